Context: an optimization exercise on an open-source flow, tuned for small area, a short achievable clock period and few clock cycles. The choices shown serve that exercise and are no tape-out recipe. In this exercise RTL edits were held to simulation tests only and were not proved equivalent to the original. Order is by start time. A run may have started before the one above it ended, and the first run may already hold edits. The series may have gaps, and a smaller design here may also do less where the tests do not look. Power is estimated from default activity; no workload was simulated.

==> flow/design.v <==
package bra_pkg;
   localparam int MAX_BITS   = 1024;
   localparam int WORD_BITS  = 32;
   localparam int WORD_COUNT = (MAX_BITS + WORD_BITS - 1) / WORD_BITS;
   localparam int WADDR_W    = $clog2(WORD_COUNT);
   localparam int BPOS_W     = $clog2(WORD_BITS);
   localparam int CMD_W      = 3;
   localparam int IDX_W      = 10;
   localparam int CNT_W      = 11;
   typedef enum logic [CMD_W-1:0] {
      CMD_MARK       = 3'd0,
      CMD_CLEAR      = 3'd1,
      CMD_TEST       = 3'd2,
      CMD_FIND_MARK  = 3'd3,
      CMD_FIND_FIRST = 3'd4,
      CMD_FIND_LAST  = 3'd5
   } cmd_type;
   typedef enum logic [2:0] {
      ST_IDLE,
      ST_DECODE,
      ST_BIT_MOD,
      ST_SCAN
   } state_type;
   typedef struct packed {
      logic              hit;
      logic [BPOS_W-1:0] pos;
      logic [CNT_W-1:0]  run_out;
   } eval_type;
endpackage
module bra_ram #(
   parameter int WIDTH = 32,
   parameter int DEPTH = 32
) (
   input  logic                     clock,
   input  logic                     wr_en,
   input  logic [$clog2(DEPTH)-1:0] wr_addr,
   input  logic [WIDTH-1:0]         wr_data,
   input  logic                     rd_en,
   input  logic [$clog2(DEPTH)-1:0] rd_addr,
   output logic [WIDTH-1:0]         rd_data
);
   logic [WIDTH-1:0] mem_ff [DEPTH];
   logic [WIDTH-1:0] rd_data_ff;
   always_ff @(posedge clock) begin
      if (wr_en) begin
         mem_ff[wr_addr] <= wr_data;
      end
      if (rd_en) begin
         rd_data_ff <= mem_ff[rd_addr];
      end
   end
   assign rd_data = rd_data_ff;
endmodule
import bra_pkg::*;
module bra_word_eval
(
   input  logic [bra_pkg::WORD_BITS-1:0] word_bits,
   input  logic [bra_pkg::CNT_W-1:0]     carry_run,
   input  logic [bra_pkg::CNT_W-1:0]     run_len,
   output bra_pkg::eval_type             eval
);
   always_comb begin
      logic [BPOS_W-1:0]    last_pos;
      logic                 any_set;
      logic [CNT_W:0]       run_j;
      logic [CNT_W:0]       run_last;
      logic [WORD_BITS-1:0] hit_vec;
      run_last = '0;
      hit_vec  = '0;
      for (int j = 0; j < WORD_BITS; j++) begin
         any_set  = 1'b0;
         last_pos = '0;
         for (int k = 0; k < WORD_BITS; k++) begin
            if (k <= j && word_bits[k]) begin
               any_set  = 1'b1;
               last_pos = BPOS_W'(k);
            end
         end
         if (any_set) begin
            run_j = (CNT_W+1)'(j) - (CNT_W+1)'(last_pos);
         end else begin
            run_j = {1'b0, carry_run} + (CNT_W+1)'(j + 1);
         end
         hit_vec[j] = run_j >= {1'b0, run_len};
         if (j == WORD_BITS - 1) begin
            run_last = run_j;
         end
      end
      eval.hit     = |hit_vec;
      eval.pos     = '0;
      eval.run_out = run_last[CNT_W-1:0];
      for (int j = WORD_BITS - 1; j >= 0; j--) begin
         if (hit_vec[j]) begin
            eval.pos = BPOS_W'(j);
         end
      end
   end
endmodule
import bra_pkg::*;
module bitmap_run_allocator
(
   input  logic              clock,
   input  logic              reset,
   input  logic              start,
   output logic              busy,
   input  logic [bra_pkg::CMD_W-1:0]  req_command,
   input  logic [bra_pkg::IDX_W-1:0]  req_bit_index,
   input  logic [bra_pkg::CNT_W-1:0]  req_run_length,
   output logic              rsp_strobe,
   output logic              rsp_found,
   output logic [bra_pkg::IDX_W-1:0]  rsp_result_index,
   output logic              rsp_bit_value,
   output logic [bra_pkg::CNT_W-1:0]  rsp_free_count,
   output logic              rsp_index_error,
   input  logic              csr_wr_en,
   input  logic [bra_pkg::CNT_W-1:0]  csr_wr_data
);
   bra_pkg::state_type              state_ff, state_in;
   bra_pkg::cmd_type                cmd_ff, cmd_in;
   logic [IDX_W-1:0]       idx_ff, idx_in;
   logic [CNT_W-1:0]       len_ff, len_in;
   logic [CNT_W-1:0]       scan_len_ff, scan_len_in;
   logic                   fwd_ff, fwd_in;
   logic [CNT_W-1:0]       num_bits_ff, num_bits_in;
   logic [CNT_W-1:0]       count_ff, count_in;
   logic [WORD_COUNT-1:0]  valid_ff, valid_in;
   logic [WADDR_W-1:0]     rd_ptr_ff, rd_ptr_in;
   logic [WADDR_W:0]       rd_left_ff, rd_left_in;
   logic [WADDR_W-1:0]     ev_addr_ff, ev_addr_in;
   logic                   rd_vld_ff, rd_vld_in;
   logic                   ev_last_ff, ev_last_in;
   logic [CNT_W-1:0]       run_ff, run_in;
   logic                   rsp_strobe_ff, rsp_strobe_in;
   logic                   rsp_found_ff, rsp_found_in;
   logic [IDX_W-1:0]       rsp_index_ff, rsp_index_in;
   logic                   rsp_bval_ff, rsp_bval_in;
   logic [CNT_W-1:0]       rsp_free_ff, rsp_free_in;
   logic                   rsp_err_ff, rsp_err_in;
   logic                   ram_wr_en;
   logic [WADDR_W-1:0]     ram_wr_addr;
   logic [WORD_BITS-1:0]   ram_wr_data;
   logic                   ram_rd_en;
   logic [WADDR_W-1:0]     ram_rd_addr;
   logic [WORD_BITS-1:0]   ram_rd_data;
   logic [WORD_BITS-1:0]   word_eff;
   logic [WORD_BITS-1:0]   scan_word;
   bra_pkg::eval_type               eval;
   logic [WADDR_W-1:0]     top_word;
   logic [WADDR_W:0]       word_total;
   logic [BPOS_W-1:0]      hit_local;
   logic [IDX_W-1:0]       hit_glob;
   logic [CNT_W:0]         res_wide;
   logic                   bit_cur;
   logic                   accept;
   logic [CNT_W-1:0]       csr_clamped;
   bra_ram #(
      .WIDTH (WORD_BITS),
      .DEPTH (WORD_COUNT)
   ) u_map_ram (
      .clock   (clock),
      .wr_en   (ram_wr_en),
      .wr_addr (ram_wr_addr),
      .wr_data (ram_wr_data),
      .rd_en   (ram_rd_en),
      .rd_addr (ram_rd_addr),
      .rd_data (ram_rd_data)
   );
   bra_word_eval u_word_eval (
      .word_bits (scan_word),
      .carry_run (run_ff),
      .run_len   (scan_len_ff),
      .eval      (eval)
   );
   assign busy     = state_ff != ST_IDLE;
   assign accept   = start && !busy;
   assign word_eff = valid_ff[ev_addr_ff] ? ram_rd_data : '0;
   assign bit_cur  = word_eff[idx_ff[BPOS_W-1:0]];
   assign top_word = WADDR_W'((num_bits_ff - CNT_W'(1)) >> BPOS_W);
   assign word_total = {1'b0, top_word} + (WADDR_W+1)'(1);
   assign hit_local  = fwd_ff ? eval.pos : ~eval.pos;
   assign hit_glob   = IDX_W'({ev_addr_ff, hit_local});
   always_comb begin
      logic [BPOS_W-1:0]  p_local;
      logic [IDX_W-1:0]   p_glob;
      for (int j = 0; j < WORD_BITS; j++) begin
         p_local = fwd_ff ? BPOS_W'(j) : BPOS_W'(WORD_BITS - 1 - j);
         p_glob  = IDX_W'({ev_addr_ff, p_local});
         scan_word[j] = word_eff[p_local] || (CNT_W'(p_glob) >= num_bits_ff);
      end
   end
   always_comb begin
      if (fwd_ff) begin
         res_wide = (CNT_W+1)'(hit_glob) + (CNT_W+1)'(1) - (CNT_W+1)'(scan_len_ff);
      end else begin
         res_wide = (CNT_W+1)'(hit_glob) + (CNT_W+1)'(scan_len_ff) - (CNT_W+1)'(1);
      end
   end
   always_comb begin
      if (csr_wr_data == '0) begin
         csr_clamped = CNT_W'(1);
      end else if (csr_wr_data > CNT_W'(MAX_BITS)) begin
         csr_clamped = CNT_W'(MAX_BITS);
      end else begin
         csr_clamped = csr_wr_data;
      end
   end
   always_comb begin
      state_in    = state_ff;
      cmd_in      = cmd_ff;
      idx_in      = idx_ff;
      len_in      = len_ff;
      scan_len_in = scan_len_ff;
      fwd_in      = fwd_ff;
      num_bits_in = num_bits_ff;
      count_in    = count_ff;
      valid_in    = valid_ff;
      rd_ptr_in   = rd_ptr_ff;
      rd_left_in  = rd_left_ff;
      ev_addr_in  = ev_addr_ff;
      rd_vld_in   = 1'b0;
      ev_last_in  = ev_last_ff;
      run_in      = run_ff;
      rsp_strobe_in = 1'b0;
      rsp_found_in  = 1'b0;
      rsp_index_in  = '0;
      rsp_bval_in   = 1'b0;
      rsp_err_in    = 1'b0;
      ram_wr_en   = 1'b0;
      ram_wr_addr = ev_addr_ff;
      ram_wr_data = word_eff;
      ram_rd_en   = 1'b0;
      ram_rd_addr = rd_ptr_ff;
      unique case (state_ff)
         ST_IDLE: begin
            if (accept) begin
               cmd_in   = bra_pkg::cmd_type'(req_command);
               idx_in   = req_bit_index;
               len_in   = req_run_length;
               state_in = ST_DECODE;
            end
         end
         ST_DECODE: begin
            unique case (cmd_ff)
               CMD_MARK, CMD_CLEAR, CMD_TEST: begin
                  if (CNT_W'(idx_ff) >= num_bits_ff) begin
                     rsp_strobe_in = 1'b1;
                     rsp_err_in    = 1'b1;
                     state_in      = ST_IDLE;
                  end else begin
                     ram_rd_en   = 1'b1;
                     ram_rd_addr = idx_ff[BPOS_W +: WADDR_W];
                     ev_addr_in  = idx_ff[BPOS_W +: WADDR_W];
                     state_in    = ST_BIT_MOD;
                  end
               end
               CMD_FIND_MARK, CMD_FIND_FIRST, CMD_FIND_LAST: begin
                  if (cmd_ff != CMD_FIND_MARK &&
                      (len_ff == '0 || len_ff > num_bits_ff)) begin
                     rsp_strobe_in = 1'b1;
                     state_in      = ST_IDLE;
                  end else begin
                     scan_len_in = (cmd_ff == CMD_FIND_MARK) ? CNT_W'(1) : len_ff;
                     fwd_in      = cmd_ff != CMD_FIND_LAST;
                     rd_ptr_in   = (cmd_ff != CMD_FIND_LAST) ? '0 : top_word;
                     rd_left_in  = word_total;
                     run_in      = '0;
                     ev_last_in  = 1'b0;
                     state_in    = ST_SCAN;
                  end
               end
               default: begin
                  rsp_strobe_in = 1'b1;
                  state_in      = ST_IDLE;
               end
            endcase
         end
         ST_BIT_MOD: begin
            rsp_strobe_in = 1'b1;
            state_in      = ST_IDLE;
            unique case (cmd_ff)
               CMD_MARK: begin
                  if (!bit_cur) begin
                     ram_wr_en   = 1'b1;
                     ram_wr_data = word_eff | (WORD_BITS'(1) << idx_ff[BPOS_W-1:0]);
                     if (count_ff != '0) begin
                        count_in = count_ff - CNT_W'(1);
                     end
                  end
               end
               CMD_CLEAR: begin
                  if (bit_cur) begin
                     ram_wr_en   = 1'b1;
                     ram_wr_data = word_eff & ~(WORD_BITS'(1) << idx_ff[BPOS_W-1:0]);
                     count_in    = count_ff + CNT_W'(1);
                  end
               end
               default: begin
                  rsp_bval_in = bit_cur;
               end
            endcase
         end
         ST_SCAN: begin
            if (rd_left_ff != '0) begin
               ram_rd_en   = 1'b1;
               ram_rd_addr = rd_ptr_ff;
               ev_addr_in  = rd_ptr_ff;
               rd_ptr_in   = fwd_ff ? rd_ptr_ff + WADDR_W'(1) : rd_ptr_ff - WADDR_W'(1);
               rd_left_in  = rd_left_ff - (WADDR_W+1)'(1);
               rd_vld_in   = 1'b1;
               ev_last_in  = rd_left_ff == (WADDR_W+1)'(1);
            end
            if (rd_vld_ff) begin
               run_in = eval.run_out;
               if (eval.hit) begin
                  rsp_strobe_in = 1'b1;
                  rsp_found_in  = 1'b1;
                  rsp_index_in  = res_wide[IDX_W-1:0];
                  rd_vld_in     = 1'b0;
                  state_in      = ST_IDLE;
                  if (cmd_ff == CMD_FIND_MARK) begin
                     ram_wr_en   = 1'b1;
                     ram_wr_data = word_eff | (WORD_BITS'(1) << hit_local);
                     if (count_ff != '0) begin
                        count_in = count_ff - CNT_W'(1);
                     end
                  end
               end else if (ev_last_ff) begin
                  rsp_strobe_in = 1'b1;
                  rd_vld_in     = 1'b0;
                  state_in      = ST_IDLE;
               end
            end
         end
         default: begin
            state_in = ST_IDLE;
         end
      endcase
      if (ram_wr_en) begin
         valid_in[ram_wr_addr] = 1'b1;
      end
      rsp_free_in = count_in;
      if (csr_wr_en) begin
         num_bits_in = csr_clamped;
         count_in    = csr_clamped;
         valid_in    = '0;
      end
   end
   always_ff @(posedge clock) begin
      if (reset) begin
         state_ff      <= ST_IDLE;
         num_bits_ff   <= CNT_W'(MAX_BITS);
         count_ff      <= CNT_W'(MAX_BITS);
         valid_ff      <= '0;
         rd_vld_ff     <= 1'b0;
         rsp_strobe_ff <= 1'b0;
      end else begin
         state_ff      <= state_in;
         num_bits_ff   <= num_bits_in;
         count_ff      <= count_in;
         valid_ff      <= valid_in;
         rd_vld_ff     <= rd_vld_in;
         rsp_strobe_ff <= rsp_strobe_in;
      end
   end
   always_ff @(posedge clock) begin
      cmd_ff       <= cmd_in;
      idx_ff       <= idx_in;
      len_ff       <= len_in;
      scan_len_ff  <= scan_len_in;
      fwd_ff       <= fwd_in;
      rd_ptr_ff    <= rd_ptr_in;
      rd_left_ff   <= rd_left_in;
      ev_addr_ff   <= ev_addr_in;
      ev_last_ff   <= ev_last_in;
      run_ff       <= run_in;
      rsp_found_ff <= rsp_found_in;
      rsp_index_ff <= rsp_index_in;
      rsp_bval_ff  <= rsp_bval_in;
      rsp_free_ff  <= rsp_free_in;
      rsp_err_ff   <= rsp_err_in;
   end
   assign rsp_strobe       = rsp_strobe_ff;
   assign rsp_found        = rsp_found_ff;
   assign rsp_result_index = rsp_index_ff;
   assign rsp_bit_value    = rsp_bval_ff;
   assign rsp_free_count   = rsp_free_ff;
   assign rsp_index_error  = rsp_err_ff;
endmodule
==> flow/config.mk <==
export PLATFORM = sky130hd
export DESIGN_NAME = bitmap_run_allocator
export DESIGN_NICKNAME = bitmap_run_allocator
export VERILOG_FILES = /design/flow/design.v
export SDC_FILE = /design/flow/constraint.sdc
export NUM_CORES = 4
export LEC_CHECK = 0
export CAP_MARGIN = 20
export CORE_MARGIN = 2
export CORE_UTILIZATION = 40
export SLEW_MARGIN = 20
==> flow/run.sh <==
#!/bin/bash
# synth_recipe.tcl (not shown) runs the flow's synth.tcl, then flattens the netlist and writes it again
# the make line also repeats each setting of config.mk as NAME=value (left out here)
make -C /OpenROAD-flow-scripts/flow DESIGN_CONFIG=/design/flow/config.mk WORK_HOME=/design/flow/orfs CLKGATE_MAP_FILE= SYNTH_SCRIPT=/design/flow/synth_recipe.tcl finish
==> flow/constraint.sdc <==
create_clock -name core_clock -period 11.0 [get_ports {clock}]
set_input_delay 2.2000 -clock core_clock [delete_from_list [all_inputs] [get_ports {clock}]]
set_output_delay 2.2000 -clock core_clock [all_outputs]
set_load 0.01 [all_outputs]
==> reports/metrics.cfg, run 1 <==
[outcome]
outcome = finished clean

[cts]
htree_levels = 3
cts_root_buf = clkbuf_16
hold_buffers = 0
numCtsBuffers = 120
clkSinkCount = 1202
clock_tree.buffer_depth = 3
clk_latency_ns = 0.79
cts_tree = built
clk_pin_slew_ns = 0.07

[critical_path]
critPathBufInv = 6
reg2reg_from = ev_addr_ff[0]
arrival_ns = 11.08
max_stage_delay_ns = 0.55
start_kind = register
rrSetupSlack_ns = 0.54
crit_fanout = 19
ff2ff_path_depth = 47
critical_path.top_delay_family = compound AO/OA/AOI/OAI gates
endpoint_kind = register
critPathLaunch = ev_addr_ff[0]
timing.rr.end = rsp_index_ff[9]
slowest_stage = o31ai_1
path_common_cell = a21o_1
critPathKind = register to register
cp.required_ns = 11.62

[floorplan]
initial_core_util_pct = 40.4
io_pins = 65
fp.dieArea_mm2 = 0.172
die_w_um = 415
num_rows = 150
chipHeight_um = 415
core_area_mm2 = 0.167

[logic_synthesis]
async_flop_share_pct = 0
ys_types = 104
yosysSeqAreaShare_pct = 52.2
synth_common_cells = 1120 x edfxtp_1, 485 x nor2_1, 480 x ha_1
synth_warnings = 3
synth.area.top_cells = edfxtp_1 50%, ha_1 8.9%, mux4_2 8.8%, nor2_1 2.7%, dfxtp_1 2.4%
syn_avg_cell_area_um2 = 12.5
synth-edff-count = 1120
synth.most_common_cell = edfxtp_1
yosys.area.top_type_share_pct = 49.8
synthCells = 5397
synth_seq_cells = 1202
dominantRegCellSynth = edfxtp_1
synth_top_area_cell = edfxtp_1
syn_area_mm2 = 0.0676
synth.net_count = 5919

[global_routing]
grt_antenna_before_repair = 3
grt_pass1_vias = 47600
grt_use_total_pct = 28.2
grt_max_degree = 95
grt_pass1_wl_um = 352000
overflow = 0

[hold_path]
worstHoldStart = valid_ff[13]
hold_path_end = valid_ff[13]
hold_depth = 2
hold_class = register to register

[sta]
fin_crit_ns = 10.46
hold_slack_ns = 0.466
finalHoldViolations = 0
worst_slew_pin_slew_ns = 1.27
slew_viol_final = 0
fin_skew_ns = 0.0780
fin_ws_ns = 0.539
setup_viol = 0
max_clock_freq_mhz = 95.6
slew_headroom_pct = 15.5
fin_crit_sh_pct = 95.1

[place]
place.gp.congestion = 1.05
dp.cells = 7655
port_buffers = 64
place_hpwl_um = 169000
dp_slack_ns = 0.251

[drt]
detail-route-antenna-nets = 0
drt-total-wl_um = 248000
drt_iter0_markers = 5599
vias_per_cell = 6.28
vias = 49600
routedWlPerCell_um = 31.4
first_pass_iters = 6
drc = 0

[finish]
nets = 6105
syn2layout_area_growth_pct = 13.2
drive_above_1_share_pct = 15.9
final_util_pct = 45.7
finalNonFillerCells = 7895

[power_and_ir_drop]
vdd_ir_drop_max_v = 0.000153
p_per_area_mw_per_mm2 = 162
power.leakage_nw = 27.3

[flow_run]
cap_violations = 0

## final cells by class
type                       count  area [um^2]
sequential                  1202        35300
antenna                        2         5.00
clock inverter                73          798
timing repair buffer         344         2770
clock buffer                 155         3210
multi-input combinational   3782        31200
inverter                     133          499
fill                       15100        90900
tap                         2204         2760
## flip-flops by register name, summed over array words and instances, names as in the netlist
name and flops:
cmd_ff 3, count_ff 11, ev_addr_ff 5, ev_last_ff 1
fwd_ff 1, idx_ff 10, len_ff 11, num_bits_ff 11
rd_left_ff 6, rd_ptr_ff 5, rd_vld_ff 1, rsp_bval_ff 1
rsp_err_ff 1, rsp_found_ff 1, rsp_free_ff 11, rsp_index_ff 10
rsp_strobe_ff 1, run_ff 11, scan_len_ff 11, state_ff 2
u_map_ram.mem_ff 1024, u_map_ram.rd_data_ff 32, valid_ff 32
## power breakdown
| group | switching [W] | total [W] | internal [W] |
|---|---|---|---|
| Combinational | 0.00195 | 0.00305 | 0.00110 |
| Clock | 0.00178 | 0.00415 | 0.00237 |
| Sequential | 0.0000697 | 0.00523 | 0.00516 |
| Total | 0.00379 | 0.0124 | 0.00863 |
## routing by layer
layer	track usage, %	wire (um)
met5	0	33
met4	13.6	13900
met3	3.54	17100
met2	45.6	116000
met1	37.7	102000
## worst reg2reg max path: cells and delay by family, from the launching register on
kind	cells	cell delay (ns)
compound gates	21	5.17
simple gates	12	1.65
buf+inv	6	1.13
fa+ha+maj	4	0.99
flops	1	0.52
xor+xnor	3	0.51
mux	1	0.36
## metrics by stage
stage	TNS [ns]	power, W	cell area, um^2
6_report	0	0.0124	76500
2_1_floorplan	0	0.00717	67600
3_5_place_dp	0	0.00829	72300
4_1_cts	0	0.0124	76300
3_3_place_gp	0	0.00827	72300
5_1_grt	-0.0229	0.0129	76500
## worst max-delay path by stage
stage / to / slack, ns / depth (start not counted)
final: rsp_index_ff[9] / 0.54 / 47
after global routing: rsp_index_ff[9] / -0.02 / 45
after CTS: rsp_index_ff[9] / 0.20 / 45
after detailed placement: rsp_index_ff[9] / 0.25 / 45
after global placement: rsp_index_ff[9] / 0.41 / 45
after floorplan: u_map_ram.mem_ff[24][0] / 1.44 / 37
## logic make-up after synthesis
logic type / Yosys count / synth area share [%]
and+or+nand+nor: 1406 / 9.92
AOI/OAI and AO/OA: 1281 / 13.0
xor gates and xnor gates: 273 / 3.57
buffers and inverters: 413 / 2.40
adders and majority gates: 483 / 8.98
muxes: 339 / 9.96
DFF: 1202 / 52.2
## cell usage in the layout, fill, tap and decap left out, types with 24 or more instances in the layout
cell type	n
nor3_1	83
buf_4	277
edfxtp_1	1120
nand2b_1	73
a221oi_1	24
clkbuf_16	121
nor2_4	32
dfxtp_1	82
o21ai_0	264
clkdlybuf4s50_1	64
o211ai_1	27
mux4_2	264
a21o_1	102
or2_2	26
nor2b_1	55
and2_1	29
a31oi_1	61
o21a_1	38
mux2_2	24
inv_1	125
a22oi_1	149
nand2_1	332
a22o_1	29
xnor2_1	168
clkbuf_1	29
nor4_1	28
a21oi_1	232
clkinv_1	30
mux2i_1	47
xor2_1	98
nand3_1	100
nand4_1	62
a211oi_1	44
ha_1	480
and3_1	27
nor2_1	452
## repair_timing
item                       4_1_cts  5_1_grt
setup buffers                    0        9
gates resized for setup          0        5
setup endpoints to repair        0        3
Testbench counts, summed over its fixed seeds: cycles 239,492.
==> run 2, diff against run 1 <==
==> flow/design.v (replaced) <==
package bra_pkg;
   localparam int MAX_BITS  = 1024;
   localparam int ROW_BITS  = 64;
   localparam int ROW_COUNT = MAX_BITS / ROW_BITS;
   localparam int ROW_W     = $clog2(ROW_COUNT);
   localparam int BPOS_W    = $clog2(ROW_BITS);
   localparam int CMD_W     = 3;
   localparam int IDX_W     = 10;
   localparam int CNT_W     = 11;
   localparam logic [CMD_W-1:0] CMD_MARK       = 3'd0;
   localparam logic [CMD_W-1:0] CMD_CLEAR      = 3'd1;
   localparam logic [CMD_W-1:0] CMD_TEST       = 3'd2;
   localparam logic [CMD_W-1:0] CMD_FIND_MARK  = 3'd3;
   localparam logic [CMD_W-1:0] CMD_FIND_FIRST = 3'd4;
   localparam logic [CMD_W-1:0] CMD_FIND_LAST  = 3'd5;
endpackage
module bra_prio #(
   parameter int WIDTH   = 64,
   parameter bit HIGHEST = 1'b0
) (
   input  logic [WIDTH-1:0]         vec,
   output logic                     any,
   output logic [$clog2(WIDTH)-1:0] pos
);
   localparam int PW = $clog2(WIDTH);
   always_comb begin
      logic          a [PW+1][WIDTH];
      logic [PW-1:0] p [PW+1][WIDTH];
      for (int i = 0; i < WIDTH; i++) begin
         a[0][i] = vec[i];
         p[0][i] = '0;
      end
      for (int k = 0; k < PW; k++) begin
         for (int i = 0; i < (WIDTH >> (k + 1)); i++) begin
            a[k+1][i] = a[k][2*i] | a[k][2*i+1];
            if (HIGHEST) begin
               p[k+1][i] = a[k][2*i+1] ? (p[k][2*i+1] | PW'(1 << k)) : p[k][2*i];
            end else begin
               p[k+1][i] = a[k][2*i] ? p[k][2*i] : (p[k][2*i+1] | PW'(1 << k));
            end
         end
         for (int i = (WIDTH >> (k + 1)); i < WIDTH; i++) begin
            a[k+1][i] = 1'b0;
            p[k+1][i] = '0;
         end
      end
      any = a[PW][0];
      pos = p[PW][0];
   end
endmodule
module bra_word_eval #(
   parameter int WIDTH = 64
) (
   input  logic [WIDTH-1:0] free_bits,
   input  logic [10:0]      run_len,
   output logic [WIDTH-1:0] win_end
);
   localparam int PW = $clog2(WIDTH);
   always_comb begin
      logic [WIDTH-1:0] g;
      logic [WIDTH-1:0] g_n;
      logic [WIDTH-1:0] acc;
      logic [WIDTH-1:0] acc_n;
      logic             acc_m1;
      g      = free_bits;
      acc    = '1;
      acc_m1 = 1'b1;
      for (int k = 0; k < PW; k++) begin
         for (int j = 0; j < WIDTH; j++) begin
            if (j - (1 << k) >= 0) begin
               g_n[j]   = g[j] & g[j - (1 << k)];
               acc_n[j] = g[j] & acc[j - (1 << k)];
            end else if (j - (1 << k) == -1) begin
               g_n[j]   = 1'b0;
               acc_n[j] = g[j] & acc_m1;
            end else begin
               g_n[j]   = 1'b0;
               acc_n[j] = 1'b0;
            end
         end
         if (run_len[k]) begin
            acc    = acc_n;
            acc_m1 = 1'b0;
         end
         g = g_n;
      end
      win_end = (run_len[10:PW] == '0) ? acc : '0;
   end
endmodule
import bra_pkg::*;
module bitmap_run_allocator
(
   input  logic              clock,
   input  logic              reset,
   input  logic              start,
   output logic              busy,
   input  logic [bra_pkg::CMD_W-1:0]  req_command,
   input  logic [bra_pkg::IDX_W-1:0]  req_bit_index,
   input  logic [bra_pkg::CNT_W-1:0]  req_run_length,
   output logic              rsp_strobe,
   output logic              rsp_found,
   output logic [bra_pkg::IDX_W-1:0]  rsp_result_index,
   output logic              rsp_bit_value,
   output logic [bra_pkg::CNT_W-1:0]  rsp_free_count,
   output logic              rsp_index_error,
   input  logic              csr_wr_en,
   input  logic [bra_pkg::CNT_W-1:0]  csr_wr_data
);
   localparam int RB = ROW_BITS;
   localparam int RC = ROW_COUNT;
   logic [MAX_BITS-1:0] map_ff;
   logic [RC-1:0]       full_ff;
   logic [RC-1:0]       pair_ff;
   logic [CNT_W-1:0]    nbits_ff;
   logic [CNT_W-1:0]    free_ff;
   logic                rst_q_ff;
   logic                init_ff;
   logic [ROW_W-1:0]    irow_ff;
   logic                busy_ff;
   logic                xv_ff;
   logic [CMD_W-1:0]    xcmd_ff;
   logic [IDX_W-1:0]    xidx_ff;
   logic [CNT_W-1:0]    xlen_ff;
   logic [ROW_W-1:0]    p_ff;
   logic [RC-1:0]       xsel_ff;
   logic [CNT_W-1:0]    c_ff;
   logic                qv_ff;
   logic [CMD_W-1:0]    qcmd_ff;
   logic [IDX_W-1:0]    qidx_ff;
   logic [CNT_W-1:0]    qlen_ff;
   logic                rv_ff;
   logic                rfound_ff;
   logic                rbval_ff;
   logic                rerr_ff;
   logic [CNT_W-1:0]    rfree_ff;
   logic [IDX_W-1:0]    rv_base_ff;
   logic [CNT_W-1:0]    rd_ff;
   logic                rsub_ff;
   logic                o_strobe_ff;
   logic                o_found_ff;
   logic [IDX_W-1:0]    o_index_ff;
   logic                o_bval_ff;
   logic [CNT_W-1:0]    o_free_ff;
   logic                o_err_ff;
   logic is_mark, is_clear, is_test, is_fm, is_first, is_last, is_run;
   assign is_mark  = xcmd_ff == CMD_MARK;
   assign is_clear = xcmd_ff == CMD_CLEAR;
   assign is_test  = xcmd_ff == CMD_TEST;
   assign is_fm    = xcmd_ff == CMD_FIND_MARK;
   assign is_first = xcmd_ff == CMD_FIND_FIRST;
   assign is_last  = xcmd_ff == CMD_FIND_LAST;
   assign is_run   = is_first | is_last;
   logic in_range, bad_len;
   assign in_range = {1'b0, xidx_ff} < nbits_ff;
   assign bad_len  = (xlen_ff == '0) || (xlen_ff > nbits_ff);
   logic             fm_found;
   logic [ROW_W-1:0] fm_row;
   logic [RC-1:0]    fm_oh;
   always_comb begin
      fm_found = 1'b0;
      fm_row   = '0;
      for (int r = RC - 1; r >= 0; r--) begin
         if (!full_ff[r]) begin
            fm_found = 1'b1;
            fm_row   = ROW_W'(r);
         end
      end
      for (int r = 0; r < RC; r++) begin
         logic below_full;
         below_full = 1'b1;
         for (int k = 0; k < r; k++) below_full = below_full & full_ff[k];
         fm_oh[r] = !full_ff[r] && below_full;
      end
   end
   logic [RC-1:0]    sel_oh;
   logic [RB-1:0]    row_eff;
   logic [RB-1:0]    row_free;
   always_comb begin
      sel_oh = is_fm ? fm_oh : xsel_ff;
      row_eff = '0;
      for (int r = 0; r < RC; r++) begin
         row_eff = row_eff | (map_ff[r*RB +: RB] & {RB{sel_oh[r]}});
      end
   end
   assign row_free = ~row_eff;
   logic             fz_any;
   logic [BPOS_W-1:0] fz_pos;
   logic [BPOS_W-1:0] bit_pos;
   logic [RB-1:0]    bit_oh;
   logic             bit_cur;
   bra_prio #(.WIDTH(RB), .HIGHEST(1'b0)) u_fz (
      .vec (row_free),
      .any (fz_any),
      .pos (fz_pos)
   );
   assign bit_pos = is_fm ? fz_pos : xidx_ff[BPOS_W-1:0];
   always_comb begin
      for (int b = 0; b < RB; b++) bit_oh[b] = bit_pos == BPOS_W'(b);
   end
   assign bit_cur = |(row_eff & bit_oh);
   logic [RB-1:0]    scan_free;
   logic [RB-1:0]    win_end;
   logic             win_any;
   logic [BPOS_W-1:0] win_pos;
   logic             top_used;
   logic [BPOS_W-1:0] top_used_pos;
   logic [CNT_W-1:0] thr;
   logic [RB-1:0]    thr_mask;
   logic             cross_hit;
   logic             all_free;
   logic [CNT_W-1:0] c_next;
   logic             scan_hit;
   always_comb begin
      for (int b = 0; b < RB; b++) scan_free[b] = is_last ? row_free[RB-1-b] : row_free[b];
   end
   bra_word_eval #(.WIDTH(RB)) u_eval (
      .free_bits (scan_free),
      .run_len   (xlen_ff),
      .win_end   (win_end)
   );
   bra_prio #(.WIDTH(RB), .HIGHEST(1'b0)) u_win (
      .vec (win_end),
      .any (win_any),
      .pos (win_pos)
   );
   bra_prio #(.WIDTH(RB), .HIGHEST(1'b1)) u_top (
      .vec (~scan_free),
      .any (top_used),
      .pos (top_used_pos)
   );
   assign thr = xlen_ff - c_ff;
   always_comb begin
      for (int b = 0; b < RB; b++) begin
         thr_mask[b] = thr[BPOS_W] ||
                       ((BPOS_W-3)'(b >> 3) <  thr[BPOS_W-1:3]) ||
                       ((BPOS_W-3)'(b >> 3) == thr[BPOS_W-1:3] && 3'(b & 7) < thr[2:0]);
      end
   end
   assign cross_hit = &(scan_free | ~thr_mask) &&
                      (thr[CNT_W-1:BPOS_W+1] == '0) && !(thr[BPOS_W] && thr[BPOS_W-1:0] != '0);
   assign all_free = !top_used;
   assign c_next   = all_free ? c_ff + CNT_W'(RB) : CNT_W'(RB - 1) - CNT_W'(top_used_pos);
   assign scan_hit = cross_hit | win_any;
   logic [RB-1:0]    pd_free;
   logic             pd_any;
   logic [RC-1:0]    pair_next;
   logic [RC-1:0]    bnd_rows;
   logic [RC-1:0]    bnd_fix;
   logic [RC-1:0]    cand;
   logic [ROW_W-1:0] next_row;
   logic             next_any;
   assign pd_free = (xv_ff && is_clear && in_range) ? (row_free | bit_oh) : row_free;
   assign pd_any  = |(pd_free[RB-2:0] & pd_free[RB-1:1]);
   always_comb begin
      for (int r = 0; r < RC; r++) begin
         pair_next[r] = (xv_ff && sel_oh[r]) ? pd_any : pair_ff[r];
      end
   end
   always_comb begin
      bnd_rows = '0;
      for (int r = 0; r < RC - 1; r++) begin
         if (!map_ff[r*RB + RB - 1] && !map_ff[(r+1)*RB]) begin
            bnd_rows[r]   = 1'b1;
            bnd_rows[r+1] = 1'b1;
         end
      end
   end
   assign cand = (xlen_ff == CNT_W'(1)) ? ~full_ff : (pair_ff | bnd_rows);
   always_comb begin
      next_any = 1'b0;
      next_row = '0;
      if (is_first) begin
         for (int r = RC - 1; r >= 0; r--) begin
            if (cand[r] && ROW_W'(r) > p_ff) begin
               next_any = 1'b1;
               next_row = ROW_W'(r);
            end
         end
      end else begin
         for (int r = 0; r < RC; r++) begin
            if (cand[r] && ROW_W'(r) < p_ff) begin
               next_any = 1'b1;
               next_row = ROW_W'(r);
            end
         end
      end
   end
   logic             x_done;
   logic             wr_any;
   logic [RC-1:0]    wr_row;
   logic [RB-1:0]    wdata;
   logic [CNT_W-1:0] free_next;
   logic             e_found, e_bval, e_err, e_sub;
   logic [IDX_W-1:0] e_base;
   logic [CNT_W-1:0] e_d;
   logic [RB-1:0]    init_pat;
   logic [RB-1:0]    n_therm;
   always_comb begin
      for (int b = 0; b < RB; b++) begin
         n_therm[b] = ((BPOS_W-3)'(b >> 3) >  nbits_ff[BPOS_W-1:3]) ||
                      ((BPOS_W-3)'(b >> 3) == nbits_ff[BPOS_W-1:3] && 3'(b & 7) >= nbits_ff[2:0]);
         init_pat[b] = ({1'b0, irow_ff} > nbits_ff[CNT_W-1:BPOS_W]) ||
                       ({1'b0, irow_ff} == nbits_ff[CNT_W-1:BPOS_W] && n_therm[b]);
      end
   end
   always_comb begin
      x_done    = 1'b1;
      wr_any    = 1'b0;
      free_next = free_ff;
      e_found   = 1'b0;
      e_bval    = 1'b0;
      e_err     = 1'b0;
      e_sub     = 1'b0;
      e_base    = '0;
      e_d       = '0;
      if (is_mark || is_clear || is_test) begin
         e_err = !in_range;
         if (in_range) begin
            if (is_test) e_bval = bit_cur;
            if (is_mark) begin
               wr_any = 1'b1;
               if (!bit_cur) free_next = free_ff - CNT_W'(1);
            end
            if (is_clear) begin
               wr_any = 1'b1;
               if (bit_cur) free_next = free_ff + CNT_W'(1);
            end
         end
      end else if (is_fm) begin
         if (fm_found) begin
            wr_any    = 1'b1;
            free_next = free_ff - CNT_W'(1);
            e_found   = 1'b1;
            e_base    = {fm_row, fz_pos};
         end
      end else if (is_run && !bad_len) begin
         x_done  = scan_hit | !next_any;
         e_found = scan_hit;
         e_sub   = is_first;
         if (cross_hit) begin
            e_base = {p_ff, is_last ? {BPOS_W{1'b1}} : {BPOS_W{1'b0}}};
            e_d    = c_ff;
         end else if (win_any) begin
            e_base = {p_ff, is_last ? ~win_pos : win_pos};
            e_d    = xlen_ff - CNT_W'(1);
         end
         if (!scan_hit) begin
            e_base = '0;
            e_d    = '0;
         end
      end
      x_done = x_done & xv_ff;
      wr_any = wr_any & xv_ff;
      if (rst_q_ff) begin
         wr_row = '1;
         wdata  = '0;
      end else if (init_ff) begin
         for (int r = 0; r < RC; r++) wr_row[r] = irow_ff == ROW_W'(r);
         wdata = init_pat;
      end else begin
         wr_row = wr_any ? sel_oh : '0;
         wdata  = is_clear ? (row_eff & ~bit_oh) : (row_eff | bit_oh);
      end
   end
   always_comb begin
      bnd_fix = '0;
      if (xv_ff && is_clear && in_range) begin
         for (int r = 0; r < RC; r++) begin
            if (sel_oh[r] && xidx_ff[BPOS_W-1:0] == '0 && r > 0) begin
               bnd_fix[r]   = 1'b1;
               bnd_fix[r-1] = 1'b1;
            end
            if (sel_oh[r] && xidx_ff[BPOS_W-1:0] == '1 && r < RC - 1) begin
               bnd_fix[r]   = 1'b1;
               bnd_fix[r+1] = 1'b1;
            end
         end
      end
   end
   logic accept;
   logic x_free;
   assign accept = start && !busy_ff;
   assign x_free = !xv_ff || x_done;
   logic [CMD_W-1:0] ld_cmd;
   logic [CNT_W-1:0] ld_len;
   logic [IDX_W-1:0] ld_idx;
   logic [RC-1:0]    ld_cand;
   logic [ROW_W-1:0] ld_row;
   assign ld_cmd = qv_ff ? qcmd_ff : req_command;
   assign ld_len = qv_ff ? qlen_ff : req_run_length;
   assign ld_idx = qv_ff ? qidx_ff : req_bit_index;
   always_comb begin
      logic [RC-1:0] clr_row;
      clr_row = (xv_ff && is_clear && in_range) ? sel_oh : '0;
      ld_cand = (ld_len == CNT_W'(1)) ? (~full_ff | clr_row) : (pair_next | bnd_rows | bnd_fix);
      if (ld_cmd == CMD_FIND_LAST) begin
         ld_row = '0;
         for (int r = 0; r < RC; r++) begin
            if (ld_cand[r]) ld_row = ROW_W'(r);
         end
      end else begin
         ld_row = ROW_W'(RC - 1);
         for (int r = RC - 1; r >= 0; r--) begin
            if (ld_cand[r]) ld_row = ROW_W'(r);
         end
      end
   end
   always_ff @(posedge clock) begin
      for (int r = 0; r < RC; r++) begin
         if (wr_row[r]) begin
            map_ff[r*RB +: RB] <= wdata;
         end
      end
   end
   always_ff @(posedge clock) begin
      if (reset) begin
         rst_q_ff    <= 1'b1;
         full_ff     <= '0;
         pair_ff     <= '1;
         nbits_ff    <= CNT_W'(MAX_BITS);
         free_ff     <= CNT_W'(MAX_BITS);
         init_ff     <= 1'b0;
         irow_ff     <= '0;
         busy_ff     <= 1'b0;
         xv_ff       <= 1'b0;
         qv_ff       <= 1'b0;
         rv_ff       <= 1'b0;
         o_strobe_ff <= 1'b0;
      end else begin
         rst_q_ff <= 1'b0;
         for (int r = 0; r < RC; r++) begin
            if (wr_row[r]) full_ff[r] <= &wdata;
         end
         if (rst_q_ff || init_ff) pair_ff <= '1;
         else                     pair_ff <= pair_next;
         if (xv_ff) free_ff <= free_next;
         if (csr_wr_en) begin
            if (csr_wr_data == '0)                    nbits_ff <= CNT_W'(1);
            else if (csr_wr_data > CNT_W'(MAX_BITS))  nbits_ff <= CNT_W'(MAX_BITS);
            else                                      nbits_ff <= csr_wr_data;
            if (csr_wr_data == '0)                    free_ff <= CNT_W'(1);
            else if (csr_wr_data > CNT_W'(MAX_BITS))  free_ff <= CNT_W'(MAX_BITS);
            else                                      free_ff <= csr_wr_data;
            init_ff <= 1'b1;
            irow_ff <= '0;
         end else if (init_ff) begin
            irow_ff <= irow_ff + ROW_W'(1);
            if (irow_ff == ROW_W'(RC - 1)) init_ff <= 1'b0;
         end
         if (x_free) begin
            xv_ff <= qv_ff || accept;
            qv_ff <= 1'b0;
         end else begin
            qv_ff <= qv_ff || accept;
         end
         if (csr_wr_en)    busy_ff <= 1'b1;
         else if (init_ff) busy_ff <= irow_ff != ROW_W'(RC - 1);
         else              busy_ff <= !x_free && (qv_ff || accept);
         rv_ff       <= x_done;
         o_strobe_ff <= rv_ff;
      end
   end
   always_ff @(posedge clock) begin
      if (x_free) begin
         xcmd_ff <= ld_cmd;
         xidx_ff <= ld_idx;
         xlen_ff <= ld_len;
         p_ff    <= ld_row;
         c_ff    <= '0;
         if (ld_cmd == CMD_FIND_FIRST || ld_cmd == CMD_FIND_LAST) begin
            for (int r = 0; r < RC; r++) xsel_ff[r] <= ld_row == ROW_W'(r);
         end else begin
            for (int r = 0; r < RC; r++) xsel_ff[r] <= ld_idx[BPOS_W +: ROW_W] == ROW_W'(r);
         end
      end else begin
         p_ff <= next_row;
         for (int r = 0; r < RC; r++) xsel_ff[r] <= next_row == ROW_W'(r);
         if (next_row == (is_first ? p_ff + ROW_W'(1) : p_ff - ROW_W'(1))) begin
            c_ff <= c_next;
         end else begin
            c_ff <= '0;
         end
      end
      if (!qv_ff) begin
         qcmd_ff <= req_command;
         qidx_ff <= req_bit_index;
         qlen_ff <= req_run_length;
      end
      rfound_ff  <= e_found;
      rbval_ff   <= e_bval;
      rerr_ff    <= e_err;
      rfree_ff   <= free_next;
      rv_base_ff <= e_base;
      rd_ff      <= e_d;
      rsub_ff    <= e_sub;
      o_found_ff <= rfound_ff;
      o_bval_ff  <= rbval_ff;
      o_err_ff   <= rerr_ff;
      o_free_ff  <= rfree_ff;
      o_index_ff <= rsub_ff ? rv_base_ff - IDX_W'(rd_ff) : rv_base_ff + IDX_W'(rd_ff);
   end
   assign busy             = busy_ff;
   assign rsp_strobe       = o_strobe_ff;
   assign rsp_found        = o_found_ff;
   assign rsp_result_index = o_index_ff;
   assign rsp_bit_value    = o_bval_ff;
   assign rsp_free_count   = o_free_ff;
   assign rsp_index_error  = o_err_ff;
endmodule
--- a/flow/config.mk
+++ b/flow/config.mk
@@ -7,5 +7,6 @@
 export LEC_CHECK = 0
+export ABC_AREA = 1
 export CAP_MARGIN = 20
 export CORE_MARGIN = 2
-export CORE_UTILIZATION = 40
+export CORE_UTILIZATION = 30
 export SLEW_MARGIN = 20
==> reports/metrics.cfg, run 2 <==
[outcome]
outcome = finished clean  ; unchanged

[place]
place_hpwl_um = 199000  ; was 169000 um
dp.cells = 10600  ; was 7655
port_buffers = 64  ; unchanged
place.gp.congestion = 1.04  ; was 1.05
dp_slack_ns = 2.16  ; was 0.251 ns

[critical_path]
max_stage_delay_ns = 0.81  ; was 0.55 ns
critPathLaunch = xcmd_ff[1]  ; was ev_addr_ff[0]
cp-endpoint = xsel_ff[1]  ; was rsp_index_ff[9]
critical_path.top_delay_family = simple AND/OR/NAND/NOR gates  ; was compound AO/OA/AOI/OAI gates
cp.required_ns = 11.71  ; was 11.62 ns
cp.depth = 54  ; was 47
arrival_ns = 9.76  ; was 11.08 ns
critPathKind = register to register  ; unchanged
rrSetupSlack_ns = 1.96  ; was 0.54 ns
endpoint_kind = register  ; unchanged
reg2reg_from = xcmd_ff[1]  ; was ev_addr_ff[0]
ff2ff_path_depth = 54  ; was 47
crit_fanout = 28  ; was 19
start_kind = register  ; unchanged
critPathBufInv = 4  ; was 6
path_common_cell = nand2_1  ; was a21o_1
slowest_stage = nor2_1  ; was o31ai_1
timing.rr.end = xsel_ff[1]  ; was rsp_index_ff[9]

[sta]
max_clock_freq_mhz = 111  ; was 95.6 MHz
fin_tns_setup_ns = 0  ; unchanged
fin_skew_ns = 0.0764  ; was 0.0780 ns
setup_viol = 0  ; unchanged
finalHoldViolations = 0  ; unchanged
worst_slew_pin_slew_ns = 1.21  ; was 1.27 ns
fin_crit_ns = 9.04  ; was 10.46 ns
rsz0062_at_grt = no
fin_ws_ns = 1.96  ; was 0.539 ns
fin_crit_sh_pct = 82.2  ; was 95.1%
slew_viol_final = 0  ; unchanged
slew_headroom_pct = 19.1  ; was 15.5%

[logic_synthesis]
synth_top_area_cell = edfxtp_1  ; unchanged
yosysSeqAreaShare_pct = 54.1  ; was 52.2%
synth.area.top_cells = edfxtp_1 49%, nand2_1 14%, nor2_1 5.8%, dfxtp_1 5.5%, inv_1 5.0%  ; was edfxtp_1 50%, ha_1 8.9%, mux4_2 8.8%, nor2_1 2.7%, dfxtp_1 2.4%
yosys.area.top_type_share_pct = 48.5  ; was 49.8%
synth_seq_cells = 1227  ; was 1202
ys_types = 75  ; was 104
syn_avg_cell_area_um2 = 8.31  ; was 12.5 um^2
syn_area_mm2 = 0.0648  ; was 0.0676 mm^2
synth.most_common_cell = nand2_1  ; was edfxtp_1
async_flop_share_pct = 0  ; unchanged
dominantRegCellSynth = edfxtp_1  ; unchanged
synth.net_count = 7900  ; was 5919
synth-edff-count = 1048  ; was 1120
synth_common_cells = 2370 x nand2_1, 1048 x edfxtp_1, 1008 x nor2_1  ; was 1120 x edfxtp_1, 485 x nor2_1, 480 x ha_1
synthCells = 7801  ; was 5397
synth_warnings = 16  ; was 3

[drt]
vias = 57900  ; was 49600
routedWlPerCell_um = 26.3  ; was 31.4 um
drt-total-wl_um = 285000  ; was 248000 um
drt_iter0_markers = 7603  ; was 5599
first_pass_iters = 6  ; unchanged
detail-route-antenna-nets = 0  ; unchanged
drc = 0  ; unchanged
vias_per_cell = 5.35  ; was 6.28

[finish]
largest_reg_flops = 1024  ; unchanged
finalNonFillerCells = 10800  ; was 7895
syn2layout_area_growth_pct = 13.5  ; was 13.2%
drive_above_1_share_pct = 6.28  ; was 15.9%
final_cell_mix = 2364 x nand2_1, 1048 x edfxtp_1, 1005 x nor2_1, 861 x inv_1, 485 x o21ai_0  ; was 1120 x edfxtp_1, 480 x ha_1, 452 x nor2_1, 332 x nand2_1, 277 x buf_4
nets = 7974  ; was 6105
layout.cells.most_common = nand2_1  ; was edfxtp_1
largest-register = map_ff  ; was u_map_ram.mem_ff
fillCellCount = 22000  ; was 15100

[power_and_ir_drop]
p_per_area_mw_per_mm2 = 196  ; was 162 mW/mm^2
vdd_ir_drop_max_v = 0.000161  ; was 0.000153 V
power.leakage_nw = 30.0  ; was 27.3 nW

[cts]
post_cts_buffers = 0  ; unchanged
cts_root_buf = clkbuf_16  ; unchanged
numCtsBuffers = 134  ; was 120
cts_tree = built  ; unchanged
clk_latency_ns = 0.84  ; was 0.79 ns
clkSinkCount = 1227  ; was 1202
clock_tree.buffer_depth = 3  ; unchanged
post_cts_resized = 0  ; unchanged
htree_levels = 4  ; was 3
hold_buffers = 0  ; unchanged
clk_pin_slew_ns = 0.06  ; was 0.07 ns

[floorplan]
initial_core_util_pct = 30.2  ; was 40.4%
die_w_um = 469  ; was 415 um
core_area_mm2 = 0.215  ; was 0.167 mm^2
io_pins = 65  ; unchanged
num_rows = 170  ; was 150
chipHeight_um = 469  ; was 415 um
fp.dieArea_mm2 = 0.220  ; was 0.172 mm^2

[global_routing]
grt_pass1_vias = 54500  ; was 47600
overflow = 0  ; unchanged
grt_max_degree = 71  ; was 95
grt_use_total_pct = 25.3  ; was 28.2%
grt_antenna_before_repair = 5  ; was 3
grt_pass1_wl_um = 400000  ; was 352000 um

[flow_run]
cap_violations = 0  ; unchanged

[hold_path]
hold_class = register to register  ; unchanged

run 2: changes by cell type after synthesis, sizes merged, moves of 148 or more:
cell   delta
o21ai   +247
mux4    -264
nor2    +550
nand2  +2063
xnor2   -166
nand3   +339
ha      -422
a22oi   -148
inv     +760
run 2: worst min-delay path by stage:
stage	depth (start not counted)	slack (ns)	endpoint	startpoint
2_1_floorplan	0	0.31	o_bval_ff	rbval_ff
3_3_place_gp	0	0.31	o_err_ff	rerr_ff
3_5_place_dp	0	0.31	o_err_ff	rerr_ff
4_1_cts	0	0.32	o_err_ff	rerr_ff
5_1_grt	0	0.33	o_err_ff	rerr_ff
6_report	0	0.32	o_free_ff[3]	rfree_ff[3]
run 2: layout make-up:
| type | count | area, um^2 | share of cell area (%) |
|---|---|---|---|
| flip-flops and latches | 1227 | 35100 | 47.7 |
| clock buffers | 168 | 3500 | 4.76 |
| well taps | 2838 | 3550 | 4.83 |
| clock inverters | 70 | 897 | 1.22 |
| multi-input cells | 5396 | 25300 | 34.3 |
| diodes | 4 | 10.0 | 0.0136 |
| inverters | 900 | 3380 | 4.59 |
| repair buffers | 216 | 1910 | 2.60 |
run 2: where the power goes:
group | internal, W | total (W) | switching [W]
clock network | 0.00250 | 0.00449 | 0.00200
logic | 0.000822 | 0.00380 | 0.00297
registers | 0.00594 | 0.00613 | 0.000195
run 2: layer usage:
metal	part of all wire [%]	up-vias	global-route usage (%)	routed length [um]
met5	0.0060	-	0	17
met4	3.7	2	9.03	10600
met3	8.8	450	3.71	25100
met2	45	3055	39.9	127000
met1	43	28200	35.4	122000
li1	-	26200	-	-
run 2: kinds of logic after synthesis:
| family | count (synthesis) | synth area share, % |
|---|---|---|
| AOI/OAI and AO/OA | 1135 | 10.4 |
| xor gates and xnor gates | 49 | 0.662 |
| adders and majority gates | 60 | 1.18 |
| buffers and inverters | 1178 | 7.31 |
| DFF | 1227 | 54.1 |
| muxes | 7 | 0.108 |
| and+or+nand+nor | 4145 | 26.3 |
run 2: through the flow:
stage                     util (%)  hold WS [ns]  cell area [um^2]  total power [W]
after global placement        32.2         0.312             69100          0.00990
after global routing          34.3         0.326             73600           0.0149
final                         34.3         0.325             73600           0.0144
after detailed placement      32.2         0.312             69100          0.00990
after floorplan                  -         0.310             64800          0.00810
after CTS                     34.3         0.325             73500           0.0144
Testbench counts for the RTL of run 2, summed over its fixed seeds: cycles 25,833.
==> run 3, diff against run 2 <==
--- a/flow/design.v
+++ b/flow/design.v
@@ -120,8 +120,11 @@
    logic                xv_ff;
-   logic [CMD_W-1:0]    xcmd_ff;
+   logic                x_mark_ff, x_clr_ff, x_test_ff, x_fm_ff, x_first_ff, x_last_ff;
+   logic                x_inr_ff;       
+   logic                x_run_ff;       
+   logic                x_len1_ff;      
    logic [IDX_W-1:0]    xidx_ff;
    logic [CNT_W-1:0]    xlen_ff;
-   logic [ROW_W-1:0]    p_ff;
-   logic [RC-1:0]       xsel_ff;
-   logic [CNT_W-1:0]    c_ff;
+   logic [RC-1:0]       xsel_ff;        
+   logic [ROW_W-1:0]    p_ff;           
+   logic [CNT_W-1:0]    c_ff;           
    logic                qv_ff;
@@ -144,40 +147,9 @@
    logic                o_err_ff;
-   logic is_mark, is_clear, is_test, is_fm, is_first, is_last, is_run;
-   assign is_mark  = xcmd_ff == CMD_MARK;
-   assign is_clear = xcmd_ff == CMD_CLEAR;
-   assign is_test  = xcmd_ff == CMD_TEST;
-   assign is_fm    = xcmd_ff == CMD_FIND_MARK;
-   assign is_first = xcmd_ff == CMD_FIND_FIRST;
-   assign is_last  = xcmd_ff == CMD_FIND_LAST;
-   assign is_run   = is_first | is_last;
-   logic in_range, bad_len;
-   assign in_range = {1'b0, xidx_ff} < nbits_ff;
-   assign bad_len  = (xlen_ff == '0) || (xlen_ff > nbits_ff);
-   logic             fm_found;
-   logic [ROW_W-1:0] fm_row;
-   logic [RC-1:0]    fm_oh;
-   always_comb begin
-      fm_found = 1'b0;
-      fm_row   = '0;
-      for (int r = RC - 1; r >= 0; r--) begin
-         if (!full_ff[r]) begin
-            fm_found = 1'b1;
-            fm_row   = ROW_W'(r);
-         end
-      end
-      for (int r = 0; r < RC; r++) begin
-         logic below_full;
-         below_full = 1'b1;
-         for (int k = 0; k < r; k++) below_full = below_full & full_ff[k];
-         fm_oh[r] = !full_ff[r] && below_full;
-      end
-   end
-   logic [RC-1:0]    sel_oh;
    logic [RB-1:0]    row_eff;
    logic [RB-1:0]    row_free;
+   logic             row_any;
    always_comb begin
-      sel_oh = is_fm ? fm_oh : xsel_ff;
       row_eff = '0;
       for (int r = 0; r < RC; r++) begin
-         row_eff = row_eff | (map_ff[r*RB +: RB] & {RB{sel_oh[r]}});
+         row_eff = row_eff | (map_ff[r*RB +: RB] & {RB{xsel_ff[r]}});
       end
@@ -185,7 +157,37 @@
    assign row_free = ~row_eff;
-   logic             fz_any;
+   assign row_any  = |xsel_ff;
+   logic [RB-1:0]     bit_oh;
+   logic              bit_cur;
+   logic [RB-1:0]     fz_oh;
+   logic              fz_any;
    logic [BPOS_W-1:0] fz_pos;
-   logic [BPOS_W-1:0] bit_pos;
-   logic [RB-1:0]    bit_oh;
-   logic             bit_cur;
+   logic              two_free;
+   always_comb begin
+      for (int b = 0; b < RB; b++) bit_oh[b] = xidx_ff[BPOS_W-1:0] == BPOS_W'(b);
+   end
+   assign bit_cur = |(row_eff & bit_oh);
+   always_comb begin
+      logic [RB-1:0] below;
+      logic          a [BPOS_W+1][RB];
+      logic          t [BPOS_W+1][RB];
+      below[0] = 1'b0;
+      for (int b = 1; b < RB; b++) below[b] = below[b-1] | row_free[b-1];
+      fz_oh = row_free & ~below;
+      for (int i = 0; i < RB; i++) begin
+         a[0][i] = row_free[i];
+         t[0][i] = 1'b0;
+      end
+      for (int k = 0; k < BPOS_W; k++) begin
+         for (int i = 0; i < RB; i++) begin
+            if (i < (RB >> (k + 1))) begin
+               a[k+1][i] = a[k][2*i] | a[k][2*i+1];
+               t[k+1][i] = t[k][2*i] | t[k][2*i+1] | (a[k][2*i] & a[k][2*i+1]);
+            end else begin
+               a[k+1][i] = 1'b0;
+               t[k+1][i] = 1'b0;
+            end
+         end
+      end
+      two_free = t[BPOS_W][0];
+   end
    bra_prio #(.WIDTH(RB), .HIGHEST(1'b0)) u_fz (
@@ -195,21 +197,16 @@
    );
-   assign bit_pos = is_fm ? fz_pos : xidx_ff[BPOS_W-1:0];
-   always_comb begin
-      for (int b = 0; b < RB; b++) bit_oh[b] = bit_pos == BPOS_W'(b);
-   end
-   assign bit_cur = |(row_eff & bit_oh);
-   logic [RB-1:0]    scan_free;
-   logic [RB-1:0]    win_end;
-   logic             win_any;
+   logic [RB-1:0]     scan_free;
+   logic [RB-1:0]     win_end;
+   logic              win_any;
    logic [BPOS_W-1:0] win_pos;
-   logic             top_used;
+   logic              top_used;
    logic [BPOS_W-1:0] top_used_pos;
-   logic [CNT_W-1:0] thr;
-   logic [RB-1:0]    thr_mask;
-   logic             cross_hit;
-   logic             all_free;
-   logic [CNT_W-1:0] c_next;
-   logic             scan_hit;
+   logic [RB-1:0]     thr_mask;
+   logic              cross_hit;
+   logic              all_free;
+   logic [CNT_W-1:0]  c_next;
+   logic [CNT_W-1:0]  thr;
+   logic              scan_hit;
    always_comb begin
-      for (int b = 0; b < RB; b++) scan_free[b] = is_last ? row_free[RB-1-b] : row_free[b];
+      for (int b = 0; b < RB; b++) scan_free[b] = x_last_ff ? row_free[RB-1-b] : row_free[b];
    end
@@ -239,5 +236,6 @@
    assign cross_hit = &(scan_free | ~thr_mask) &&
-                      (thr[CNT_W-1:BPOS_W+1] == '0) && !(thr[BPOS_W] && thr[BPOS_W-1:0] != '0);
+                      (thr[CNT_W-1:BPOS_W+1] == '0) &&
+                      !(thr[BPOS_W] && thr[BPOS_W-1:0] != '0);
    assign all_free = !top_used;
-   assign c_next   = all_free ? c_ff + CNT_W'(RB) : CNT_W'(RB - 1) - CNT_W'(top_used_pos);
+   assign c_next   = all_free ? c_ff + CNT_W'(RB) : {{(CNT_W-BPOS_W){1'b0}}, ~top_used_pos};
    assign scan_hit = cross_hit | win_any;
@@ -251,3 +249,4 @@
    logic             next_any;
-   assign pd_free = (xv_ff && is_clear && in_range) ? (row_free | bit_oh) : row_free;
+   logic             next_adj;
+   assign pd_free = (x_clr_ff && x_inr_ff) ? (row_free | bit_oh) : row_free;
    assign pd_any  = |(pd_free[RB-2:0] & pd_free[RB-1:1]);
@@ -255,3 +254,3 @@
       for (int r = 0; r < RC; r++) begin
-         pair_next[r] = (xv_ff && sel_oh[r]) ? pd_any : pair_ff[r];
+         pair_next[r] = (xv_ff && xsel_ff[r]) ? pd_any : pair_ff[r];
       end
@@ -267,3 +266,3 @@
    end
-   assign cand = (xlen_ff == CNT_W'(1)) ? ~full_ff : (pair_ff | bnd_rows);
+   assign cand = x_len1_ff ? ~full_ff : (pair_ff | bnd_rows);
    always_comb begin
@@ -271,3 +270,3 @@
       next_row = '0;
-      if (is_first) begin
+      if (x_first_ff) begin
          for (int r = RC - 1; r >= 0; r--) begin
@@ -286,2 +285,3 @@
       end
+      next_adj = next_row == (x_first_ff ? p_ff + ROW_W'(1) : p_ff - ROW_W'(1));
    end
@@ -290,3 +290,6 @@
    logic [RC-1:0]    wr_row;
+   logic [RB-1:0]    wr_keep;
+   logic [RB-1:0]    wr_set;
    logic [RB-1:0]    wdata;
+   logic [RC-1:0]    full_next;
    logic [CNT_W-1:0] free_next;
@@ -297,2 +300,9 @@
    logic [RB-1:0]    n_therm;
+   logic [ROW_W-1:0] sel_row;
+   always_comb begin
+      sel_row = '0;
+      for (int r = 0; r < RC; r++) begin
+         if (xsel_ff[r]) sel_row = sel_row | ROW_W'(r);
+      end
+   end
    always_comb begin
@@ -306,3 +316,3 @@
    always_comb begin
-      x_done    = 1'b1;
+      x_done    = xv_ff;
       wr_any    = 1'b0;
@@ -315,7 +325,7 @@
       e_d       = '0;
-      if (is_mark || is_clear || is_test) begin
-         e_err = !in_range;
-         if (in_range) begin
-            if (is_test) e_bval = bit_cur;
-            if (is_mark) begin
+      if (x_mark_ff || x_clr_ff || x_test_ff) begin
+         e_err = !x_inr_ff;
+         if (x_inr_ff) begin
+            if (x_test_ff) e_bval = bit_cur;
+            if (x_mark_ff) begin
                wr_any = 1'b1;
@@ -323,3 +333,3 @@
             end
-            if (is_clear) begin
+            if (x_clr_ff) begin
                wr_any = 1'b1;
@@ -328,4 +338,4 @@
          end
-      end else if (is_fm) begin
-         if (fm_found) begin
+      end else if (x_fm_ff) begin
+         if (row_any) begin
             wr_any    = 1'b1;
@@ -333,13 +343,13 @@
             e_found   = 1'b1;
-            e_base    = {fm_row, fz_pos};
+            e_base    = {sel_row, fz_pos};
          end
-      end else if (is_run && !bad_len) begin
-         x_done  = scan_hit | !next_any;
+      end else if (x_run_ff) begin
+         x_done  = xv_ff & (scan_hit | !next_any);
          e_found = scan_hit;
-         e_sub   = is_first;
+         e_sub   = x_first_ff;
          if (cross_hit) begin
-            e_base = {p_ff, is_last ? {BPOS_W{1'b1}} : {BPOS_W{1'b0}}};
+            e_base = {p_ff, x_last_ff ? {BPOS_W{1'b1}} : {BPOS_W{1'b0}}};
             e_d    = c_ff;
          end else if (win_any) begin
-            e_base = {p_ff, is_last ? ~win_pos : win_pos};
+            e_base = {p_ff, x_last_ff ? ~win_pos : win_pos};
             e_d    = xlen_ff - CNT_W'(1);
@@ -351,13 +361,25 @@
       end
-      x_done = x_done & xv_ff;
       wr_any = wr_any & xv_ff;
       if (rst_q_ff) begin
-         wr_row = '1;
-         wdata  = '0;
+         wr_row  = '1;
+         wr_keep = '0;
+         wr_set  = '0;
       end else if (init_ff) begin
          for (int r = 0; r < RC; r++) wr_row[r] = irow_ff == ROW_W'(r);
-         wdata = init_pat;
+         wr_keep = '0;
+         wr_set  = init_pat;
       end else begin
-         wr_row = wr_any ? sel_oh : '0;
-         wdata  = is_clear ? (row_eff & ~bit_oh) : (row_eff | bit_oh);
+         wr_row  = wr_any ? xsel_ff : '0;
+         wr_keep = x_clr_ff ? ~bit_oh : '1;
+         wr_set  = x_fm_ff ? fz_oh : (x_mark_ff ? bit_oh : '0);
+      end
+      wdata = (row_eff & wr_keep) | wr_set;
+      for (int r = 0; r < RC; r++) begin
+         full_next[r] = full_ff[r];
+         if (wr_row[r]) begin
+            if (rst_q_ff || init_ff) full_next[r] = &init_pat && !rst_q_ff;
+            else if (x_clr_ff)       full_next[r] = 1'b0;
+            else if (x_fm_ff)        full_next[r] = !two_free;
+            else                     full_next[r] = &(row_eff | bit_oh);
+         end
       end
@@ -366,5 +388,5 @@
       bnd_fix = '0;
-      if (xv_ff && is_clear && in_range) begin
+      if (xv_ff && x_clr_ff && x_inr_ff) begin
          for (int r = 0; r < RC; r++) begin
-            if (sel_oh[r] && xidx_ff[BPOS_W-1:0] == '0 && r > 0) begin
+            if (xsel_ff[r] && xidx_ff[BPOS_W-1:0] == '0 && r > 0) begin
                bnd_fix[r]   = 1'b1;
@@ -372,3 +394,3 @@
             end
-            if (sel_oh[r] && xidx_ff[BPOS_W-1:0] == '1 && r < RC - 1) begin
+            if (xsel_ff[r] && xidx_ff[BPOS_W-1:0] == '1 && r < RC - 1) begin
                bnd_fix[r]   = 1'b1;
@@ -386,12 +408,19 @@
    logic [IDX_W-1:0] ld_idx;
+   logic             ld_first, ld_last, ld_len1;
    logic [RC-1:0]    ld_cand;
    logic [ROW_W-1:0] ld_row;
-   assign ld_cmd = qv_ff ? qcmd_ff : req_command;
-   assign ld_len = qv_ff ? qlen_ff : req_run_length;
-   assign ld_idx = qv_ff ? qidx_ff : req_bit_index;
+   logic [RC-1:0]    ld_fm_oh;
+   logic [RC-1:0]    ld_sel;
+   assign ld_cmd   = qv_ff ? qcmd_ff : req_command;
+   assign ld_len   = qv_ff ? qlen_ff : req_run_length;
+   assign ld_idx   = qv_ff ? qidx_ff : req_bit_index;
+   assign ld_first = ld_cmd == CMD_FIND_FIRST;
+   assign ld_last  = ld_cmd == CMD_FIND_LAST;
+   assign ld_len1  = ld_len == CNT_W'(1);
    always_comb begin
       logic [RC-1:0] clr_row;
-      clr_row = (xv_ff && is_clear && in_range) ? sel_oh : '0;
-      ld_cand = (ld_len == CNT_W'(1)) ? (~full_ff | clr_row) : (pair_next | bnd_rows | bnd_fix);
-      if (ld_cmd == CMD_FIND_LAST) begin
+      logic          below_full;
+      clr_row = (xv_ff && x_clr_ff && x_inr_ff) ? xsel_ff : '0;
+      ld_cand = ld_len1 ? (~full_ff | clr_row) : (pair_next | bnd_rows | bnd_fix);
+      if (ld_last) begin
          ld_row = '0;
@@ -406,2 +435,14 @@
       end
+      below_full = 1'b1;
+      for (int r = 0; r < RC; r++) begin
+         ld_fm_oh[r] = !full_next[r] && below_full;
+         below_full  = below_full & full_next[r];
+      end
+      if (ld_cmd == CMD_FIND_MARK) begin
+         ld_sel = ld_fm_oh;
+      end else if (ld_first || ld_last) begin
+         for (int r = 0; r < RC; r++) ld_sel[r] = ld_row == ROW_W'(r);
+      end else begin
+         for (int r = 0; r < RC; r++) ld_sel[r] = ld_idx[BPOS_W +: ROW_W] == ROW_W'(r);
+      end
    end
@@ -430,5 +471,3 @@
          rst_q_ff <= 1'b0;
-         for (int r = 0; r < RC; r++) begin
-            if (wr_row[r]) full_ff[r] <= &wdata;
-         end
+         full_ff  <= full_next;
          if (rst_q_ff || init_ff) pair_ff <= '1;
@@ -463,13 +502,17 @@
    always_ff @(posedge clock) begin
+      xidx_ff <= ld_idx;
       if (x_free) begin
-         xcmd_ff <= ld_cmd;
-         xidx_ff <= ld_idx;
-         xlen_ff <= ld_len;
-         p_ff    <= ld_row;
-         c_ff    <= '0;
-         if (ld_cmd == CMD_FIND_FIRST || ld_cmd == CMD_FIND_LAST) begin
-            for (int r = 0; r < RC; r++) xsel_ff[r] <= ld_row == ROW_W'(r);
-         end else begin
-            for (int r = 0; r < RC; r++) xsel_ff[r] <= ld_idx[BPOS_W +: ROW_W] == ROW_W'(r);
-         end
+         x_mark_ff  <= ld_cmd == CMD_MARK;
+         x_clr_ff   <= ld_cmd == CMD_CLEAR;
+         x_test_ff  <= ld_cmd == CMD_TEST;
+         x_fm_ff    <= ld_cmd == CMD_FIND_MARK;
+         x_first_ff <= ld_first;
+         x_last_ff  <= ld_last;
+         x_inr_ff   <= {1'b0, ld_idx} < nbits_ff;
+         x_run_ff   <= (ld_first || ld_last) && ld_len != '0 && ld_len <= nbits_ff;
+         x_len1_ff  <= ld_len1;
+         xlen_ff    <= ld_len;
+         xsel_ff    <= ld_sel;
+         p_ff       <= ld_row;
+         c_ff       <= '0;
       end else begin
@@ -477,7 +520,3 @@
          for (int r = 0; r < RC; r++) xsel_ff[r] <= next_row == ROW_W'(r);
-         if (next_row == (is_first ? p_ff + ROW_W'(1) : p_ff - ROW_W'(1))) begin
-            c_ff <= c_next;
-         end else begin
-            c_ff <= '0;
-         end
+         c_ff <= next_adj ? c_next : '0;
       end
--- a/flow/config.mk
+++ b/flow/config.mk
@@ -11,2 +11,3 @@
 export CORE_UTILIZATION = 30
+export SETUP_SLACK_MARGIN = 5
 export SLEW_MARGIN = 20
==> reports/metrics.cfg, run 3 <==
[critical_path]
critPathLaunch = xidx_ff[1]  ; was xcmd_ff[1]
ff2ff_path_depth = 22  ; was 54
arrival_ns = 6.81  ; was 9.76 ns
crit_fanout = 17  ; was 28
cp.required_ns = 11.71  ; about the same
reg2reg_from = xidx_ff[1]  ; was xcmd_ff[1]
rrSetupSlack_ns = 4.90  ; was 1.96 ns
cp-endpoint = xsel_ff[13]  ; was xsel_ff[1]
start_kind = register  ; unchanged
endpoint_kind = register  ; unchanged
timing.rr.end = xsel_ff[13]  ; was xsel_ff[1]
critPathKind = register to register  ; unchanged

[sta]
setup_viol = 0  ; unchanged
max_clock_freq_mhz = 164  ; was 111 MHz
fin_crit_sh_pct = 55.4  ; was 82.2%
rsz0062_at_grt = no  ; unchanged
fin_crit_ns = 6.10  ; was 9.04 ns
slew_viol_final = 0  ; unchanged
fin_skew_ns = 0.0526  ; was 0.0764 ns
worst_slew_pin_slew_ns = 1.27  ; was 1.21 ns
slew_headroom_pct = 14.1  ; was 19.1%
finalHoldViolations = 0  ; unchanged
fin_tns_setup_ns = 0  ; unchanged

[power_and_ir_drop]
finalPower_w = 0.0144  ; about the same
power.leakage_nw = 30.0  ; about the same
p_per_area_mw_per_mm2 = 190  ; was 196 mW/mm^2
vdd_ir_drop_max_v = 0.000152  ; was 0.000161 V

[drt]
first_pass_iters = 9  ; was 6
drc = 0  ; unchanged
drt_iter0_markers = 7502  ; was 7603
detail-route-antenna-nets = 0  ; unchanged
vias = 60400  ; was 57900
vias_per_cell = 5.45  ; was 5.35
drt-total-wl_um = 317000  ; was 285000 um
routedWlPerCell_um = 28.6  ; was 26.3 um

[cts]
cts_root_buf = clkbuf_16  ; unchanged
hold_buffers = 0  ; unchanged
htree_levels = 4  ; unchanged
clock_tree.buffer_depth = 3  ; unchanged
numCtsBuffers = 136  ; was 134
clkSinkCount = 1223  ; was 1227
clk_pin_slew_ns = 0.06  ; about the same
clk_latency_ns = 0.81  ; was 0.84 ns
cts_tree = built  ; unchanged

[logic_synthesis]
ys_types = 85  ; was 75
yosys.area.top_type_share_pct = 47.2  ; was 48.5%
syn_area_mm2 = 0.0664  ; was 0.0648 mm^2
synth_common_cells = 2751 x nand2_1, 1044 x edfxtp_1, 794 x nor2_1  ; was 2370 x nand2_1, 1048 x edfxtp_1, 1008 x nor2_1
synthCells = 7935  ; was 7801
syn_avg_cell_area_um2 = 8.37  ; was 8.31 um^2
yosysSeqAreaShare_pct = 52.6  ; was 54.1%
synth.net_count = 8033  ; was 7900
synth_top_area_cell = edfxtp_1  ; unchanged
synth_warnings = 18  ; was 16
synth_seq_cells = 1223  ; was 1227
async_flop_share_pct = 0  ; unchanged
synth-edff-count = 1044  ; was 1048
synth.most_common_cell = nand2_1  ; unchanged
dominantRegCellSynth = edfxtp_1  ; unchanged
synth.area.top_cells = edfxtp_1 47%, nand2_1 16%, dfxtp_1 5.4%, nor2_1 4.5%, nand3_1 3.3%  ; was edfxtp_1 49%, nand2_1 14%, nor2_1 5.8%, dfxtp_1 5.5%, inv_1 5.0%

[outcome]
outcome = finished clean  ; unchanged

[finish]
largest_reg_flops = 1024  ; unchanged
fillCellCount = 22800  ; was 22000
layout.cells.most_common = nand2_1  ; unchanged
nets = 8120  ; was 7974
largest-register = map_ff  ; unchanged
seq_area_mm2 = 0.0350  ; was 0.0351 mm^2
multi_input_area_mm2 = 0.0277  ; was 0.0253 mm^2
syn2layout_area_growth_pct = 14.2  ; was 13.5%
final_cell_mix = 2750 x nand2_1, 1044 x edfxtp_1, 779 x nor2_1, 487 x inv_1, 436 x nand3_1  ; was 2364 x nand2_1, 1048 x edfxtp_1, 1005 x nor2_1, 861 x inv_1, 485 x o21ai_0
final_util_pct = 34.5  ; was 34.3%
drive_above_1_share_pct = 11.6  ; was 6.28%

[floorplan]
initial_core_util_pct = 30.2  ; about the same
chipHeight_um = 475  ; was 469 um
die_w_um = 475  ; was 469 um
num_rows = 172  ; was 170
io_pins = 65  ; unchanged
fp.dieArea_mm2 = 0.225  ; was 0.220 mm^2
core_area_mm2 = 0.220  ; was 0.215 mm^2

[global_routing]
grt_max_degree = 65  ; was 71
grt_pass1_wl_um = 433000  ; was 400000 um
grt_antenna_before_repair = 8  ; was 5
overflow = 0  ; unchanged
grt_pass1_vias = 56700  ; was 54500
grt_use_total_pct = 26.9  ; was 25.3%

[hold_path]
hold_class = register to register  ; unchanged

[flow_run]
cap_violations = 0  ; unchanged

[place]
port_buffers = 64  ; unchanged
place_hpwl_um = 223000  ; was 199000 um
place.gp.congestion = 1.03  ; was 1.04

-- run 3: cell count changes after synthesis, moves of 31 or more --
cell     change
buf_2       -31
buf_6       +40
inv_1      -367
inv_2      +138
nand2_1    +381
nor2_1     -214
nor2_2      +75
nor2_4      +46
o21ai_0     -55
o21ai_1     +70
o21ai_2     +33
o31ai_1     -31
-- run 3: kinds of logic after synthesis --
| kind of cell | count (synthesis) | share of synthesized area [%] |
|---|---|---|
| DFF | 1223 | 52.6 |
| xor gates and xnor gates | 51 | 0.684 |
| adders and majority gates | 59 | 1.13 |
| AOI/OAI and AO/OA | 1176 | 10.7 |
| muxes | 6 | 0.0904 |
| and+or+nand+nor | 4449 | 28.3 |
| buffers and inverters | 971 | 6.48 |
-- run 3: final cells by class --
cell class | count | share of cell area [%]
Antenna cell | 3 | 0.00990
Inverter | 675 | 3.38
Tap cell | 2958 | 4.88
Sequential cell | 1223 | 46.1
Timing Repair Buffer | 244 | 3.03
Clock inverter | 86 | 1.33
Multi-Input combinational cell | 5742 | 36.5
Clock buffer | 160 | 4.73
-- run 3: repair_timing --
item,4_1_cts,5_1_grt
gates resized for setup,43,57
gates cloned,1,0
setup buffers,4,19
pin swaps,2,3
endpoints found under the setup margin,194,227
-- run 3: worst min path at each step --
stage,slack [ns],end,from,cells past startpoint
5_1_grt,0.33,o_free_ff[10],rfree_ff[10],0
2_1_floorplan,0.31,o_bval_ff,rbval_ff,0
3_3_place_gp,0.31,o_free_ff[2],rfree_ff[2],0
3_5_place_dp,0.31,o_free_ff[0],rfree_ff[0],0
6_report,0.32,o_free_ff[5],rfree_ff[5],0
4_1_cts,0.33,o_free_ff[10],rfree_ff[10],0
-- run 3: per-stage QoR --
step	hold WS (ns)	setup slack, ns	instances	cell area [um^2]
floorplan	0.310	5.45	7935	66500
global placement	0.311	4.07	10800	70500
detailed placement	0.313	4.24	10800	70500
CTS	0.326	4.98	11100	75300
global route	0.329	5.00	11100	75900
finish	0.324	4.90	11100	75900
-- run 3: worst max-delay path, cell delays in order, from the launching register on --
cell	delay (ns)
dfxtp_1	0.37
nand2_1	0.29
inv_1	0.15
nand2_1	0.27
nor2_1	0.70
clkinv_1	0.83
nand2_1	0.41
o2111ai_1	0.15
nor2_1	0.17
nand2_1	0.07
nor2_1	0.12
nand4_1	0.28
nand2_1	0.26
nand2_2	0.16
a31oi_1	0.67
nand4_1	0.20
nor2_2	0.18
nand3_2	0.13
nor3_4	0.19
nand4_1	0.12
nand2_1	0.13
inv_1	0.05
a21oi_1	0.10
-- run 3: layer usage --
| metal | GRT usage, % | up-vias | part of all wire, % |
|---|---|---|---|
| met5 | 0.0649 | - | 0.0041 |
| met4 | 11.0 | 2 | 4.7 |
| met3 | 3.87 | 521 | 7.5 |
| met2 | 42.7 | 3016 | 45 |
| met1 | 36.8 | 30000 | 43 |
| li1 | - | 26900 | - |
-- run 3: power breakdown --
group / switching, W / internal [W] / leakage (nW)
Sequential: 0.000197 / 0.00576 / 12.2
Combinational: 0.00296 / 0.000799 / 15.7
Clock: 0.00199 / 0.00268 / 2.22
Total: 0.00515 / 0.00924 / 30.0
Testbench counts for the RTL of run 3, summed over its fixed seeds: cycles 25,833.
==> run 4, diff against run 3 <==
--- a/flow/design.v
+++ b/flow/design.v
@@ -55,3 +55,4 @@
    input  logic [10:0]      run_len,
-   output logic [WIDTH-1:0] win_end
+   output logic [WIDTH-1:0] win_end,
+   output logic [3:1]       has_run
 );
@@ -65,2 +66,3 @@
       g      = free_bits;
+      has_run = '0;
       acc    = '1;
@@ -80,2 +82,3 @@
          end
+         if (k >= 1 && k <= 3) has_run[k] = |g;
          if (run_len[k]) begin
@@ -112,3 +115,3 @@
    logic [RC-1:0]       full_ff;
-   logic [RC-1:0]       pair_ff;
+   logic [RC-1:0]       run2_ff, run4_ff, run8_ff;   
    logic [CNT_W-1:0]    nbits_ff;
@@ -123,3 +126,3 @@
    logic                x_run_ff;       
-   logic                x_len1_ff;      
+   logic [1:0]          x_lvl_ff;       
    logic [IDX_W-1:0]    xidx_ff;
@@ -168,2 +171,4 @@
    assign bit_cur = |(row_eff & bit_oh);
+   logic [RB-1:0] pd_free;
+   assign pd_free = (x_clr_ff && x_inr_ff) ? (row_free | bit_oh) : row_free;
    always_comb begin
@@ -210,4 +215,5 @@
    always_comb begin
-      for (int b = 0; b < RB; b++) scan_free[b] = x_last_ff ? row_free[RB-1-b] : row_free[b];
+      for (int b = 0; b < RB; b++) scan_free[b] = x_last_ff ? pd_free[RB-1-b] : pd_free[b];
    end
+   logic [3:1] has_run;
    bra_word_eval #(.WIDTH(RB)) u_eval (
@@ -215,3 +221,4 @@
       .run_len   (xlen_ff),
-      .win_end   (win_end)
+      .win_end   (win_end),
+      .has_run   (has_run)
    );
@@ -241,5 +248,3 @@
    assign scan_hit = cross_hit | win_any;
-   logic [RB-1:0]    pd_free;
-   logic             pd_any;
-   logic [RC-1:0]    pair_next;
+   logic [RC-1:0]    run2_next, run4_next, run8_next;
    logic [RC-1:0]    bnd_rows;
@@ -250,7 +255,7 @@
    logic             next_adj;
-   assign pd_free = (x_clr_ff && x_inr_ff) ? (row_free | bit_oh) : row_free;
-   assign pd_any  = |(pd_free[RB-2:0] & pd_free[RB-1:1]);
    always_comb begin
       for (int r = 0; r < RC; r++) begin
-         pair_next[r] = (xv_ff && xsel_ff[r]) ? pd_any : pair_ff[r];
+         run2_next[r] = (xv_ff && xsel_ff[r]) ? has_run[1] : run2_ff[r];
+         run4_next[r] = (xv_ff && xsel_ff[r]) ? has_run[2] : run4_ff[r];
+         run8_next[r] = (xv_ff && xsel_ff[r]) ? has_run[3] : run8_ff[r];
       end
@@ -266,3 +271,10 @@
    end
-   assign cand = x_len1_ff ? ~full_ff : (pair_ff | bnd_rows);
+   always_comb begin
+      unique case (x_lvl_ff)
+         2'd0:    cand = ~full_ff;
+         2'd1:    cand = run2_ff | bnd_rows;
+         2'd2:    cand = run4_ff | bnd_rows;
+         default: cand = run8_ff | bnd_rows;
+      endcase
+   end
    always_comb begin
@@ -408,3 +420,4 @@
    logic [IDX_W-1:0] ld_idx;
-   logic             ld_first, ld_last, ld_len1;
+   logic             ld_first, ld_last;
+   logic [1:0]       ld_lvl;
    logic [RC-1:0]    ld_cand;
@@ -418,3 +431,5 @@
    assign ld_last  = ld_cmd == CMD_FIND_LAST;
-   assign ld_len1  = ld_len == CNT_W'(1);
+   assign ld_lvl   = (ld_len >= CNT_W'(8)) ? 2'd3 :
+                     (ld_len >= CNT_W'(4)) ? 2'd2 :
+                     (ld_len >= CNT_W'(2)) ? 2'd1 : 2'd0;
    always_comb begin
@@ -423,3 +438,8 @@
       clr_row = (xv_ff && x_clr_ff && x_inr_ff) ? xsel_ff : '0;
-      ld_cand = ld_len1 ? (~full_ff | clr_row) : (pair_next | bnd_rows | bnd_fix);
+      unique case (ld_lvl)
+         2'd0:    ld_cand = ~full_ff | clr_row;
+         2'd1:    ld_cand = run2_next | bnd_rows | bnd_fix;
+         2'd2:    ld_cand = run4_next | bnd_rows | bnd_fix;
+         default: ld_cand = run8_next | bnd_rows | bnd_fix;
+      endcase
       if (ld_last) begin
@@ -459,3 +479,5 @@
          full_ff     <= '0;
-         pair_ff     <= '1;
+         run2_ff     <= '1;
+         run4_ff     <= '1;
+         run8_ff     <= '1;
          nbits_ff    <= CNT_W'(MAX_BITS);
@@ -472,4 +494,11 @@
          full_ff  <= full_next;
-         if (rst_q_ff || init_ff) pair_ff <= '1;
-         else                     pair_ff <= pair_next;
+         if (rst_q_ff || init_ff) begin
+            run2_ff <= '1;
+            run4_ff <= '1;
+            run8_ff <= '1;
+         end else begin
+            run2_ff <= run2_next;
+            run4_ff <= run4_next;
+            run8_ff <= run8_next;
+         end
          if (xv_ff) free_ff <= free_next;
@@ -512,3 +541,3 @@
          x_run_ff   <= (ld_first || ld_last) && ld_len != '0 && ld_len <= nbits_ff;
-         x_len1_ff  <= ld_len1;
+         x_lvl_ff   <= ld_lvl;
          xlen_ff    <= ld_len;
==> reports/metrics.cfg, run 4 <==
[place]
dp.cells = 11100  ; was 10800
placed_cell_area_mm2 = 0.0724  ; was 0.0705 mm^2
port_buffers = 64  ; unchanged
place_hpwl_um = 219000  ; was 223000 um
place.gp.congestion = 1.07  ; was 1.03

[logic_synthesis]
synth_common_cells = 2507 x nand2_1, 1045 x edfxtp_1, 840 x inv_1  ; was 2751 x nand2_1, 1044 x edfxtp_1, 794 x nor2_1
synth_top_area_cell = edfxtp_1  ; unchanged
async_flop_share_pct = 0  ; unchanged
synth_xor_area_share_pct = 0.693  ; was 0.684%
synth.net_count = 8343  ; was 8033
synth.most_common_cell = nand2_1  ; unchanged
muxShareOfSynthArea_pct = 0.149  ; was 0.0904%
yosys.area_share.simple_pct = 27.2  ; was 28.3%
synth_comb_area_leader = simple AND/OR/NAND/NOR gates  ; unchanged
synth_seq_cells = 1256  ; was 1223
synth-edff-count = 1045  ; was 1044
syn_avg_cell_area_um2 = 8.28  ; was 8.37 um^2
yosys.area.top_type_share_pct = 46.0  ; was 47.2%
synth_warnings = 18  ; unchanged
synthCells = 8239  ; was 7935
synth.area.top_cells = edfxtp_1 46%, nand2_1 14%, dfxtp_1 6.2%, inv_1 4.6%, nor2_1 4.5%  ; was edfxtp_1 47%, nand2_1 16%, dfxtp_1 5.4%, nor2_1 4.5%, nand3_1 3.3%
yosysSeqAreaShare_pct = 52.2  ; was 52.6%
dominantRegCellSynth = edfxtp_1  ; unchanged
synthAdderAreaFrac_pct = 1.21  ; was 1.13%
synth-compound-area-share_pct = 10.9  ; was 10.7%
ys_types = 76  ; was 85
syn_area_mm2 = 0.0682  ; was 0.0664 mm^2

[finish]
drive_above_1_share_pct = 10.9  ; was 11.6%
fin_area_mm2 = 0.0793  ; was 0.0759 mm^2
layout.cells.most_common = nand2_1  ; unchanged
fillCellCount = 23600  ; was 22800
nets = 8469  ; was 8120
final_cell_mix = 2451 x nand2_1, 1045 x edfxtp_1, 834 x inv_1, 766 x nor2_1, 547 x nand3_1  ; was 2750 x nand2_1, 1044 x edfxtp_1, 779 x nor2_1, 487 x inv_1, 436 x nand3_1
syn2layout_area_growth_pct = 16.2  ; was 14.2%
largest_reg_flops = 1024  ; unchanged
largest-register = map_ff  ; unchanged
finalNonFillerCells = 11500  ; was 11100

[drt]
detail-route-antenna-nets = 0  ; unchanged
vias = 63500  ; was 60400
drt-total-wl_um = 327000  ; was 317000 um
vias_per_cell = 5.53  ; was 5.45
routedWlPerCell_um = 28.5  ; was 28.6 um
first_pass_iters = 9  ; unchanged
drc = 0  ; unchanged
drt_iter0_markers = 8546  ; was 7502

[critical_path]
critPathKind = register to register  ; unchanged
start_kind = register  ; unchanged
cp.required_ns = 11.63  ; was 11.71 ns
arrival_ns = 6.54  ; was 6.81 ns
crit_fanout = 16  ; was 17
endpoint_kind = register  ; unchanged

[sta]
setup_viol = 0  ; unchanged
worst_slew_pin_slew_ns = 1.23  ; was 1.27 ns
fin_tns_setup_ns = 0  ; unchanged
slew_viol_final = 0  ; unchanged
fin_skew_ns = 0.0759  ; was 0.0526 ns
max_clock_freq_mhz = 169  ; was 164 MHz
slew_headroom_pct = 18.2  ; was 14.1%
fin_crit_ns = 5.91  ; was 6.10 ns
fin_crit_sh_pct = 53.7  ; was 55.4%
finalHoldViolations = 0  ; unchanged
rsz0062_at_grt = yes  ; was no

[global_routing]
grt_pass1_vias = 58600  ; was 56700
grt_max_degree = 83  ; was 65
grt_pass1_wl_um = 452000  ; was 433000 um
grt_antenna_before_repair = 16  ; was 8
overflow = 0  ; unchanged
grt_use_total_pct = 27.3  ; was 26.9%

[power_and_ir_drop]
vdd_ir_drop_max_v = 0.000163  ; was 0.000152 V
finalPower_w = 0.0146  ; was 0.0144 W
power.leakage_nw = 31.3  ; was 30.0 nW
p_per_area_mw_per_mm2 = 184  ; was 190 mW/mm^2

[flow_run]
cap_violations = 0  ; unchanged

[outcome]
outcome = finished clean  ; unchanged

[floorplan]
fp.dieArea_mm2 = 0.231  ; was 0.225 mm^2
num_rows = 175  ; was 172
core_area_mm2 = 0.227  ; was 0.220 mm^2
chipHeight_um = 481  ; was 475 um
initial_core_util_pct = 30.1  ; was 30.2%
io_pins = 65  ; unchanged
die_w_um = 481  ; was 475 um

[cts]
clkSinkCount = 1256  ; was 1223
numCtsBuffers = 141  ; was 136
htree_levels = 4  ; unchanged
cts_tree = built  ; unchanged
hold_buffers = 0  ; unchanged
clock_tree.buffer_depth = 3  ; unchanged
clk_pin_slew_ns = 0.06  ; about the same
cts_root_buf = clkbuf_16  ; unchanged
clk_latency_ns = 0.83  ; was 0.81 ns

[hold_path]
hold_class = register to register  ; unchanged

## run 4: changes by cell type in the layout (fill, tap and decap cells not counted), moves of 48 or more
cell	before	now
nand3_1	436	547
inv_2	168	49
nand4_1	101	166
inv_1	487	834
o21ai_0	398	451
nand2_1	2750	2451
nand2_2	32	80
## run 4: critical path: stages (launching register included)
cell and delay, ns:
dfxtp_1 0.44, inv_1 0.17, nor2_2 0.24, nand2_1 0.19, nor2_1 0.51, nand2_1 0.18
nand3_1 0.13, nand2_1 0.22, nor2_4 0.32, nand2_1 0.25, nor2_1 0.30, inv_1 0.13
nor2_1 0.35, inv_1 0.17, nor2_2 0.44, a31oi_2 0.23, nand3_4 0.23, nor2_4 0.07
nand2_1 0.08, inv_2 0.05, nand2_4 0.13, nor2_4 0.07, inv_1 0.07, nand2_2 0.18
inv_1 0.24, nand2_1 0.13, o21ai_0 0.22
## run 4: final cells by class
cell class / instances / area [um^2] / area share (%)
inverter: 905 / 3440 / 4.34
clock inverter: 86 / 928 / 1.17
antenna: 4 / 10.0 / 0.0126
tap: 3009 / 3760 / 4.75
sequential: 1256 / 35700 / 45.0
timing repair inverter: 1 / 5.00 / 0.00631
clock buffer: 170 / 3670 / 4.63
multi-input combinational: 5750 / 28400 / 35.9
timing repair buffer: 310 / 3360 / 4.24
## run 4: cells by family after synthesis
family                   count (synthesis)
AO/OA/AOI/OAI                         1234
XOR/XNOR                                54
adder cells (fa/ha/maj)                 65
buffers and inverters                 1234
flip-flops                            1256
multiplexers                            10
AND/OR/NAND/NOR                       4386
## run 4: routing by layer
| layer | up-vias | share of wire, % | GRT usage, % |
|---|---|---|---|
| li1 | 28100 | - | - |
| met1 | 31200 | 42 | 37.9 |
| met2 | 3627 | 44 | 41.7 |
| met3 | 622 | 9.4 | 5.20 |
| met4 | 18 | 4.5 | 11.1 |
| met5 | - | 0.040 | 0 |
## run 4: worst paths after layout
path / startpoint / end / slack [ns] / depth (start not counted)
hold / removal: rfree_ff[5] / o_free_ff[5] / 0.33 / 0
hold reg to reg: rfree_ff[5] / o_free_ff[5] / 0.33 / 0
setup reg to reg: xidx_ff[1] / rv_base_ff[2] / 5.09 / 26
setup / recovery: xidx_ff[1] / rv_base_ff[2] / 5.09 / 26
## run 4: power by group
part / internal (W) / switching (W)
combinational: 0.000886 / 0.00293
clock: 0.00266 / 0.00208
sequential: 0.00585 / 0.000175
total: 0.00939 / 0.00519
## run 4: per-stage QoR
step	hold WS (ns)	worst slack (ns)	util, %
after floorplan	0.310	5.19	-
after global placement	0.313	3.44	31.9
after detailed placement	0.312	3.65	31.9
after CTS	0.325	4.97	34.6
after global routing	0.331	4.98	34.9
final	0.326	5.09	35.0
## run 4: repair_timing
| action | CTS | global route |
|---|---|---|
| setup endpoints to repair | 237 | 145 |
| resized for setup | 116 | 152 |
| cloned | 12 | 3 |
| pin swaps | 9 | 14 |
| setup buffers | 55 | 27 |
Testbench counts for the RTL of run 4, summed over its fixed seeds: cycles 24,686.
==> run 5, diff against run 4 <==
==> flow/flow/run.sh (new file) <==
#!/bin/bash
set -euo pipefail
bash standard.sh SETUP_SLACK_MARGIN=7 finish > standard_flow.log 2>&1
==> flow/standard.sh (new file) <==
#!/bin/bash
# synth_recipe.tcl (not shown) runs the flow's synth.tcl, then flattens the netlist and writes it again
# the make line also repeats each setting of config.mk as NAME=value (left out here)
make -C /OpenROAD-flow-scripts/flow DESIGN_CONFIG=/design/flow/config.mk WORK_HOME=/design/flow/orfs CLKGATE_MAP_FILE= SYNTH_SCRIPT=/design/flow/synth_recipe.tcl "${@:-finish}"
--- a/flow/config.mk
+++ b/flow/config.mk
@@ -11,3 +11,2 @@
 export CORE_UTILIZATION = 30
-export SETUP_SLACK_MARGIN = 5
 export SLEW_MARGIN = 20
removed: flow/run.sh
==> reports/metrics.cfg, run 5 <==
[sta]
worst_slew_pin_slew_ns = 1.77  ; was 1.23 ns
slew_headroom_pct = -17.8  ; was 18.2%
slew_viol_final = 4  ; was 0
fin_skew_ns = 0.0592  ; was 0.0759 ns
setup_viol = 0  ; unchanged
rsz0062_at_grt = yes  ; unchanged
fin_crit_ns = 5.05  ; was 5.91 ns
finalHoldViolations = 0  ; unchanged
fin_crit_sh_pct = 45.9  ; was 53.7%
fin_tns_setup_ns = 0  ; unchanged
max_clock_freq_mhz = 198  ; was 169 MHz

[logic_synthesis]
yosysSeqAreaShare_pct = 52.2  ; unchanged
dominantRegCellSynth = edfxtp_1  ; unchanged
synth_top_area_cell = edfxtp_1  ; unchanged
synth_common_cells = 2507 x nand2_1, 1045 x edfxtp_1, 840 x inv_1  ; unchanged
syn_area_mm2 = 0.0682  ; unchanged
synth_warnings = 18  ; unchanged
synth.area.top_cells = edfxtp_1 46%, nand2_1 14%, dfxtp_1 6.2%, inv_1 4.6%, nor2_1 4.5%  ; unchanged
synth-edff-count = 1045  ; unchanged
synth_seq_cells = 1256  ; unchanged
ys_types = 76  ; unchanged
synth.most_common_cell = nand2_1  ; unchanged
syn_avg_cell_area_um2 = 8.28  ; unchanged
synth.net_count = 8343  ; unchanged
async_flop_share_pct = 0  ; unchanged
synthCells = 8239  ; unchanged
yosys.area.top_type_share_pct = 46.0  ; unchanged

[outcome]
outcome = failed layout checks  ; was finished clean
failed_checks = capacitance limit, slew limit

[drt]
detail-route-antenna-nets = 0  ; unchanged
drt_iter0_markers = 9480  ; was 8546
vias = 68500  ; was 63500
first_pass_iters = 6  ; was 9
wirelength_met1_um = 141000  ; was 139000 um
drc = 0  ; unchanged
routedWlPerCell_um = 29.7  ; was 28.5 um
wl_met2_um = 153000  ; was 143000 um
vias_per_cell = 5.68  ; was 5.53
wl_met3_um = 40500  ; was 30800 um
drt-total-wl_um = 358000  ; was 327000 um
top_layer = met5  ; unchanged

[critical_path]
critical_path.top_delay_family = simple AND/OR/NAND/NOR gates  ; unchanged
start_kind = register  ; unchanged
arrival_ns = 5.75  ; was 6.54 ns
crit_fanout = 11  ; was 16
critPathBufInv = 8  ; was 6
slowest_stage = o211ai_1  ; was nor2_1
max_stage_delay_ns = 0.37  ; was 0.51 ns
path_common_cell = nand2_1  ; unchanged
endpoint_kind = register  ; unchanged
cp.required_ns = 11.69  ; was 11.63 ns
critPathKind = register to register  ; unchanged

[floorplan]
initial_core_util_pct = 30.1  ; unchanged
chipHeight_um = 481  ; unchanged
die_w_um = 481  ; unchanged
fp.dieArea_mm2 = 0.231  ; unchanged
num_rows = 175  ; unchanged
core_area_mm2 = 0.227  ; unchanged
io_pins = 65  ; unchanged

[global_routing]
grt_antenna_before_repair = 17  ; was 16
grt_pass1_vias = 62900  ; was 58600
overflow = 0  ; unchanged
grt_pass1_wl_um = 479000  ; was 452000 um
grt_max_degree = 72  ; was 83
grt_use_total_pct = 28.9  ; was 27.3%

[cts]
hold_buffers = 0  ; unchanged
numCtsBuffers = 139  ; was 141
cts_root_buf = clkbuf_16  ; unchanged
clk_pin_slew_ns = 0.06  ; about the same
clkSinkCount = 1256  ; unchanged
clk_latency_ns = 0.82  ; was 0.83 ns
cts_tree = built  ; unchanged
htree_levels = 4  ; unchanged
clock_tree.buffer_depth = 3  ; unchanged

[finish]
largest-register = map_ff  ; unchanged
largest_reg_flops = 1024  ; unchanged
fillCellCount = 22200  ; was 23600
drive_above_1_share_pct = 26.8  ; was 10.9%
seq_area_mm2 = 0.0357  ; about the same
finalNonFillerCells = 12100  ; was 11500
multi_input_area_mm2 = 0.0348  ; was 0.0284 mm^2
final_cell_mix = 2251 x nand2_1, 1045 x edfxtp_1, 751 x inv_1, 545 x nor2_1, 477 x buf_4  ; was 2451 x nand2_1, 1045 x edfxtp_1, 834 x inv_1, 766 x nor2_1, 547 x nand3_1
nets = 9040  ; was 8469
layout.cells.most_common = nand2_1  ; unchanged
syn2layout_area_growth_pct = 35.5  ; was 16.2%

[power_and_ir_drop]
p_per_area_mw_per_mm2 = 172  ; was 184 mW/mm^2
power.leakage_nw = 36.2  ; was 31.3 nW
vdd_ir_drop_max_v = 0.000170  ; was 0.000163 V

[flow_run]
cap_violations = 1  ; was 0

[place]
place.gp.congestion = 1.05  ; was 1.07
dp.cells = 11100  ; about the same
port_buffers = 64  ; unchanged
place_hpwl_um = 211000  ; was 219000 um

[hold_path]
hold_class = register to register  ; unchanged

run 5: cell count changes in the layout (fill, tap and decap cells not counted), sizes merged, moves of 5 or more:
cell	delta
inv	-7
o21ai	+5
buf	+533
clkinv	-21
bufbuf	+5
clkinvlp	+9
nand2	+12
clkdlybuf4s50	-11
clkbuf	+30
run 5: final cells by class:
class,instances,area share [%]
flip-flops and latches,1256,38.6
multi-input cells,5769,37.7
repair buffers,860,11.0
well taps,3009,4.07
clock buffers,182,4.02
inverters,905,3.90
clock inverters,61,0.676
repair inverters,5,0.0609
diodes,8,0.0217
run 5: timing repair:
| action | 4_1_cts | 5_1_grt |
|---|---|---|
| hold endpoints to repair | 0 | 0 |
| cloned | 59 | 42 |
| setup endpoints to repair | 2150 | 1290 |
| pin swaps | 260 | 283 |
| gates resized for setup | 1331 | 821 |
| setup buffers | 400 | 185 |
run 5: worst paths after layout:
kind,start,endpoint,slack [ns],cells after the start
worst max-delay path,xsel_ff[7],rv_base_ff[4],5.95,29
worst min-delay path,rfree_ff[7],o_free_ff[7],0.32,0
worst max register to register,xsel_ff[7],rv_base_ff[4],5.95,29
worst min register to register,rfree_ff[7],o_free_ff[7],0.32,0
run 5: power breakdown:
group / switching (W) / total, W / internal, W
sequential: 0.000172 / 0.00602 / 0.00585
combinational: 0.00369 / 0.00534 / 0.00164
clock: 0.00200 / 0.00456 / 0.00256
total: 0.00587 / 0.0159 / 0.0100
run 5: cell families (layout without fill, tap and decap cells):
family / after synthesis / after routing / synth area share [%]
AOI/OAI and AO/OA: 1234 / 1240 / 10.9
xor gates and xnor gates: 54 / 54 / 0.693
adders and majority gates: 65 / 65 / 1.21
buffers and inverters: 1234 / 2013 / 7.60
DFF: 1256 / 1256 / 52.2
muxes: 10 / 10 / 0.149
other: 0 / 8 / 0
and+or+nand+nor: 4386 / 4400 / 27.2
run 5: routing by layer:
metal  vias up  track usage (%)
met1     33600             38.9
met3       992             6.01
met2      4521             43.4
li1      29400                -
met4        12             15.2
met5         -                0
run 5: per-stage QoR:
step	utilization (%)	power, W	hold WS, ns	worst slack [ns]	area, um^2
CTS	38.5	0.0152	0.326	6.11	87200
global placement	31.9	0.00952	0.312	3.91	72400
floorplan	-	0.00797	0.310	6.09	68600
detailed placement	31.9	0.00951	0.313	3.90	72400
finish	40.7	0.0159	0.324	5.95	92400
global route	40.7	0.0163	0.335	5.81	92400
==> run 6, diff against run 5 <==
--- a/flow/design.v
+++ b/flow/design.v
@@ -144,8 +144,2 @@
    logic                rsub_ff;
-   logic                o_strobe_ff;
-   logic                o_found_ff;
-   logic [IDX_W-1:0]    o_index_ff;
-   logic                o_bval_ff;
-   logic [CNT_W-1:0]    o_free_ff;
-   logic                o_err_ff;
    logic [RB-1:0]    row_eff;
@@ -490,3 +484,2 @@
          rv_ff       <= 1'b0;
-         o_strobe_ff <= 1'b0;
       end else begin
@@ -527,3 +520,2 @@
          rv_ff       <= x_done;
-         o_strobe_ff <= rv_ff;
       end
@@ -563,15 +555,10 @@
       rsub_ff    <= e_sub;
-      o_found_ff <= rfound_ff;
-      o_bval_ff  <= rbval_ff;
-      o_err_ff   <= rerr_ff;
-      o_free_ff  <= rfree_ff;
-      o_index_ff <= rsub_ff ? rv_base_ff - IDX_W'(rd_ff) : rv_base_ff + IDX_W'(rd_ff);
    end
    assign busy             = busy_ff;
-   assign rsp_strobe       = o_strobe_ff;
-   assign rsp_found        = o_found_ff;
-   assign rsp_result_index = o_index_ff;
-   assign rsp_bit_value    = o_bval_ff;
-   assign rsp_free_count   = o_free_ff;
-   assign rsp_index_error  = o_err_ff;
+   assign rsp_strobe       = rv_ff;
+   assign rsp_found        = rfound_ff;
+   assign rsp_result_index = rsub_ff ? rv_base_ff - IDX_W'(rd_ff) : rv_base_ff + IDX_W'(rd_ff);
+   assign rsp_bit_value    = rbval_ff;
+   assign rsp_free_count   = rfree_ff;
+   assign rsp_index_error  = rerr_ff;
 endmodule
==> flow/run.sh (new file) <==
#!/bin/bash
# synth_recipe.tcl (not shown) runs the flow's synth.tcl, then flattens the netlist and writes it again
# the make line also repeats each setting of config.mk as NAME=value (left out here)
make -C /OpenROAD-flow-scripts/flow DESIGN_CONFIG=/design/flow/config.mk WORK_HOME=/design/flow/orfs CLKGATE_MAP_FILE= SYNTH_SCRIPT=/design/flow/synth_recipe.tcl finish
--- a/flow/config.mk
+++ b/flow/config.mk
@@ -11,2 +11,3 @@
 export CORE_UTILIZATION = 30
+export SETUP_SLACK_MARGIN = 5
 export SLEW_MARGIN = 20
removed: flow/flow/run.sh
removed: flow/standard.sh
==> reports/metrics.cfg, run 6 <==
[logic_synthesis]
dominantRegCellSynth = edfxtp_1  ; unchanged
synth.most_common_cell = nand2_1  ; unchanged
synth_top_area_cell = edfxtp_1  ; unchanged
syn_avg_cell_area_um2 = 8.27  ; was 8.28 um^2
synth_common_cells = 2506 x nand2_1, 1045 x edfxtp_1, 831 x nor2_1  ; was 2507 x nand2_1, 1045 x edfxtp_1, 840 x inv_1
ys_types = 73  ; was 76
syn_area_mm2 = 0.0672  ; was 0.0682 mm^2
synth.area.top_cells = edfxtp_1 47%, nand2_1 14%, dfxtp_1 5.5%, nor2_1 4.6%, inv_1 4.4%  ; was edfxtp_1 46%, nand2_1 14%, dfxtp_1 6.2%, inv_1 4.6%, nor2_1 4.5%
synthCells = 8123  ; was 8239
yosys.area.top_type_share_pct = 46.7  ; was 46.0%
synth.net_count = 8227  ; was 8343
yosysSeqAreaShare_pct = 52.2  ; about the same
synth-edff-count = 1045  ; unchanged
synth_seq_cells = 1231  ; was 1256
async_flop_share_pct = 0  ; unchanged
synth_warnings = 18  ; unchanged

[cts]
cts_tree = built  ; unchanged
clkSinkCount = 1231  ; was 1256
numCtsBuffers = 134  ; was 139
htree_levels = 4  ; unchanged
clk_latency_ns = 0.82  ; about the same
clk_pin_slew_ns = 0.06  ; about the same
clock_tree.buffer_depth = 3  ; unchanged
cts_root_buf = clkbuf_16  ; unchanged

[outcome]
outcome = finished clean  ; was failed layout checks

[finish]
largest_reg_flops = 1024  ; unchanged
fin_area_mm2 = 0.0775  ; was 0.0924 mm^2
final_util_pct = 34.8  ; was 40.7%
nets = 8351  ; was 9040
layout.cells.most_common = nand2_1  ; unchanged
drive_above_1_share_pct = 10.3  ; was 26.8%
syn2layout_area_growth_pct = 15.3  ; was 35.5%
final_cell_mix = 2477 x nand2_1, 1045 x edfxtp_1, 813 x nor2_1, 779 x inv_1, 509 x nand3_1  ; was 2251 x nand2_1, 1045 x edfxtp_1, 751 x inv_1, 545 x nor2_1, 477 x buf_4
largest-register = map_ff  ; unchanged
finalNonFillerCells = 11300  ; was 12100
fillCellCount = 23000  ; was 22200

[place]
place_hpwl_um = 197000  ; was 211000 um
place.gp.congestion = 1.04  ; was 1.05
dp_slack_ns = 3.24  ; was 3.90 ns
port_buffers = 64  ; unchanged
placed_cell_area_mm2 = 0.0714  ; was 0.0724 mm^2
dp.cells = 11000  ; was 11100

[sta]
fin_tns_setup_ns = 0  ; unchanged
worst_slew_pin_slew_ns = 1.29  ; was 1.77 ns
fin_skew_ns = 0.0497  ; was 0.0592 ns
setup_viol = 0  ; unchanged
max_clock_freq_mhz = 170  ; was 198 MHz
finalHoldViolations = 0  ; unchanged
fin_crit_ns = 5.90  ; was 5.05 ns
slew_headroom_pct = 13.0  ; was -17.8%
slew_viol_final = 0  ; was 4
fin_crit_sh_pct = 53.6  ; was 45.9%
rsz0062_at_grt = yes  ; unchanged
fin_ws_ns = 5.10  ; was 5.95 ns

[critical_path]
endpoint_kind = register  ; unchanged
path_common_cell = nand2_1  ; unchanged
arrival_ns = 6.60  ; was 5.75 ns
max_stage_delay_ns = 0.95  ; was 0.37 ns
critPathKind = register to register  ; unchanged
start_kind = register  ; unchanged
cp.required_ns = 11.70  ; was 11.69 ns
crit_fanout = 18  ; was 11
slowest_stage = o21ai_0  ; was o211ai_1

[global_routing]
grt_use_total_pct = 24.9  ; was 28.9%
grt_pass1_vias = 57700  ; was 62900
grt_antenna_before_repair = 10  ; was 17
grt_max_degree = 110  ; was 72
overflow = 0  ; unchanged
grt_pass1_wl_um = 416000  ; was 479000 um

[power_and_ir_drop]
clkPwrFrac_pct = 32.7  ; was 28.7%
pwr-share-comb_pct = 24.7  ; was 33.5%
seq_power_share_pct = 42.6  ; was 37.8%
p_per_area_mw_per_mm2 = 178  ; was 172 mW/mm^2
p_int_w = 0.00908  ; was 0.0100 W
vdd_ir_drop_max_v = 0.000112  ; was 0.000170 V
p_sw_w = 0.00471  ; was 0.00587 W
power.leakage_nw = 30.5  ; was 36.2 nW
power_switching_share_pct = 34.2  ; was 36.9%

[flow_run]
cap_violations = 0  ; was 1

[drt]
detail-route-antenna-nets = 0  ; unchanged
first_pass_iters = 8  ; was 6
routedWlPerCell_um = 26.1  ; was 29.7 um
drt_iter0_markers = 8024  ; was 9480
vias = 62300  ; was 68500
drc = 0  ; unchanged
drt-total-wl_um = 296000  ; was 358000 um
vias_per_cell = 5.49  ; was 5.68

[floorplan]
initial_core_util_pct = 30.2  ; was 30.1%
num_rows = 173  ; was 175
fp.dieArea_mm2 = 0.228  ; was 0.231 mm^2
die_w_um = 477  ; was 481 um
io_pins = 65  ; unchanged
chipHeight_um = 477  ; was 481 um
core_area_mm2 = 0.223  ; was 0.227 mm^2

[hold_path]
hold_class = register to register  ; unchanged

==> run 6: cell types whose count changed after synthesis, sizes merged, moves of 12 or more <==
cell / change
nand3: -48
nand4: -24
buf: -17
a21oi: -18
o21ai: +39
o22ai: -27
a22oi: +12
a31oi: +14
dfxtp: -25
inv: -33
nor3: -15
==> run 6: per-layer routing <==
| metal | wire length (um) | GRT usage, % | up-vias |
|---|---|---|---|
| met4 | 14100 | 10.2 | 10 |
| met3 | 28000 | 4.76 | 636 |
| li1 | - | - | 27700 |
| met5 | 63 | 0 | - |
| met1 | 122000 | 33.2 | 30500 |
| met2 | 132000 | 39.4 | 3458 |
==> run 6: area by class of cell <==
class	count	area [um^2]	share of cell area (%)
Clock buffer	176	3650	4.71
Antenna cell	4	10.0	0.0129
Inverter	869	3330	4.29
Timing Repair Buffer	306	3060	3.95
Clock inverter	68	704	0.909
Tap cell	2975	3720	4.80
Sequential cell	1231	35200	45.4
Multi-Input combinational cell	5705	27900	35.9
==> run 6: cell families after synthesis <==
kind of cell             synth area share (%)
AO/OA/AOI/OAI                            11.3
multiplexers                            0.149
XOR/XNOR                                0.691
flip-flops                               52.2
AND/OR/NAND/NOR                          27.1
buffers and inverters                    7.35
adder cells (fa/ha/maj)                  1.23
==> run 6: power by group through the flow <==
| stage | clock (W) | combinational [W] | sequential [W] |
|---|---|---|---|
| after floorplan | 0 | 0.00184 | 0.00593 |
| after global placement | 0 | 0.00312 | 0.00598 |
| after detailed placement | 0 | 0.00313 | 0.00599 |
| after CTS | 0.00457 | 0.00320 | 0.00588 |
| after global routing | 0.00474 | 0.00359 | 0.00591 |
| final | 0.00451 | 0.00341 | 0.00587 |
==> run 6: metrics by stage <==
step                hold slack [ns]  total power [W]
finish                        0.492           0.0138
detailed placement            0.481          0.00912
global route                  0.526           0.0142
global placement              0.472          0.00910
CTS                           0.497           0.0137
floorplan                     0.441          0.00777
==> run 6: critical path, delay by kind of cell, from the launching register on <==
family,cells,cell delay [ns]
AND/OR/NAND/NOR,19,3.36
flip-flops,1,0.50
AO/OA/AOI/OAI,4,1.33
buffers and inverters,5,0.56
==> run 6: worst paths after layout <==
kind | startpoint | slack (ns) | end | cells past startpoint
setup / recovery | xidx_ff[3] | 5.10 | rv_base_ff[2] | 28
hold / removal | c_ff[6] | 0.49 | c_ff[6] | 1
setup reg to reg | xidx_ff[3] | 5.10 | rv_base_ff[2] | 28
hold reg to reg | c_ff[6] | 0.49 | c_ff[6] | 1
==> run 6: what timing repair did <==
| item | in CTS | in global routing |
|---|---|---|
| cloned | 2 | 3 |
| hold buffers | 0 | 0 |
| setup endpoints to repair | 757 | 96 |
| hold endpoints to repair | 0 | 0 |
| setup buffers | 38 | 51 |
| pin swaps | 2 | 13 |
| resized for setup | 82 | 118 |
Testbench counts for the RTL of run 6, summed over its fixed seeds: cycles 24,678.
==> run 7, diff against run 6 <==
--- a/flow/config.mk
+++ b/flow/config.mk
@@ -10,3 +10,3 @@
 export CORE_MARGIN = 2
-export CORE_UTILIZATION = 30
+export CORE_UTILIZATION = 35
 export SETUP_SLACK_MARGIN = 5
==> reports/metrics.cfg, run 7 <==
[drt]
drt_iter0_markers = 7185  ; was 8024
vias_per_cell = 5.70  ; was 5.49
routedWlPerCell_um = 27.9  ; was 26.1 um
first_pass_iters = 8  ; unchanged
vias = 61900  ; was 62300
drc = 0  ; unchanged
detail-route-antenna-nets = 0  ; unchanged
drt-total-wl_um = 302000  ; was 296000 um

[power_and_ir_drop]
clkPwrFrac_pct = 31.6  ; was 32.7%
pwr-share-comb_pct = 25.4  ; was 24.7%
vdd_ir_drop_max_v = 0.000133  ; was 0.000112 V
p_per_area_mw_per_mm2 = 177  ; was 178 mW/mm^2
power_switching_share_pct = 34.8  ; was 34.2%
power.leakage_nw = 30.5  ; about the same
seq_power_share_pct = 42.9  ; was 42.6%
finalPower_w = 0.0137  ; was 0.0138 W
p_sw_w = 0.00475  ; was 0.00471 W
p_int_w = 0.00891  ; was 0.00908 W

[finish]
fillCellCount = 19000  ; was 23000
finalNonFillerCells = 10900  ; was 11300
largest_reg_flops = 1024  ; unchanged
nets = 8349  ; was 8351
fin_area_mm2 = 0.0771  ; was 0.0775 mm^2
multi_input_area_mm2 = 0.0280  ; was 0.0279 mm^2
layout.cells.most_common = nand2_1  ; unchanged
largest-register = map_ff  ; unchanged
syn2layout_area_growth_pct = 14.7  ; was 15.3%
final_cell_mix = 2471 x nand2_1, 1045 x edfxtp_1, 803 x nor2_1, 779 x inv_1, 497 x nand3_1  ; was 2477 x nand2_1, 1045 x edfxtp_1, 813 x nor2_1, 779 x inv_1, 509 x nand3_1
drive_above_1_share_pct = 10.6  ; was 10.3%
seq_area_mm2 = 0.0352  ; about the same

[sta]
fin_tns_setup_ns = 0  ; unchanged
worst_slew_pin_slew_ns = 1.15  ; was 1.29 ns
fin_crit_ns = 5.86  ; was 5.90 ns
finalHoldViolations = 0  ; unchanged
slew_viol_final = 0  ; unchanged
setup_viol = 0  ; unchanged
rsz0062_at_grt = no  ; was yes
max_clock_freq_mhz = 171  ; was 170 MHz
fin_crit_sh_pct = 53.2  ; was 53.6%
fin_skew_ns = 0.0590  ; was 0.0497 ns
slew_headroom_pct = 23.7  ; was 13.0%

[global_routing]
grt_pass1_vias = 58100  ; was 57700
grt_use_total_pct = 29.5  ; was 24.9%
grt_pass1_wl_um = 423000  ; was 416000 um
grt_max_degree = 86  ; was 110
overflow = 0  ; unchanged
grt_antenna_before_repair = 4  ; was 10

[logic_synthesis]
synth.most_common_cell = nand2_1  ; unchanged
yosysSeqAreaShare_pct = 52.2  ; unchanged
yosys.area_share.simple_pct = 27.1  ; unchanged
synth_comb_area_leader = simple AND/OR/NAND/NOR gates  ; unchanged
synth_common_cells = 2506 x nand2_1, 1045 x edfxtp_1, 831 x nor2_1  ; unchanged
synth_seq_cells = 1231  ; unchanged
synth_xor_area_share_pct = 0.691  ; unchanged
synth_top_area_cell = edfxtp_1  ; unchanged
synthAdderAreaFrac_pct = 1.23  ; unchanged
synth.area.top_cells = edfxtp_1 47%, nand2_1 14%, dfxtp_1 5.5%, nor2_1 4.6%, inv_1 4.4%  ; unchanged
synthCells = 8123  ; unchanged
async_flop_share_pct = 0  ; unchanged
synth-edff-count = 1045  ; unchanged
synth-compound-area-share_pct = 11.3  ; unchanged
synth.net_count = 8227  ; unchanged
syn_avg_cell_area_um2 = 8.27  ; unchanged
synth_warnings = 18  ; unchanged
muxShareOfSynthArea_pct = 0.149  ; unchanged
syn_area_mm2 = 0.0672  ; unchanged
yosys.area.top_type_share_pct = 46.7  ; unchanged
dominantRegCellSynth = edfxtp_1  ; unchanged
ys_types = 73  ; unchanged

[outcome]
outcome = finished clean  ; unchanged

[critical_path]
critPathLaunch = rd_ff[1]  ; was xidx_ff[3]
ff2ff_path_depth = 23  ; was 28
cp.required_ns = 8.80  ; was 11.70 ns
cp-endpoint = rsp_result_index[9]  ; was rv_base_ff[2]
crit_fanout = 4  ; was 18
reg2reg_from = xlen_ff[0]  ; was xidx_ff[3]
endpoint_kind = output port  ; was register
arrival_ns = 3.66  ; was 6.60 ns
timing.rr.end = xsel_ff[0]  ; was rv_base_ff[2]
start_kind = register  ; unchanged
rrSetupSlack_ns = 5.17  ; was 5.10 ns
critPathKind = register to output port  ; was register to register

[cts]
numCtsBuffers = 131  ; was 134
clk_pin_slew_ns = 0.06  ; about the same
cts_tree = built  ; unchanged
clock_tree.buffer_depth = 3  ; unchanged
clkSinkCount = 1231  ; unchanged
cts_root_buf = clkbuf_16  ; unchanged
htree_levels = 4  ; unchanged
clk_latency_ns = 0.82  ; about the same
hold_buffers = 0  ; unchanged

[floorplan]
core_area_mm2 = 0.190  ; was 0.223 mm^2
fp.dieArea_mm2 = 0.196  ; was 0.228 mm^2
chipHeight_um = 442  ; was 477 um
die_w_um = 442  ; was 477 um
num_rows = 160  ; was 173
io_pins = 65  ; unchanged
initial_core_util_pct = 35.3  ; was 30.2%

[hold_path]
hold_class = register to register  ; unchanged

[place]
port_buffers = 64  ; unchanged
place_hpwl_um = 203000  ; was 197000 um
placed_cell_area_mm2 = 0.0707  ; was 0.0714 mm^2
dp.cells = 10500  ; was 11000
place.gp.congestion = 0.990  ; was 1.04

[flow_run]
cap_violations = 0  ; unchanged

-- run 7: changes by cell type in the layout (fill, tap and decap cells not counted), moves of 7 or more --
cell / before / now
buf_16: 6 / 15
clkinv_2: 15 / 23
nand3_1: 509 / 497
nand2_4: 8 / 15
nand3_2: 21 / 31
clkinv_1: 39 / 31
nor2_1: 813 / 803
clkbuf_1: 33 / 23
-- run 7: kinds of logic after synthesis --
family	after synthesis
compound gates	1264
buf+inv	1189
xor+xnor	53
fa+ha+maj	65
mux	10
simple gates	4311
flops	1231
-- run 7: per-layer routing --
layer  up-vias  part of all wire (%)  global-route usage [%]
met5         -                0.0040                       0
met4         2                   4.6                    11.4
met3       583                   8.1                    4.01
met2      3099                    45                    47.0
met1     30500                    42                    40.8
li1      27700                     -                       -
-- run 7: critical path: stages, from the launching register on --
cell      delay [ns]
dfxtp_2         0.35
inv_1           0.06
ha_2            0.18
nor2_1          0.13
xor2_1          0.20
ha_1            0.31
a21oi_1         0.15
nand2_1         0.09
a21oi_1         0.12
inv_1           0.06
a21oi_2         0.17
inv_1           0.06
a21oi_1         0.12
o21bai_1        0.10
nand2_1         0.07
nand2_1         0.06
a21oi_2         0.17
xor2_2          0.25
buf_2           0.20
-- run 7: layout make-up --
| cell class | instances | share of cell area, % |
|---|---|---|
| diodes | 1 | 0.00325 |
| clock buffers | 159 | 4.47 |
| clock inverters | 69 | 0.896 |
| inverters | 869 | 4.29 |
| multi-input cells | 5703 | 36.3 |
| flip-flops and latches | 1231 | 45.6 |
| well taps | 2511 | 4.08 |
| repair buffers | 307 | 4.30 |
| repair inverters | 2 | 0.0162 |
-- run 7: worst min path at each step --
| stage | start | depth (start not counted) | slack [ns] | end |
|---|---|---|---|---|
| after CTS | c_ff[6] | 1 | 0.49 | c_ff[6] |
| after global routing | run4_ff[0] | 2 | 0.53 | run4_ff[0] |
| after global placement | run4_ff[11] | 2 | 0.47 | run4_ff[11] |
| after floorplan | c_ff[6] | 1 | 0.44 | c_ff[6] |
| after detailed placement | c_ff[6] | 1 | 0.48 | c_ff[6] |
| final | run4_ff[11] | 2 | 0.49 | run4_ff[11] |
-- run 7: stage by stage --
stage	worst slack [ns]	util, %	hold slack [ns]
after global routing	4.96	40.5	0.527
after detailed placement	3.30	37.1	0.479
final	5.14	40.5	0.492
after CTS	5.00	39.8	0.492
after floorplan	5.29	-	0.441
after global placement	3.24	37.1	0.474
-- run 7: what timing repair did --
item,CTS,global route
gates cloned,0,9
pin swaps,2,13
gates resized for setup,107,136
setup buffers,35,56
hold endpoints to repair,0,0
setup endpoints to repair,337,210
-- run 7: power groups by stage --
stage	Clock [W]	Sequential (W)	Combinational [W]
finish	0.00432	0.00586	0.00347
detailed placement	0	0.00598	0.00319
floorplan	0	0.00593	0.00184
global placement	0	0.00597	0.00319
CTS	0.00438	0.00587	0.00326
global route	0.00454	0.00591	0.00368
==> run 8, diff against run 7 <==
--- a/flow/config.mk
+++ b/flow/config.mk
@@ -10,3 +10,3 @@
 export CORE_MARGIN = 2
-export CORE_UTILIZATION = 35
+export CORE_UTILIZATION = 40
 export SETUP_SLACK_MARGIN = 5
==> reports/metrics.cfg, run 8 <==
[cts]
clock_tree.buffer_depth = 3  ; unchanged
cts_root_buf = clkbuf_16  ; unchanged
clk_latency_ns = 0.83  ; was 0.82 ns
numCtsBuffers = 131  ; unchanged
hold_buffers = 0  ; unchanged
clkSinkCount = 1231  ; unchanged
cts_tree = built  ; unchanged
htree_levels = 4  ; unchanged
clk_pin_slew_ns = 0.06  ; about the same

[power_and_ir_drop]
finalPower_w = 0.0137  ; about the same
seq_power_share_pct = 42.9  ; about the same
power_switching_share_pct = 34.8  ; about the same
power.leakage_nw = 30.4  ; was 30.5 nW
p_sw_w = 0.00475  ; about the same
pwr-share-comb_pct = 25.5  ; was 25.4%
p_int_w = 0.00892  ; was 0.00891 W
p_per_area_mw_per_mm2 = 179  ; was 177 mW/mm^2
clkPwrFrac_pct = 31.6  ; about the same
vdd_ir_drop_max_v = 0.000145  ; was 0.000133 V

[hold_path]
hold_path_end = run4_ff[5]  ; was run4_ff[11]
hold_class = register to register  ; unchanged
hold_depth = 2  ; unchanged
worstHoldStart = run4_ff[5]  ; was run4_ff[11]

[finish]
drive_above_1_share_pct = 10.1  ; was 10.6%
layout.cells.most_common = nand2_1  ; unchanged
largest_reg_flops = 1024  ; unchanged
nets = 8332  ; was 8349
seq_area_mm2 = 0.0352  ; about the same
syn2layout_area_growth_pct = 13.6  ; was 14.7%
final_util_pct = 45.7  ; was 40.5%
final_cell_mix = 2474 x nand2_1, 1045 x edfxtp_1, 810 x nor2_1, 780 x inv_1, 500 x nand3_1  ; was 2471 x nand2_1, 1045 x edfxtp_1, 803 x nor2_1, 779 x inv_1, 497 x nand3_1
multi_input_area_mm2 = 0.0279  ; was 0.0280 mm^2
largest-register = map_ff  ; unchanged
fin_area_mm2 = 0.0763  ; was 0.0771 mm^2
fillCellCount = 16300  ; was 19000

[global_routing]
grt_antenna_before_repair = 5  ; was 4
grt_pass1_wl_um = 410000  ; was 423000 um
grt_max_degree = 71  ; was 86
overflow = 0  ; unchanged
grt_use_total_pct = 33.0  ; was 29.5%
grt_pass1_vias = 57500  ; was 58100

[logic_synthesis]
synth_top_area_cell = edfxtp_1  ; unchanged
synth_warnings = 18  ; unchanged
synth.area.top_cells = edfxtp_1 47%, nand2_1 14%, dfxtp_1 5.5%, nor2_1 4.6%, inv_1 4.4%  ; unchanged
yosys.area.top_type_share_pct = 46.7  ; unchanged
syn_area_mm2 = 0.0672  ; unchanged
dominantRegCellSynth = edfxtp_1  ; unchanged
synthCells = 8123  ; unchanged
synth.net_count = 8227  ; unchanged
async_flop_share_pct = 0  ; unchanged
ys_types = 73  ; unchanged
synth_seq_cells = 1231  ; unchanged
synth_common_cells = 2506 x nand2_1, 1045 x edfxtp_1, 831 x nor2_1  ; unchanged
synth.most_common_cell = nand2_1  ; unchanged
yosysSeqAreaShare_pct = 52.2  ; unchanged
syn_avg_cell_area_um2 = 8.27  ; unchanged
synth-edff-count = 1045  ; unchanged

[critical_path]
cp.required_ns = 11.75  ; was 8.80 ns
max_stage_delay_ns = 0.58  ; was 0.35 ns
start_kind = register  ; unchanged
arrival_ns = 6.66  ; was 3.66 ns
crit_fanout = 33  ; was 4
timing.rr.end = xsel_ff[14]  ; was xsel_ff[0]
critical_path.top_delay_family = simple AND/OR/NAND/NOR gates  ; was compound AO/OA/AOI/OAI gates
ff2ff_path_depth = 25  ; was 23
rrSetupSlack_ns = 5.09  ; was 5.17 ns
slowest_stage = nor2_1  ; was dfxtp_2
critPathBufInv = 6  ; was 4
reg2reg_from = xsel_ff[9]  ; was xlen_ff[0]
endpoint_kind = register  ; was output port
path_common_cell = nand2_1
critPathKind = register to register  ; was register to output port

[drt]
detail-route-antenna-nets = 0  ; unchanged
drc = 0  ; unchanged
vias = 62200  ; was 61900
routedWlPerCell_um = 28.5  ; was 27.9 um
drt-total-wl_um = 300000  ; was 302000 um
drt_iter0_markers = 7893  ; was 7185
first_pass_iters = 8  ; unchanged
vias_per_cell = 5.90  ; was 5.70

[place]
place_hpwl_um = 197000  ; was 203000 um
placed_cell_area_mm2 = 0.0705  ; was 0.0707 mm^2
place.gp.congestion = 1.05  ; was 0.990
port_buffers = 64  ; unchanged

[sta]
fin_crit_ns = 5.91  ; was 5.86 ns
finalHoldViolations = 0  ; unchanged
setup_viol = 0  ; unchanged
slew_headroom_pct = 21.5  ; was 23.7%
fin_tns_setup_ns = 0  ; unchanged
fin_crit_sh_pct = 53.7  ; was 53.2%
worst_slew_pin_slew_ns = 1.17  ; was 1.15 ns
slew_viol_final = 0  ; unchanged
hold_slack_ns = 0.490  ; was 0.492 ns
max_clock_freq_mhz = 169  ; was 171 MHz
rsz0062_at_grt = yes  ; was no
fin_skew_ns = 0.0450  ; was 0.0590 ns

[floorplan]
die_w_um = 414  ; was 442 um
io_pins = 65  ; unchanged
core_area_mm2 = 0.167  ; was 0.190 mm^2
num_rows = 150  ; was 160
chipHeight_um = 414  ; was 442 um
initial_core_util_pct = 40.2  ; was 35.3%
fp.dieArea_mm2 = 0.171  ; was 0.196 mm^2

[outcome]
outcome = finished clean  ; unchanged

[flow_run]
cap_violations = 0  ; unchanged

run 8: worst reg2reg max path: cells and delay by family (launching register included):
family	cells	cell delay, ns
AOI/OAI and AO/OA	3	0.92
buffers and inverters	6	1.47
DFF	1	0.41
and+or+nand+nor	16	3.06
run 8: per-stage QoR:
step	std cells	setup slack, ns
6_report	10500	5.09
5_1_grt	10500	4.93
4_1_cts	10500	4.99
3_5_place_dp	10200	3.66
3_3_place_gp	10200	3.81
2_1_floorplan	8123	5.29
run 8: power groups by stage:
stage                     Clock (W)  Sequential [W]  Combinational [W]
after global placement            0         0.00596            0.00319
after global routing        0.00453         0.00591            0.00367
after detailed placement          0         0.00597            0.00318
after floorplan                   0         0.00593            0.00184
final                       0.00432         0.00586            0.00349
after CTS                   0.00436         0.00586            0.00323
run 8: kinds of logic after synthesis:
group / synth area share [%]
xor+xnor: 0.691
flops: 52.2
compound gates: 11.3
fa+ha+maj: 1.23
mux: 0.149
buf+inv: 7.35
simple gates: 27.1
run 8: routing by layer:
layer	GRT usage, %	part of all wire (%)	routed length, um
met1	45.6	41	123000
met2	50.8	44	132000
met5	0.141	0.019	58
met4	15.2	5.5	16400
met3	5.40	9.8	29300
run 8: worst max path at each step:
stage	slack, ns	cells past startpoint	start	end
final	5.09	25	xsel_ff[9]	xsel_ff[14]
after CTS	4.99	32	xsel_ff[11]	c_ff[4]
after detailed placement	3.66	24	xlen_ff[0]	c_ff[4]
after global placement	3.81	35	req_run_length[6]	xsel_ff[12]
after floorplan	5.29	27	xsel_ff[11]	xsel_ff[15]
after global routing	4.93	19	rd_ff[0]	rsp_result_index[9]
run 8: repair_timing:
| action | CTS | global route |
|---|---|---|
| resized for setup | 51 | 137 |
| pin swaps | 1 | 9 |
| hold endpoints to repair | 0 | 0 |
| setup buffers | 21 | 39 |
| endpoints found under the setup margin | 746 | 201 |
| gates cloned | 0 | 16 |
run 8: area by class of cell:
type	count	share of cell area [%]
Sequential cell	1231	46.1
Multi-Input combinational cell	5704	36.5
Clock buffer	166	4.59
Inverter	869	4.36
Timing Repair Buffer	289	3.99
Tap cell	2204	3.61
Clock inverter	73	0.828
Timing Repair inverter	2	0.0164
Antenna cell	2	0.00656
==> run 9, diff against run 8 <==
--- a/flow/config.mk
+++ b/flow/config.mk
@@ -10,3 +10,3 @@
 export CORE_MARGIN = 2
-export CORE_UTILIZATION = 40
+export CORE_UTILIZATION = 45
 export SETUP_SLACK_MARGIN = 5
==> reports/metrics.cfg, run 9 <==
[place]
place_hpwl_um = 188000  ; was 197000 um
port_buffers = 64  ; unchanged
dp.cells = 9932  ; was 10200
place.gp.congestion = 1.06  ; was 1.05

[global_routing]
grt_use_total_pct = 36.8  ; was 33.0%
met1_usage_pct = 49.9  ; was 45.6%
overflow = 0  ; unchanged
grt_antenna_before_repair = 6  ; was 5
grt_max_degree = 86  ; was 71
grtUsageMet3_pct = 6.87  ; was 5.40%
grt_pass1_vias = 57000  ; was 57500
busiest_layer = met2  ; unchanged
use_met2_pct = 57.5  ; was 50.8%
grt_pass1_wl_um = 406000  ; was 410000 um

[flow_run]
cap_violations = 0  ; unchanged

[logic_synthesis]
yosysSeqAreaShare_pct = 52.2  ; unchanged
syn_avg_cell_area_um2 = 8.27  ; unchanged
dominantRegCellSynth = edfxtp_1  ; unchanged
yosys.area.top_type_share_pct = 46.7  ; unchanged
synth.net_count = 8227  ; unchanged
synth_common_cells = 2506 x nand2_1, 1045 x edfxtp_1, 831 x nor2_1  ; unchanged
synth_seq_cells = 1231  ; unchanged
synth_warnings = 18  ; unchanged
synth.area.top_cells = edfxtp_1 47%, nand2_1 14%, dfxtp_1 5.5%, nor2_1 4.6%, inv_1 4.4%  ; unchanged
synth_top_area_cell = edfxtp_1  ; unchanged
synth-edff-count = 1045  ; unchanged
ys_types = 73  ; unchanged
synth.most_common_cell = nand2_1  ; unchanged
async_flop_share_pct = 0  ; unchanged
synthCells = 8123  ; unchanged
syn_area_mm2 = 0.0672  ; unchanged

[sta]
slew_headroom_pct = 20.8  ; was 21.5%
rsz0062_at_grt = yes  ; unchanged
fin_crit_sh_pct = 53.1  ; was 53.7%
worst_slew_pin_slew_ns = 1.18  ; was 1.17 ns
fin_crit_ns = 5.84  ; was 5.91 ns
setup_viol = 0  ; unchanged
max_clock_freq_mhz = 171  ; was 169 MHz
hold_slack_ns = 0.491  ; was 0.490 ns
fin_tns_setup_ns = 0  ; unchanged
fin_skew_ns = 0.0512  ; was 0.0450 ns
slew_viol_final = 0  ; unchanged
finalHoldViolations = 0  ; unchanged

[floorplan]
die_w_um = 390  ; was 414 um
io_pins = 65  ; unchanged
num_rows = 141  ; was 150
fp.dieArea_mm2 = 0.152  ; was 0.171 mm^2
initial_core_util_pct = 45.4  ; was 40.2%
chipHeight_um = 390  ; was 414 um
core_area_mm2 = 0.148  ; was 0.167 mm^2

[finish]
largest-register = map_ff  ; unchanged
layout.cells.most_common = nand2_1  ; unchanged
drive_above_1_share_pct = 10.1  ; about the same
final_util_pct = 51.5  ; was 45.7%
fillCellCount = 14100  ; was 16300
syn2layout_area_growth_pct = 13.4  ; was 13.6%
seq_area_mm2 = 0.0352  ; unchanged
final_cell_mix = 2485 x nand2_1, 1045 x edfxtp_1, 804 x nor2_1, 779 x inv_1, 506 x nand3_1  ; was 2474 x nand2_1, 1045 x edfxtp_1, 810 x nor2_1, 780 x inv_1, 500 x nand3_1
nets = 8341  ; was 8332
multi_input_area_mm2 = 0.0279  ; about the same
finalNonFillerCells = 10300  ; was 10500
largest_reg_flops = 1024  ; unchanged

[critical_path]
path_common_cell = nand2_1  ; unchanged
critPathBufInv = 5  ; was 6
crit_fanout = 23  ; was 33
endpoint_kind = register  ; unchanged
start_kind = register  ; unchanged
rrSetupSlack_ns = 5.16  ; was 5.09 ns
cp.required_ns = 11.73  ; was 11.75 ns
arrival_ns = 6.58  ; was 6.66 ns
slowest_stage = dfxtp_4  ; was nor2_1
critPathKind = register to register  ; unchanged
max_stage_delay_ns = 0.42  ; was 0.58 ns
critical_path.top_delay_family = simple AND/OR/NAND/NOR gates  ; unchanged

[cts]
clk_latency_ns = 0.81  ; was 0.83 ns
cts_tree = built  ; unchanged
hold_buffers = 0  ; unchanged
clock_tree.buffer_depth = 3  ; unchanged
clkSinkCount = 1231  ; unchanged
clk_pin_slew_ns = 0.07  ; was 0.06 ns
htree_levels = 4  ; unchanged
cts_root_buf = clkbuf_16  ; unchanged
numCtsBuffers = 131  ; unchanged

[power_and_ir_drop]
p_per_area_mw_per_mm2 = 180  ; was 179 mW/mm^2
vdd_ir_drop_max_v = 0.000141  ; was 0.000145 V
power.leakage_nw = 30.4  ; about the same

[drt]
vias = 61600  ; was 62200
detail-route-antenna-nets = 0  ; unchanged
drc = 0  ; unchanged
drt_iter0_markers = 7173  ; was 7893
routedWlPerCell_um = 28.0  ; was 28.5 um
vias_per_cell = 6.00  ; was 5.90
first_pass_iters = 8  ; unchanged
drt-total-wl_um = 287000  ; was 300000 um

[outcome]
outcome = finished clean  ; unchanged

[hold_path]
hold_class = register to register  ; unchanged

## run 9: worst register-to-register path: cells and delay by family (launching register included)
family	cells	cell delay (ns)
buf+inv	5	0.95
simple gates	25	3.38
compound gates	5	1.06
flops	1	0.42
## run 9: cell families (layout without fill, tap and decap cells)
| logic type | count (synthesis) | count (layout) | synth area share (%) |
|---|---|---|---|
| mux | 10 | 10 | 0.149 |
| simple gates | 4311 | 4312 | 27.1 |
| fa+ha+maj | 65 | 65 | 1.23 |
| xor+xnor | 53 | 53 | 0.691 |
| flops | 1231 | 1231 | 52.2 |
| other cells | 0 | 1 | 0 |
| compound gates | 1264 | 1264 | 11.3 |
| buf+inv | 1189 | 1398 | 7.35 |
## run 9: report_power, final
| group | total, W | switching [W] | internal (W) |
|---|---|---|---|
| Sequential | 0.00586 | 0.000151 | 0.00571 |
| Combinational | 0.00348 | 0.00265 | 0.000827 |
| Clock | 0.00438 | 0.00194 | 0.00244 |
| Total | 0.0137 | 0.00474 | 0.00898 |
## run 9: layout make-up
| class | count | share of cell area [%] |
|---|---|---|
| sequential | 1231 | 46.2 |
| clock inverter | 60 | 0.888 |
| timing repair buffer | 299 | 4.22 |
| clock buffer | 169 | 4.63 |
| multi-input combinational | 5704 | 36.6 |
| antenna | 1 | 0.00328 |
| inverter | 869 | 4.34 |
| tap | 1930 | 3.17 |
| timing repair inverter | 1 | 0.00985 |
## run 9: timing repair
item | in CTS | in global routing
endpoints found under the setup margin | 473 | 95
pin swaps | 2 | 12
setup buffers | 45 | 52
resized for setup | 80 | 117
hold endpoints to repair | 0 | 0
gates cloned | 2 | 3
## run 9: routing by layer
layer	wire, um	share of wire [%]	up-vias
met2	128000	44	3491
met5	46	0.016	-
li1	-	-	27700
met3	28300	9.9	692
met1	116000	40	29800
met4	15000	5.2	6
## run 9: worst paths after layout
path | from | to | cells past startpoint
min reg2reg | run4_ff[11] | run4_ff[11] | 2
max reg2reg | xsel_ff[12] | xsel_ff[14] | 35
max | xsel_ff[12] | xsel_ff[14] | 35
min | run4_ff[11] | run4_ff[11] | 2
## run 9: stage by stage
stage                     cell area, um^2  setup slack, ns  total power (W)
after floorplan                     67200             5.29          0.00777
after global placement              69900             3.76          0.00911
after detailed placement            69900             3.71          0.00912
after CTS                           75100             5.00           0.0135
after global routing                76200             4.90           0.0142
final                               76200             5.16           0.0137

afterwards: timing with drivers on the ports:
Ports are ideal in the flow. The routed layouts listed here were re-timed in OpenROAD.
Step 1 (the two cells are an assumption about what drives the block):
set clk [get_ports {clock}]
set_driving_cell -lib_cell sky130_fd_sc_hd__clkbuf_16 $clk
set_driving_cell -lib_cell sky130_fd_sc_hd__buf_2 [delete_from_list [all_inputs] $clk]
Step 2 adds t to the input delays and takes it off the output delays; t is the mean of the earliest and latest rising clock arrival at the registers after step 1. Input paths then give back, and output paths get back, about the clock's delay inside the block.
a / b / c = no drivers / after step 1 / after step 2; a / b = the first two.
| run | t (ns) | slack for setup (ns) | worst hold slack (ns) | worst setup path at the end |
|---|---|---|---|---|
| run 1 | 0.837 | 0.539 / 0.539 / 0.539 | 0.466 / 0.466 / 0.466 | register to register |
| run 2 | 0.899 | 1.957 / 1.957 / 1.957 | 0.325 / 0.325 / 0.325 | register to register |
| run 3 | 0.868 | 4.903 / 4.903 / 4.718 | 0.324 / 0.324 / 0.324 | input to register |
| run 4 | 0.886 | 5.089 / 5.089 / 4.504 | 0.326 / 0.326 / 0.326 | input to register |
| run 5 | 0.883 | 5.946 / 5.946 / 5.209 | 0.324 / 0.324 / 0.324 | input to register |
| run 6 | 0.892 | 5.102 / 5.102 / 4.435 | 0.492 / 0.492 / 0.492 | input to register |
| run 7 | 0.868 | 5.144 / 5.065 / 4.470 | 0.492 / 0.492 / 0.492 | input to register |
| run 8 | 0.881 | 5.092 / 5.092 / 4.548 | 0.490 / 0.490 / 0.490 | input to register |
| run 9 | 0.855 | 5.157 / 5.157 / 4.420 | 0.491 / 0.491 / 0.491 | input to register |
